This design comes from an exercise in tuning for a short achievable clock period on the open sky130 flow, not from production work.
Only simulation tests tie the RTL to the original design; equivalence was not proved.
The runs stand in the order in which they began. Some may have run side by side, so a run need not build on the results above it, and the first need not be the original design.
The series may have gaps, and a smaller design here may also do less where the tests do not look.

<file path="design.v">
module instr_mem_ctrl #(
  parameter int DATA_WIDTH = 32,
  parameter int ADDR_WIDTH = 32,
  parameter int DEPTH      = 64
) (
  input  logic                   clk,
  input  logic                   reset,
  input  logic                   load_start,
  input  logic                   load_valid,
  output logic                   load_ready,
  input  logic [DATA_WIDTH-1:0]  load_data,
  input  logic                   load_last,
  output logic [$clog2(DEPTH):0] load_count,
  input  logic                   fetch_valid,
  input  logic [ADDR_WIDTH-1:0]  fetch_addr,
  output logic                   fetch_ready,
  output logic                   instr_valid,
  output logic [DATA_WIDTH-1:0]  instr_out,
  output logic                   instr_fault,
  output logic                   busy
);
  localparam int IDXW = $clog2(DEPTH);
  localparam logic [IDXW-1:0] LAST_IDX = IDXW'(DEPTH - 1);
  typedef enum logic [1:0] {CLEAR, RUN, LOAD} state_t;
  state_t                state;
  state_t                state_nxt;
  logic [IDXW-1:0]       ptr;
  logic [IDXW-1:0]       ptr_nxt;
  logic [IDXW:0]         count_nxt;
  logic                  wr_en;
  logic [DATA_WIDTH-1:0] wr_data;
  logic [DATA_WIDTH-1:0] mem [DEPTH];
  logic                  fetch_acc;
  logic                  addr_fault;
  logic [IDXW-1:0]       fetch_idx;
  assign fetch_ready = (state == RUN);
  assign load_ready  = (state == LOAD);
  assign fetch_acc   = fetch_valid && fetch_ready;
  assign fetch_idx   = fetch_addr[IDXW+1:2];
  assign addr_fault  = (fetch_addr[1:0] != 2'b00) || ((fetch_addr >> (IDXW + 2)) != '0);
  always_comb begin
    state_nxt = state;
    ptr_nxt   = ptr;
    count_nxt = load_count;
    wr_en     = 1'b0;
    wr_data   = '0;
    case (state)
      CLEAR: begin
        wr_en   = 1'b1;
        ptr_nxt = ptr + IDXW'(1);
        if (ptr == LAST_IDX) state_nxt = RUN;
      end
      RUN: begin
        if (load_start) begin
          state_nxt = LOAD;
          ptr_nxt   = '0;
          count_nxt = '0;
        end
      end
      LOAD: begin
        if (load_valid) begin
          wr_en     = 1'b1;
          wr_data   = load_data;
          ptr_nxt   = ptr + IDXW'(1);
          count_nxt = load_count + (IDXW+1)'(1);
          if (load_last || (ptr == LAST_IDX)) state_nxt = RUN;
        end
      end
      default: state_nxt = CLEAR;
    endcase
  end
  always_ff @(posedge clk or negedge reset) begin
    if (!reset) begin
      state      <= CLEAR;
      ptr        <= '0;
      load_count <= '0;
      busy       <= 1'b1;
    end else begin
      state      <= state_nxt;
      ptr        <= ptr_nxt;
      load_count <= count_nxt;
      busy       <= (state_nxt != RUN);
    end
  end
  always_ff @(posedge clk) begin
    if (wr_en) begin
      mem[ptr]     <= wr_data;
    end
  end
  always_ff @(posedge clk or negedge reset) begin
    if (!reset) begin
      instr_valid <= 1'b0;
      instr_out   <= '0;
      instr_fault <= 1'b0;
    end else begin
      instr_valid <= fetch_acc;
      if (fetch_acc) begin
        if (addr_fault) begin
          instr_out   <= '0;
          instr_fault <= 1'b1;
        end else begin
          instr_out   <= mem[fetch_idx];
          instr_fault <= 1'b0;
        end
      end
    end
  end
endmodule
</file>
<file path="run.sh">
#!/bin/bash
# synth_recipe.tcl (not shown) runs the flow's synth.tcl, then flattens the netlist and writes it again
# the make line also repeats each setting of config.mk as NAME=value (left out here)
make -C /OpenROAD-flow-scripts/flow DESIGN_CONFIG=/design/flow/config.mk WORK_HOME=/design/flow/orfs CLKGATE_MAP_FILE= SYNTH_SCRIPT=/design/flow/synth_recipe.tcl finish
</file>
<file path="config.mk">
export PLATFORM = sky130hd
export DESIGN_NAME = instr_mem_ctrl
export DESIGN_NICKNAME = instr_mem_ctrl
export VERILOG_FILES = /design/flow/design.v
export SDC_FILE = /design/flow/constraint.sdc
export NUM_CORES = 4
export LEC_CHECK = 0
export CAP_MARGIN = 20
export CORE_MARGIN = 2
export CORE_UTILIZATION = 40
export SLEW_MARGIN = 20
</file>
<file path="constraint.sdc">
create_clock -name core_clock -period 4.0 [get_ports {clk}]
set_input_delay 0.8000 -clock core_clock [delete_from_list [all_inputs] [get_ports {clk}]]
set_output_delay 0.8000 -clock core_clock [all_outputs]
set_load 0.01 [all_outputs]
</file>
==> flow_summary.ini, run 1 <==
[global_route]
grt_pass1_vias = 40400
track_usage_pct = 20.8
antenna_found_initial = 1
grt_first_pass_wirelength_mm = 303
grt_overflow = 0
grt_max_degree = 67

[timing]
skew_ns = 0.0296
relSlewSlack_pct = 32.6
fmax_ghz = 0.287
maxSlewViolCount = 0
layout_min_cycle_time_ns = 3.49
finalCritPeriodShare_pct = 87.2
finalHoldViolCount = 0
rsz0062_at_grt = false
worst_pin_slew_ns = 1.01
setup_viol = 0
fin_setup_tns_ns = 0

[setup_path]
crit_fanout = 25
r2r_start = state[0]
crit_start = state[0]
path_class = register to primary output
worst_ep_required_time_ns = 3.20
max_stage_delay_ns = 0.67
crit_arrival_ns = 2.69
crit_chain = nor2b_4 -> clkdlybuf4s50_1
end_kind = primary output
critPathLaunchType = register
cp_slowest_cell = clkdlybuf4s50_1

[synthesis]
synth_area_sq_um = 80400
yosys-top-cells-area = edfxtp_1 (76%), mux4_2 (11%), mux2i_1 (2.4%), dfrtp_1 (1.5%), a22oi_1 (1.3%)
avgSynthCellArea_sq_um = 21.4
synth_async_sr_flop_share_pct = 2.38
synth_cell_types = 54
syn_nets = 3829
netlist_instances = 3757
synth_top_area_share_pct = 76.5
synth-main-ff-cell = edfxtp_1
yosys_register_bits = 2098
yosysSeqAreaShare_pct = 78.0
yosysTopAreaCell = edfxtp_1
synth_edf_count = 2048
synth_warnings = 1

[route]
wl_per_cell_microns = 30.8
drc = 0
drt_pass1_iterations = 5
vias = 40300
postRouteWirelength_mm = 214
drt_first_iter_violations = 5001
ant_nets = 0
vias_per_cell = 5.81

[layout]
final_nets = 4177
syn_to_final_growth_pct = 16.1
drive_gt1_share_pct = 26.0
fill_cells = 16600
ff_latch_area_sq_um = 62800
multi_input_area_sq_um = 17100

[clock_network]
clockBufferDepth = 3
tritoncts = done
cts_setup_buffers = 0
cts_sinks = 2098
ctsHoldBuffers = 0
root_buffer = clkbuf_16
path_clk_slew_ns = 0.06
cts_resized = 0
h-tree-depth = 4
cts_buffers = 204
insertion_delay_ns = 0.86

[placement]
port_buffers = 113
dp_hpwl_mm = 129
place_congestion = 0.826

[die]
die_w_microns = 452
io_pins = 114
fp-row-count = 164
core-area_sq_um = 200000
initial_utilization_pct = 40.2
die_h_microns = 452
dieArea_sq_um = 205000

[status]
outcome = finished clean

[flow_run]
timing.max_cap.violations = 0

[hold_path]
hold_class = primary input to asynchronous set/reset pin
==> layout make-up <==
| cell class | instances | area share (%) |
|---|---|---|
| Inverter | 20 | 0.0831 |
| Clock buffer | 258 | 5.75 |
| Antenna cell | 3 | 0.00804 |
| Multi-Input combinational cell | 1427 | 18.3 |
| Timing Repair Buffer | 354 | 3.78 |
| Tap cell | 2656 | 3.56 |
| Sequential cell | 2098 | 67.2 |
| Clock inverter | 122 | 1.35 |
==> Yosys cell counts, types with 5 or more instances <==
library cell and instances:
mux2_2 55, clkbuf_1 103, buf_2 50, nand3_1 35, o21ai_0 18, a221o_1 15, xor2_1 6, or3_1 5
buf_4 26, buf_1 14, nor4_1 7, buf_6 19, a221oi_1 87, o211ai_1 8, nor2_1 120, a21oi_1 67
edfxtp_1 2048, nor2b_1 9, inv_1 19, mux2i_1 194, a22oi_1 140, dfrtp_1 49, nand2_1 86, a211oi_1 15
mux4_2 408, and3_1 33, o21ai_1 27, a22o_1 6, o22ai_1 30, nand4_1 7
==> critical path, delay by kind of cell, from the launching register on <==
kind          cells  cell delay (ns)
simple gates      1             0.65
buf+inv           1             0.67
flops             1             0.51
==> metal layers <==
metal  GRT usage, %  up-vias  wire (microns)  part of all wire [%]
met5              0        -              13                0.0061
met4           5.77        2            5590                   2.6
met1           29.0    21700           88200                    41
met2           33.6     1721          104000                    49
li1               -    16600               -                     -
met3           3.93      302           16100                   7.5
==> worst paths after layout <==
check | to | slack [ns] | cells after the start
max in group asynchronous | state[1] | 3.20 | 1
hold reg to reg | instr_fault | 0.50 | 2
hold / removal | load_count[1] | 0.08 | 1
min in group core_clock | instr_fault | 0.50 | 2
setup / recovery | load_ready | 0.51 | 2
setup reg to reg | instr_out[11] | 0.82 | 10
==> registers in the layout, indices dropped and copies added (netlist names) <==
register / flops
state: 2
mem: 2048
ptr: 6
instr_valid: 1
instr_fault: 1
load_count: 7
busy: 1
instr_out: 32
==> cells in the final DEF, fill, tap and decap left out, types with 5 or more instances in the layout <==
cell,netlist,routed
a211oi_1,15,15
a21oi_1,67,67
a221o_1,15,15
a221oi_1,87,87
a22o_1,6,6
a22oi_1,140,140
and3_2,0,32
buf_12,0,47
buf_4,26,197
bufinv_16,0,18
clkbuf_1,103,50
clkbuf_16,0,206
clkdlybuf4s50_1,0,108
clkinv_1,1,43
clkinv_2,0,35
clkinvlp_4,0,8
dfrtp_1,49,49
edfxtp_1,2048,2048
inv_1,19,19
inv_16,0,5
mux2_2,55,55
mux2i_1,194,194
mux4_2,408,408
nand2_1,86,85
nand3_1,35,35
nand4_1,7,7
nor2_1,120,52
nor2_4,0,67
nor2b_1,9,5
nor4_1,7,7
o211ai_1,8,8
o21ai_0,18,18
o21ai_1,27,27
o22ai_1,30,30
or3_1,5,5
xor2_1,6,6
==> stage by stage <==
| step | area [sq um] | hold slack [ns] | util (%) | setup slack [ns] | std cells |
|---|---|---|---|---|---|
| floorplan | 80400 | 0.504 | - | 0.636 | 3757 |
| global placement | 86700 | 0.485 | 43.4 | 0.140 | 6555 |
| detailed placement | 86700 | 0.497 | 43.4 | 0.246 | 6555 |
| global route | 93400 | 0.0951 | 46.7 | 0.434 | 6935 |
| CTS | 93400 | 0.0676 | 46.7 | 0.407 | 6935 |
| finish | 93400 | 0.0796 | 46.7 | 0.513 | 6938 |
==> cells by family after synthesis <==
logic type	Yosys count	share of synthesized area (%)
adders and majority gates	2	0.0311
buffers and inverters	232	1.46
muxes	657	14.6
xor gates and xnor gates	6	0.0654
DFF	2098	78.0
AOI/OAI and AO/OA	440	3.96
and+or+nand+nor	322	1.82
Power of run 1 is not shown: the default activity estimate is doubtful for this run.
==> run 2: changes to the inputs <==
==> design.v (replaced) <==
module instr_mem_ctrl #(
  parameter int DATA_WIDTH = 32,
  parameter int ADDR_WIDTH = 32,
  parameter int DEPTH      = 64
) (
  input  logic                   clk,
  input  logic                   reset,
  input  logic                   load_start,
  input  logic                   load_valid,
  output logic                   load_ready,
  input  logic [DATA_WIDTH-1:0]  load_data,
  input  logic                   load_last,
  output logic [$clog2(DEPTH):0] load_count,
  input  logic                   fetch_valid,
  input  logic [ADDR_WIDTH-1:0]  fetch_addr,
  output logic                   fetch_ready,
  output logic                   instr_valid,
  output logic [DATA_WIDTH-1:0]  instr_out,
  output logic                   instr_fault,
  output logic                   busy
);
  localparam int IDXW  = $clog2(DEPTH);
  localparam int RD_S  = 1;              
  localparam int RD_N  = 1 << RD_S;
  localparam int GRP   = DEPTH / RD_N;
  logic                  st_clear;
  logic [DEPTH-1:0]      ptr_oh;         
  logic                  ptr_last;
  logic [DEPTH-1:0]      wr_sel;         
  logic [DATA_WIDTH-1:0] wr_data;        
  logic [DATA_WIDTH-1:0] mem      [DEPTH];
  logic [DATA_WIDTH-1:0] mem_nxt  [DEPTH];
  logic                  do_wr;
  logic                  load_done;
  assign ptr_last  = ptr_oh[DEPTH-1];
  assign do_wr     = st_clear || (load_ready && load_valid);
  assign load_done = load_ready && load_valid && (load_last || ptr_last);
  always_ff @(posedge clk or negedge reset) begin
    if (!reset) begin
      st_clear    <= 1'b1;
      fetch_ready <= 1'b0;
      load_ready  <= 1'b0;
      busy        <= 1'b1;
      ptr_oh      <= DEPTH'(1);
      load_count  <= '0;
      wr_sel      <= '0;
      instr_valid <= 1'b0;
    end else begin
      st_clear    <= st_clear && !ptr_last;
      fetch_ready <= (st_clear && ptr_last) || (fetch_ready && !load_start) || load_done;
      load_ready  <= (fetch_ready && load_start) || (load_ready && !load_done);
      busy        <= !((st_clear && ptr_last) || (fetch_ready && !load_start) || load_done);
      if (fetch_ready && load_start)
        ptr_oh <= DEPTH'(1);
      else if (do_wr)
        ptr_oh <= {ptr_oh[DEPTH-2:0], ptr_oh[DEPTH-1]};
      if (fetch_ready && load_start)
        load_count <= '0;
      else if (load_ready && load_valid)
        load_count <= load_count + 1'b1;
      wr_sel      <= do_wr ? ptr_oh : '0;
      instr_valid <= fetch_valid && fetch_ready;
    end
  end
  always_ff @(posedge clk) begin
    if (!fetch_ready)
      wr_data <= st_clear ? '0 : load_data;
  end
  always_comb begin
    for (int w = 0; w < DEPTH; w++)
      mem_nxt[w] = wr_sel[w] ? wr_data : mem[w];
  end
  always_ff @(posedge clk) begin
    for (int w = 0; w < DEPTH; w++)
      mem[w] <= mem_nxt[w];
  end
  logic [IDXW-1:0]       fetch_idx;
  logic                  addr_fault;
  logic [DATA_WIDTH-1:0] cand   [RD_N];
  logic [RD_N-1:0]       rd_sel;
  assign fetch_idx  = fetch_addr[IDXW+1:2];
  assign addr_fault = (fetch_addr[1:0] != 2'b00) || (fetch_addr[ADDR_WIDTH-1:IDXW+2] != '0);
  always_ff @(posedge clk) begin
    for (int j = 0; j < RD_N; j++) begin
      cand[j]   <= mem_nxt[{fetch_idx[IDXW-1:RD_S], RD_S'(j)}];
      rd_sel[j] <= !addr_fault && (fetch_idx[RD_S-1:0] == RD_S'(j));
    end
    instr_fault <= addr_fault;
  end
  always_comb begin
    instr_out = '0;
    for (int j = 0; j < RD_N; j++)
      instr_out = instr_out | (cand[j] & {DATA_WIDTH{rd_sel[j]}});
  end
endmodule
==> flow_summary.ini, run 2 <==
[synthesis]
synth_area_sq_um = 91100
yosys_register_bits = 2287
synth_edf_count = 32
yosysTopAreaCell = dfxtp_1
avgSynthCellArea_sq_um = 10.8
yosysMostFrequentCell = dfxtp_1
synth_warnings = 4
syn_nets = 8506
synth_top_area_share_pct = 46.5
yosys-top-cells-area = dfxtp_1 (46%), mux2_2 (24%), nand3_1 (9.5%), dfrtp_1 (3.8%), nand4_1 (3.5%)
synth-main-ff-cell = dfxtp_1
synth_async_sr_flop_share_pct = 6.12
yosysSeqAreaShare_pct = 51.4
netlist_instances = 8435
synth_cell_types = 39
synth_common_cells = dfxtp_1 (2,115), mux2_2 (1,911), nand3_1 (1,729)

[die]
die_h_microns = 481
dieArea_sq_um = 232000
core-area_sq_um = 227000
io_pins = 114
initial_utilization_pct = 40.1
fp-row-count = 175
die_w_microns = 481

[setup_path]
worst_ep_required_time_ns = 3.20
end_kind = primary output
critPathLaunchType = register
crit_arrival_ns = 3.12
path_class = register to primary output
crit_fanout = 18

[layout]
fill_cells = 20900
largest_reg_flops = 2048
final_area_sq_um = 104000
layout_common_cells = dfxtp_1 (2,113), mux2_2 (1,911), nand3_1 (1,729)
final_nets = 8202
final_common_cell = dfxtp_1
syn_to_final_growth_pct = 14.1
drive_gt1_share_pct = 33.2
largest_register = mem
final_cells = 11300

[clock_network]
cts_sinks = 2287
clockBufferDepth = 3
insertion_delay_ns = 0.88
path_clk_slew_ns = 0.06
h-tree-depth = 4
cts_resized = 0
tritoncts = done
root_buffer = clkbuf_16
cts_setup_buffers = 0
cts_buffers = 227
ctsHoldBuffers = 0

[route]
drt_first_iter_violations = 6183
postRouteWirelength_mm = 306
vias_per_cell = 5.94
drc = 0
wl_per_cell_microns = 27.0
drt_pass1_iterations = 6
vias = 67300
ant_nets = 0

[global_route]
grt_pass1_vias = 66700
antenna_found_initial = 10
grt_first_pass_wirelength_mm = 449
grt_overflow = 0
track_usage_pct = 25.7
grt_max_degree = 94

[timing]
setup_viol = 0
rsz0062_at_grt = false
setup_slack_ns = 0.0847
layout_min_cycle_time_ns = 3.92
fmax_ghz = 0.255
relSlewSlack_pct = 18.9
maxSlewViolCount = 0
worst_pin_slew_ns = 1.22
finalCritPeriodShare_pct = 97.9
fin_setup_tns_ns = 0
skew_ns = 0.0481
finalHoldViolCount = 0

[placement]
post-place-ws_ns = 0.298
post_dp_cell_area_sq_um = 96100
port_buffers = 113
place_congestion = 0.822
dp_hpwl_mm = 177
place_inst = 10900

[hold_path]
hold_class = primary input to asynchronous set/reset pin

[flow_run]
timing.max_cap.violations = 0

[status]
outcome = finished clean
[run 2: cell types whose count changed after synthesis, sizes merged, moves of 193 or more]
cell    previous run  this run
mux4             408         0
edfxtp          2048        32
mux2i            194         1
clkbuf           103       638
mux2              55      2048
dfxtp              0      2115
nand4              7       516
nand3             35      1729
buf              109       327
[run 2: worst paths after layout]
kind	depth (start not counted)	startpoint	slack (ns)	to
max in group asynchronous	2	reset	3.12	ptr_oh[0]
min in group core_clock	1	mem[53][23]	0.45	mem[53][23]
min reg2reg	1	mem[53][23]	0.45	mem[53][23]
max reg2reg	6	wr_sel[31]	0.79	cand[1][18]
max	3	rd_sel[0]	0.08	instr_out[30]
min	1	reset	0.04	ptr_oh[3]
[run 2: metal layers]
metal	global-route usage, %	part of all wire (%)
met1	34.5	43
met2	41.4	46
met3	4.61	7.6
met4	9.19	3.7
met5	0	0.0075
[run 2: final cells by class]
type                       instances  area, sq um  share of cell area [%]
clock inverter                    72          802                   0.772
tap                             3009         3760                    3.62
sequential                      2287        46900                    45.2
antenna                            4         10.0                 0.00964
inverter                          67          251                   0.242
clock buffer                     349         6890                    6.64
timing repair buffer             432         5020                    4.83
multi-input combinational       5116        40200                    38.7
[run 2: worst max-delay path, cell delays in order (launching register included)]
cell and delay, ns:
dfxtp_2 0.98, buf_12 0.31, a22o_1 0.34, clkdlybuf4s50_1 0.59
[run 2: cell families after synthesis]
kind of cell | count (synthesis) | share of synthesized area [%]
AND/OR/NAND/NOR | 2895 | 17.6
buffers and inverters | 1032 | 4.58
flip-flops | 2287 | 51.4
multiplexers | 2049 | 25.3
XOR/XNOR | 5 | 0.0481
adder cells (fa/ha/maj) | 1 | 0.0137
AO/OA/AOI/OAI | 166 | 1.05
[run 2: metrics by stage]
| step | util [%] | hold slack (ns) |
|---|---|---|
| finish | 45.8 | 0.0437 |
| global route | 45.8 | 0.0850 |
| CTS | 45.7 | 0.0383 |
| detailed placement | 42.3 | 0.438 |
| global placement | 42.3 | 0.430 |
| floorplan | - | 0.424 |
Power of run 2 is not shown: the default activity estimate is doubtful for this run.
==> run 3: changes to the inputs <==
==> design.v (replaced) <==
module instr_mem_ctrl #(
  parameter int DATA_WIDTH = 32,
  parameter int ADDR_WIDTH = 32,
  parameter int DEPTH      = 64
) (
  input  logic                   clk,
  input  logic                   reset,
  input  logic                   load_start,
  input  logic                   load_valid,
  output logic                   load_ready,
  input  logic [DATA_WIDTH-1:0]  load_data,
  input  logic                   load_last,
  output logic [$clog2(DEPTH):0] load_count,
  input  logic                   fetch_valid,
  input  logic [ADDR_WIDTH-1:0]  fetch_addr,
  output logic                   fetch_ready,
  output logic                   instr_valid,
  output logic [DATA_WIDTH-1:0]  instr_out,
  output logic                   instr_fault,
  output logic                   busy
);
  localparam int IDXW = $clog2(DEPTH);
  logic                  st_clear;
  logic [DEPTH-1:0]      ptr_oh;         
  logic                  ptr_last;
  logic                  do_wr;
  logic                  load_done;
  logic                  run_nxt;
  logic [DATA_WIDTH-1:0] wr_data;
  logic [DATA_WIDTH-1:0] mem [DEPTH];
  assign ptr_last  = ptr_oh[DEPTH-1];
  assign do_wr     = st_clear || (load_ready && load_valid);
  assign load_done = load_ready && load_valid && (load_last || ptr_last);
  assign run_nxt   = (st_clear && ptr_last) || (fetch_ready && !load_start) || load_done;
  assign wr_data   = load_ready ? load_data : '0;
  always_ff @(posedge clk or negedge reset) begin
    if (!reset) begin
      st_clear    <= 1'b1;
      fetch_ready <= 1'b0;
      load_ready  <= 1'b0;
      busy        <= 1'b1;
      ptr_oh      <= DEPTH'(1);
      load_count  <= '0;
      instr_valid <= 1'b0;
    end else begin
      st_clear    <= st_clear && !ptr_last;
      fetch_ready <= run_nxt;
      load_ready  <= (fetch_ready && load_start) || (load_ready && !load_done);
      busy        <= !run_nxt;
      if (fetch_ready && load_start)
        ptr_oh <= DEPTH'(1);
      else if (do_wr)
        ptr_oh <= {ptr_oh[DEPTH-2:0], ptr_oh[DEPTH-1]};
      if (fetch_ready && load_start)
        load_count <= '0;
      else if (load_ready && load_valid)
        load_count <= load_count + 1'b1;
      instr_valid <= fetch_valid && fetch_ready;
    end
  end
  always_ff @(posedge clk) begin
    for (int w = 0; w < DEPTH; w++)
      if (do_wr && ptr_oh[w]) mem[w] <= wr_data;
  end
  logic [IDXW-1:0] fetch_idx;
  logic            addr_fault;
  assign fetch_idx  = fetch_addr[IDXW+1:2];
  assign addr_fault = (fetch_addr[1:0] != 2'b00) || (fetch_addr[ADDR_WIDTH-1:IDXW+2] != '0);
  always_ff @(posedge clk) begin
    instr_out   <= addr_fault ? '0 : mem[fetch_idx];
    instr_fault <= addr_fault;
  end
endmodule
==> flow_summary.ini, run 3 <==
[clock_network]
cts_buffers = 207
clockBufferDepth = 3
root_buffer = clkbuf_16
cts_sinks = 2157
insertion_delay_ns = 0.89
cts_setup_buffers = 0
h-tree-depth = 4
ctsHoldBuffers = 0
tritoncts = done
path_clk_slew_ns = 0.07
cts_resized = 0

[global_route]
grt_pass1_vias = 48500
track_usage_pct = 34.2
grt_first_pass_wirelength_mm = 452
grt_overflow = 0
antenna_found_initial = 28
grt_max_degree = 77

[synthesis]
yosysSeqAreaShare_pct = 81.4
synth-main-ff-cell = edfxtp_1
yosys-top-cells-area = edfxtp_1 (78%), a22oi_1 (7.6%), dfrtp_1 (2.3%), nand4_1 (1.1%), nand2_1 (1.0%)
netlist_instances = 4461
avgSynthCellArea_sq_um = 17.7
synth_top_area_share_pct = 78.1
synth_async_sr_flop_share_pct = 3.52
synth_cell_types = 77
synth_xor_area_share_pct = 0.0556
synthSimpleGateAreaFrac_pct = 5.64
synth_fa_ha_area_share_pct = 0.0159
yosys-mux-area-fraction_pct = 0.632
yosysTopAreaCell = edfxtp_1
syn_nets = 4532
yosys_register_bits = 2157
synth_edf_count = 2048
synth-compound-area-share_pct = 10.5
yosysMostFrequentCell = edfxtp_1
synth_common_cells = edfxtp_1 (2,048), a22oi_1 (800), nand2_1 (209)
synth_comb_area_leader = compound AO/OA/AOI/OAI gates
synth_area_sq_um = 78700
synth_warnings = 2

[route]
vias = 53300
drt_pass1_iterations = 6
drt_first_iter_violations = 12600
wl_per_cell_microns = 44.5
vias_per_cell = 6.84
postRouteWirelength_mm = 347
drc = 0
ant_nets = 0

[layout]
syn_to_final_growth_pct = 19.9
final_nets = 5034
layout_common_cells = edfxtp_1 (2,048), a22oi_1 (800), buf_4 (301)
final_common_cell = edfxtp_1
largest_register = mem
largest_reg_flops = 2048
largest_registers = mem x2048, ptr_oh x64, instr_out x32
drive_gt1_share_pct = 18.8
fin_util_pct = 48.4

[placement]
dp_hpwl_mm = 207
port_buffers = 113
place_congestion = 0.956

[die]
die_w_microns = 448
core-area_sq_um = 195000
io_pins = 114
dieArea_sq_um = 200000
fp-row-count = 162
initial_utilization_pct = 40.3
die_h_microns = 448

[setup_path]
crit_fanout = 20
crit_start = fetch_addr[4]
r2r_start = st_clear
end_kind = register
crit_arrival_ns = 4.17
critPathLaunchType = primary input
path_class = primary input to register
worst_ep_required_time_ns = 4.71

[status]
outcome = finished clean

[timing]
relSlewSlack_pct = 28.5
rsz0062_at_grt = false
finalCritPeriodShare_pct = 86.5
worst_pin_slew_ns = 1.07
setup_viol = 0
maxSlewViolCount = 0
skew_ns = 0.0437
finalHoldViolCount = 0
fmax_ghz = 0.289
layout_min_cycle_time_ns = 3.46

[hold_path]
hold_class = primary input to asynchronous set/reset pin

[flow_run]
timing.max_cap.violations = 0
-- run 3: stage by stage --
stage | setup TNS (ns) | hold WS, ns | cell area, sq um | cells | worst slack, ns
2_1_floorplan | 0 | 0.398 | 78700 | 4461 | 1.04
3_3_place_gp | 0 | 0.440 | 87500 | 7376 | 0.0253
3_5_place_dp | -0.0197 | 0.438 | 87500 | 7377 | -0.0197
4_1_cts | 0 | 0.0978 | 94300 | 7769 | 0.839
5_1_grt | 0 | 0.161 | 94300 | 7772 | 0.691
6_report | 0 | 0.0783 | 94400 | 7792 | 0.540
-- run 3: routing by layer --
metal / share of wire (%) / wire [microns] / global-route usage, % / vias to the layer above
met1: 33 / 113000 / 44.4 / 26900
li1: - / - / - / 19400
met3: 17 / 57900 / 10.9 / 1280
met5: 0.061 / 212 / 0 / -
met2: 42 / 145000 / 49.3 / 5652
met4: 8.6 / 29800 / 22.9 / 20
-- run 3: cells by family after synthesis --
logic type	count (synthesis)
DFF	2157
AOI/OAI and AO/OA	1121
and+or+nand+nor	804
buffers and inverters	325
muxes	48
xor gates and xnor gates	5
adders and majority gates	1
-- run 3: layout make-up --
type                    count  area (sq um)
diodes                     22          55.1
clock buffers             284          5830
clock inverters           108          1020
fillers                 16100        101000
inverters                  66           248
multi-input cells        1979         13800
flip-flops and latches   2157         64100
well taps                2624          3280
repair buffers            552          6140
-- run 3: worst paths after layout --
path,to,slack (ns),depth (start not counted)
max reg2reg,mem[13][11],1.60,5
max in group asynchronous,load_ready,3.22,1
min reg2reg,st_clear,0.43,1
min in group core_clock,st_clear,0.43,1
min,ptr_oh[6],0.08,1
max,instr_out[29],0.54,8
-- run 3: critical path: stages --
cell and delay [ns]:
buf_2 0.43, and4bb_4 0.33, and2_2 0.47, buf_4 0.42, a222oi_1 0.29, o21ai_0 0.35, nor4_1 0.86, a31oi_1 0.17
Power of run 3 is not shown: the default activity estimate is doubtful for this run.
==> run 4: changes to the inputs <==
--- a/design.v
+++ b/design.v
@@ -21,40 +21,56 @@
 );
   localparam int IDXW = $clog2(DEPTH);
-  logic                  st_clear;
+  localparam int CNTW = IDXW + 1;
+  logic                  st_clear, st_run, st_load;
+  logic                  clear_nxt, run_nxt, load_nxt;
+  logic                  busy_n;
   logic [DEPTH-1:0]      ptr_oh;         
   logic                  ptr_last;
+  logic                  go_load;
+  logic                  do_load;
   logic                  do_wr;
   logic                  load_done;
-  logic                  run_nxt;
+  logic [CNTW-1:0]       cnt;            
   logic [DATA_WIDTH-1:0] wr_data;
   logic [DATA_WIDTH-1:0] mem [DEPTH];
   assign ptr_last  = ptr_oh[DEPTH-1];
-  assign do_wr     = st_clear || (load_ready && load_valid);
-  assign load_done = load_ready && load_valid && (load_last || ptr_last);
-  assign run_nxt   = (st_clear && ptr_last) || (fetch_ready && !load_start) || load_done;
-  assign wr_data   = load_ready ? load_data : '0;
+  assign go_load   = st_run && load_start;
+  assign do_load   = st_load && load_valid;
+  assign do_wr     = st_clear || do_load;
+  assign load_done = do_load && (load_last || ptr_last);
+  assign clear_nxt = st_clear && !ptr_last;
+  assign run_nxt   = (st_clear && ptr_last) || (st_run && !load_start) || load_done;
+  assign load_nxt  = go_load || (st_load && !load_done);
+  assign wr_data   = st_load ? load_data : '0;
+  assign busy      = !busy_n;
   always_ff @(posedge clk or negedge reset) begin
     if (!reset) begin
       st_clear    <= 1'b1;
+      st_run      <= 1'b0;
+      st_load     <= 1'b0;
       fetch_ready <= 1'b0;
       load_ready  <= 1'b0;
-      busy        <= 1'b1;
+      busy_n      <= 1'b0;
       ptr_oh      <= DEPTH'(1);
+      cnt         <= '0;
       load_count  <= '0;
       instr_valid <= 1'b0;
     end else begin
-      st_clear    <= st_clear && !ptr_last;
-      fetch_ready <= run_nxt;
-      load_ready  <= (fetch_ready && load_start) || (load_ready && !load_done);
-      busy        <= !run_nxt;
-      if (fetch_ready && load_start)
+      st_clear    <= clear_nxt;
+      st_run      <= run_nxt;
+      st_load     <= load_nxt;
+      fetch_ready <= !(clear_nxt || load_nxt);
+      load_ready  <= !(clear_nxt || run_nxt);
+      busy_n      <= st_clear ? ptr_last : !load_nxt;
+      if (go_load)
         ptr_oh <= DEPTH'(1);
       else if (do_wr)
         ptr_oh <= {ptr_oh[DEPTH-2:0], ptr_oh[DEPTH-1]};
-      if (fetch_ready && load_start)
+      cnt         <= go_load ? '0 : cnt + CNTW'(do_load);
+      if (go_load)
         load_count <= '0;
-      else if (load_ready && load_valid)
-        load_count <= load_count + 1'b1;
-      instr_valid <= fetch_valid && fetch_ready;
+      else if (do_load)
+        load_count <= cnt + 1'b1;
+      instr_valid <= fetch_valid && st_run;
     end
   end
--- a/config.mk
+++ b/config.mk
@@ -8,4 +8,6 @@
 export CAP_MARGIN = 20
 export CORE_MARGIN = 2
-export CORE_UTILIZATION = 40
+export CORE_UTILIZATION = 35
+export PLACE_DENSITY = 0.45
+export SETUP_SLACK_MARGIN = 2.2
 export SLEW_MARGIN = 20
==> flow_summary.ini, run 4 <==
[synthesis]
avgSynthCellArea_sq_um = 17.7
synth_common_cells = edfxtp_1 (2,048), a22oi_1 (858), clkbuf_1 (226)
synth-main-ff-cell = edfxtp_1
yosysMostFrequentCell = edfxtp_1
yosysTopAreaCell = edfxtp_1
yosysSeqAreaShare_pct = 82.1
netlist_instances = 4423
syn_nets = 4496
synth_top_area_share_pct = 78.5
synth_cell_types = 56
synth_warnings = 2
synth_edf_count = 2048
synth_area_sq_um = 78300
synth_async_sr_flop_share_pct = 3.92
yosys-top-cells-area = edfxtp_1 (79%), a22oi_1 (8.2%), dfrtp_1 (2.7%), nand4_1 (1.3%), clkbuf_1 (1.1%)
yosys_register_bits = 2166

[timing]
finalHoldViolCount = 0
setup_viol = 0
relSlewSlack_pct = 17.2
rsz0062_at_grt = true
fmax_ghz = 0.389
maxSlewViolCount = 0
skew_ns = 0.0689
finalCritPeriodShare_pct = 64.2
setup_slack_ns = 1.43
worst_pin_slew_ns = 1.24
layout_min_cycle_time_ns = 2.57
fin_setup_tns_ns = 0

[layout]
largest_reg_flops = 2048
fill_cells = 17600
largest_registers = mem x2048, ptr_oh x64, instr_out x32
drive_gt1_share_pct = 38.8
final_common_cell = edfxtp_1
layout_common_cells = edfxtp_1 (2,048), a22oi_1 (769), buf_12 (351)
largest_register = mem
final_nets = 5999
final_cells = 9124
syn_to_final_growth_pct = 48.7
fin_util_pct = 52.4

[die]
initial_utilization_pct = 35.2
die_h_microns = 477
die_w_microns = 477
fp-row-count = 173
dieArea_sq_um = 228000
core-area_sq_um = 222000
io_pins = 114

[hold_path]
hold_class = primary input to asynchronous set/reset pin

[clock_network]
insertion_delay_ns = 0.93
cts_buffers = 225
clockBufferDepth = 3
cts_sinks = 2166
path_clk_slew_ns = 0.06
root_buffer = clkbuf_16
h-tree-depth = 4
tritoncts = done
ctsHoldBuffers = 0

[status]
outcome = finished clean

[setup_path]
crit_arrival_ns = 3.35
end_kind = register
max_stage_delay_ns = 1.00
crit_chain = buf_12 -> buf_16 -> and4b_2 -> buf_12 -> and2_4 -> a222oi_1 -> buf_4 -> nand3_4 -> nor4_4 -> buf_4 -> a31oi_1
path_class = primary input to register
crit_fanout = 4
cp_top_family = compound AO/OA/AOI/OAI gates
cp_slowest_cell = a222oi_1
critPathLaunchType = primary input
critPathBufInv = 5
worst_ep_required_time_ns = 4.78

[global_route]
grt_overflow = 0
grtUsageMet2_pct = 50.7
grt_first_pass_wirelength_mm = 517
track_usage_pct = 34.7
grt_max_degree = 69
antenna_found_initial = 44
grt_pass1_vias = 51000
use_met3_pct = 11.4
top_usage_layer = met2
grt_util_met1_pct = 44.2

[route]
drt_pass1_iterations = 10
vias = 59300
ant_nets = 0
drt_first_iter_violations = 11700
vias_per_cell = 6.50
drc = 0
wl_per_cell_microns = 47.9
postRouteWirelength_mm = 437

[placement]
dp_hpwl_mm = 189
port_buffers = 113
place_congestion = 0.835
place_inst = 7626
post-place-ws_ns = -0.582

[flow_run]
timing.max_cap.violations = 0
==> run 4: kinds of logic (layout without fill, tap and decap cells) <==
logic type                 count (synthesis)  after routing  share of synthesized area (%)
xor gates and xnor gates                   6              6                         0.0671
muxes                                     15             15                          0.192
DFF                                     2166           2166                           82.1
adders and majority gates                  3              3                         0.0479
other                                      0             24                              0
buffers and inverters                    358           1994                           1.83
AOI/OAI and AO/OA                       1132           1132                           10.6
and+or+nand+nor                          743            809                           5.21
==> run 4: through the flow <==
step | hold WS (ns) | instance area (sq um)
2_1_floorplan | 0.468 | 79500
6_report | 0.0675 | 116000
5_1_grt | 0.119 | 116000
3_5_place_dp | 0.502 | 87900
4_1_cts | 0.0627 | 110000
3_3_place_gp | 0.494 | 87800
==> run 4: cell type report <==
type	count	area [sq um]	share of cell area, %
repair buffers	1500	24400	20.9
flip-flops and latches	2166	64400	55.3
clock buffers	297	6060	5.20
clock inverters	129	1340	1.15
inverters	68	508	0.436
well taps	2975	3720	3.20
diodes	24	60.1	0.0516
multi-input cells	1965	16000	13.8
==> run 4: final timing paths <==
path	start	end	slack, ns	cells after the start
setup / recovery	fetch_addr[2]	instr_out[11]	1.43	11
hold / removal	reset	ptr_oh[8]	0.07	1
setup reg to reg	st_clear	mem[47][26]	1.56	15
hold reg to reg	st_run	instr_valid	0.48	1
max in group asynchronous	reset	fetch_ready	3.09	2
min in group core_clock	st_run	instr_valid	0.48	1
==> run 4: what timing repair did <==
item / 4_1_cts / 5_1_grt
pin swaps: 178 / 188
endpoints found under the setup margin: 4175 / 3714
gates resized for setup: 1221 / 499
hold endpoints to repair: 0 / 0
gates cloned: 224 / 165
setup buffers: 459 / 200
==> run 4: layer usage <==
metal	wire length, microns	up-vias
met4	40700	22
li1	-	21500
met3	62200	1481
met5	306	-
met1	151000	30900
met2	182000	5344
Power of run 4 is not shown: the default activity estimate is doubtful for this run.
==> run 5: changes to the inputs <==
--- a/config.mk
+++ b/config.mk
@@ -9,4 +9,6 @@
 export CORE_MARGIN = 2
 export CORE_UTILIZATION = 35
+export CTS_CLUSTER_DIAMETER = 80
+export CTS_CLUSTER_SIZE = 30
 export PLACE_DENSITY = 0.45
 export SETUP_SLACK_MARGIN = 2.2
==> flow_summary.ini, run 5 <==
[placement]
port_buffers = 113
dp_hpwl_mm = 189
place_inst = 7626
place_congestion = 0.835
post-place-ws_ns = -0.582

[synthesis]
netlist_instances = 4423
synth_cell_types = 56
synth_async_sr_flop_share_pct = 3.92
synth_warnings = 2
synth_common_cells = edfxtp_1 (2,048), a22oi_1 (858), clkbuf_1 (226)
synth_top_area_share_pct = 78.5
yosys-top-cells-area = edfxtp_1 (79%), a22oi_1 (8.2%), dfrtp_1 (2.7%), nand4_1 (1.3%), clkbuf_1 (1.1%)
yosysMostFrequentCell = edfxtp_1
yosys_register_bits = 2166
yosysSeqAreaShare_pct = 82.1
synth_edf_count = 2048
synth_area_sq_um = 78300
avgSynthCellArea_sq_um = 17.7
syn_nets = 4496
synth-main-ff-cell = edfxtp_1
yosysTopAreaCell = edfxtp_1

[clock_network]
cts_buffers = 115
insertion_delay_ns = 0.86
h-tree-depth = 3
root_buffer = clkbuf_16
path_clk_slew_ns = 0.10
tritoncts = done
clockBufferDepth = 3
cts_sinks = 2166

[layout]
final_nets = 5750
final_common_cell = edfxtp_1
layout_common_cells = edfxtp_1 (2,048), a22oi_1 (749), buf_4 (357)
largest_reg_flops = 2048
fill_cells = 18200
largest_register = mem
multi_input_area_sq_um = 15800
drive_gt1_share_pct = 37.1
syn_to_final_growth_pct = 40.9
final_cells = 8771
ff_latch_area_sq_um = 64400
fin_util_pct = 49.7
largest_registers = mem x2048, ptr_oh x64, instr_out x32

[setup_path]
crit_fanout = 4
worst_ep_required_time_ns = 4.72
worstSetupEndpoint = instr_out[11]
r2r_start = st_clear
ff2ff_setup_slack_ns = 1.53
critPathLaunchType = primary input
path_class = primary input to register
ff2ff_path_depth = 12
cp_slowest_cell = a222oi_1
max_stage_delay_ns = 1.06
end_kind = register
rr_endpoint = mem[60][29]
crit_arrival_ns = 3.42
crit_start = fetch_addr[2]
crit_chain = buf_12 -> buf_16 -> and4b_2 -> buf_12 -> and2_4 -> a222oi_1 -> buf_4 -> nand3_4 -> nor4_4 -> buf_4 -> a31oi_1

[die]
dieArea_sq_um = 228000
fp-row-count = 173
io_pins = 114
die_h_microns = 477
core-area_sq_um = 222000
die_w_microns = 477
initial_utilization_pct = 35.2

[route]
postRouteWirelength_mm = 411
wl_per_cell_microns = 46.9
drt_first_iter_violations = 10800
ant_nets = 0
drc = 0
vias = 55900
drt_pass1_iterations = 9
vias_per_cell = 6.37

[timing]
finalHoldViolCount = 0
layout_min_cycle_time_ns = 2.70
setup_slack_ns = 1.30
maxSlewViolCount = 0
hold_ws_ns = 0.108
rsz0062_at_grt = true
worst_pin_slew_ns = 1.33
skew_ns = 0.0566
finalCritPeriodShare_pct = 67.6
relSlewSlack_pct = 11.3
setup_viol = 0
fmax_ghz = 0.370

[global_route]
grt_max_degree = 69
antenna_found_initial = 37
grt_overflow = 0
grt_pass1_vias = 49800
track_usage_pct = 34.1
grt_first_pass_wirelength_mm = 507

[flow_run]
timing.max_cap.violations = 0

[hold_path]
hold_class = primary input to asynchronous set/reset pin

[status]
outcome = finished clean
run 5: cell types whose count changed in the layout (fill, tap and decap cells not counted), moves of 31 or more:
| cell | before | now |
|---|---|---|
| buf_4 | 324 | 357 |
| clkinv_2 | 40 | 4 |
| and2_4 | 121 | 90 |
| clkbuf_1 | 56 | 4 |
| buf_12 | 351 | 312 |
| clkinv_1 | 47 | 1 |
| clkbuf_16 | 311 | 143 |
run 5: how the worst min path moves through the flow:
stage	from	end	slack, ns	cells after the start
floorplan	ptr_oh[63]	st_clear	0.47	1
global placement	st_run	instr_valid	0.49	1
global route	reset	load_count[0]	0.15	1
CTS	reset	load_count[0]	0.12	1
finish	reset	cnt[6]	0.11	1
detailed placement	st_run	instr_valid	0.50	1
run 5: metal layers:
metal | vias up | wire length [microns] | GRT usage, %
li1 | 20800 | - | -
met1 | 29500 | 146000 | 44.2
met2 | 4430 | 176000 | 50.6
met3 | 1063 | 55100 | 9.83
met4 | 20 | 33800 | 20.5
met5 | - | 141 | 0
run 5: worst max-delay path: cells and delay by family:
kind	cells	cell delay, ns
buf+inv	5	0.85
compound gates	2	1.12
simple gates	4	0.62
run 5: timing repair:
item	4_1_cts	5_1_grt
pin swaps	191	205
hold buffers	0	0
setup endpoints to repair	4177	2864
setup buffers	495	162
cloned	219	33
gates resized for setup	1220	362
run 5: per-stage QoR:
step | setup TNS, ns | area (sq um)
after global placement | -6.20 | 87800
after floorplan | 0 | 79500
after global routing | 0 | 110000
final | 0 | 110000
after detailed placement | -3.66 | 87900
after CTS | 0 | 107000
run 5: final cells by class:
class | count | area share (%)
timing repair buffer | 1392 | 19.7
clock inverter | 97 | 1.09
clock buffer | 123 | 2.70
inverter | 68 | 0.460
multi-input combinational | 1934 | 14.3
tap | 2975 | 3.37
antenna | 16 | 0.0363
sequential | 2166 | 58.3
run 5: cell families after synthesis:
family                     Yosys count  share of synthesized area, %
AOI/OAI and AO/OA                 1132                          10.6
xor gates and xnor gates             6                        0.0671
adders and majority gates            3                        0.0479
buffers and inverters              358                          1.83
DFF                               2166                          82.1
muxes                               15                         0.192
and+or+nand+nor                    743                          5.21
Power of run 5 is not shown: the default activity estimate is doubtful for this run.
==> run 6: changes to the inputs <==
==> flow/run.sh (new file) <==
#!/bin/bash
set -euo pipefail
DU=$(make -s -C "$FLOW_HOME" DESIGN_CONFIG="$PWD/config.mk" WORK_HOME="$PWD/orfs" print-DONT_USE_CELLS \
     | sed -n 's/^DONT_USE_CELLS: //p')
[[ -n "$DU" ]] || { echo "could not read DONT_USE_CELLS" >&2; exit 1; }
bash standard.sh "DONT_USE_CELLS=$DU sky130_fd_sc_hd__a222oi_1" finish > flow_make.log 2>&1
==> standard.sh (new file) <==
#!/bin/bash
# synth_recipe.tcl (not shown) runs the flow's synth.tcl, then flattens the netlist and writes it again
# the make line also repeats each setting of config.mk as NAME=value (left out here)
make -C /OpenROAD-flow-scripts/flow DESIGN_CONFIG=/design/flow/config.mk WORK_HOME=/design/flow/orfs CLKGATE_MAP_FILE= SYNTH_SCRIPT=/design/flow/synth_recipe.tcl "${@:-finish}"
--- a/config.mk
+++ b/config.mk
@@ -9,6 +9,4 @@
 export CORE_MARGIN = 2
 export CORE_UTILIZATION = 35
-export CTS_CLUSTER_DIAMETER = 80
-export CTS_CLUSTER_SIZE = 30
 export PLACE_DENSITY = 0.45
 export SETUP_SLACK_MARGIN = 2.2
removed: run.sh
==> flow_summary.ini, run 6 <==
[layout]
final_common_cell = edfxtp_1
fill_cells = 18000
largest_reg_flops = 2048
final_nets = 5865
largest_register = mem
drive_gt1_share_pct = 36.4
largest_registers = mem x2048, ptr_oh x64, instr_out x32
multi_input_area_sq_um = 15700
ff_latch_area_sq_um = 64400
layout_common_cells = edfxtp_1 (2,048), a22oi_1 (770), buf_12 (368)
syn_to_final_growth_pct = 44.1

[clock_network]
cts_buffers = 224
h-tree-depth = 4
clockBufferDepth = 3
path_clk_slew_ns = 0.06
ctsHoldBuffers = 0
insertion_delay_ns = 0.89
cts_sinks = 2166
tritoncts = done
root_buffer = clkbuf_16

[synthesis]
yosysMostFrequentCell = edfxtp_1
netlist_instances = 4457
synth_async_sr_flop_share_pct = 3.92
yosysTopAreaCell = edfxtp_1
synth_common_cells = edfxtp_1 (2,048), a22oi_1 (888), nand2_1 (221)
synth_edf_count = 2048
yosys_register_bits = 2166
synth_cell_types = 53
synth_area_sq_um = 78400
synth_top_area_share_pct = 78.4
yosysSeqAreaShare_pct = 82.0
synth-main-ff-cell = edfxtp_1
synth_warnings = 2
syn_nets = 4530
avgSynthCellArea_sq_um = 17.6
yosys-top-cells-area = edfxtp_1 (78%), a22oi_1 (8.5%), dfrtp_1 (2.6%), nand4_1 (1.6%), nand2_1 (1.1%)

[timing]
hold_ws_ns = 0.0255
maxSlewViolCount = 0
rsz0062_at_grt = true
setup_viol = 0
layout_min_cycle_time_ns = 2.38
skew_ns = 0.0378
fmax_ghz = 0.421
fin_setup_tns_ns = 0
worst_pin_slew_ns = 1.07
relSlewSlack_pct = 28.9
finalCritPeriodShare_pct = 59.4
finalHoldViolCount = 0

[placement]
place_congestion = 0.855
dp_hpwl_mm = 196
port_buffers = 113

[route]
vias_per_cell = 6.26
ant_nets = 0
drt_pass1_iterations = 8
wl_per_cell_microns = 45.1
postRouteWirelength_mm = 405
vias = 56100
drc = 0
drt_first_iter_violations = 9795

[global_route]
grt_overflow = 0
grt_pass1_vias = 51400
grt_first_pass_wirelength_mm = 512
track_usage_pct = 34.2
grt_max_degree = 65
antenna_found_initial = 40

[setup_path]
crit_arrival_ns = 3.21
path_class = primary input to register
crit_start = fetch_addr[4]
ff2ff_setup_slack_ns = 1.69
worstSetupEndpoint = instr_out[16]
crit_fanout = 8
worst_ep_required_time_ns = 4.83
r2r_start = st_clear
end_kind = register
critPathLaunchType = primary input
ff2ff_path_depth = 11
rr_endpoint = mem[11][30]

[die]
dieArea_sq_um = 228000
io_pins = 114
die_w_microns = 477
die_h_microns = 477
initial_utilization_pct = 35.2
core-area_sq_um = 223000
fp-row-count = 173

[hold_path]
hold_class = primary input to asynchronous set/reset pin

[status]
outcome = finished clean

[flow_run]
timing.max_cap.violations = 0
==> run 6: layout make-up <==
| type | instances | share of cell area (%) |
|---|---|---|
| timing repair buffer | 1371 | 19.2 |
| antenna | 18 | 0.0399 |
| clock buffer | 303 | 5.34 |
| tap | 2975 | 3.29 |
| clock inverter | 113 | 0.866 |
| multi-input combinational | 1961 | 13.9 |
| inverter | 68 | 0.453 |
| sequential | 2166 | 56.9 |
==> run 6: critical path, stage by stage <==
cell,delay [ns]
buf_6,0.10
buf_12,0.14
buf_12,0.13
nor4bb_4,0.57
buf_4,0.22
and2_4,0.20
buf_6,0.12
buf_12,0.16
buf_8,0.13
a22oi_2,0.06
nand2_1,0.07
nor4_1,0.05
buf_4,0.15
a31oi_1,0.16
buf_4,0.12
==> run 6: timing repair <==
item	4_1_cts	5_1_grt
setup endpoints to repair	4113	2643
endpoints found under the hold margin	0	0
setup buffers	484	102
cloned	206	23
pin swaps	220	108
resized for setup	1244	226
==> run 6: logic make-up (layout without fill, tap and decap cells) <==
family / count (synthesis) / in the layout / synth area share (%)
flip-flops: 2166 / 2166 / 82.0
XOR/XNOR: 6 / 6 / 0.0670
other: 0 / 18 / 0
buffers and inverters: 363 / 1855 / 1.87
adder cells (fa/ha/maj): 3 / 3 / 0.0479
multiplexers: 15 / 15 / 0.191
AO/OA/AOI/OAI: 1131 / 1131 / 10.5
AND/OR/NAND/NOR: 773 / 806 / 5.38
==> run 6: worst min path at each step <==
| stage | start | endpoint | slack [ns] | cells past startpoint |
|---|---|---|---|---|
| after floorplan | ptr_oh[63] | st_clear | 0.47 | 1 |
| after global placement | mem[0][25] | instr_out[25] | 0.51 | 1 |
| after detailed placement | st_run | instr_valid | 0.50 | 1 |
| after CTS | reset | load_count[0] | 0.01 | 1 |
| after global routing | reset | load_count[0] | 0.06 | 1 |
| final | reset | load_count[0] | 0.03 | 1 |
==> run 6: layer usage <==
layer	routed length (microns)	vias up	part of all wire [%]	track usage [%]
met5	105	-	0.026	0
met4	31700	16	7.8	21.1
met3	56900	1098	14	12.3
met2	172000	4484	42	49.5
met1	145000	29400	36	43.7
li1	-	21100	-	-
==> run 6: per-stage QoR <==
| stage | instances | cell area, sq um | worst slack [ns] | util [%] |
|---|---|---|---|---|
| final | 8975 | 113000 | 1.62 | 50.8 |
| after global routing | 8963 | 113000 | 1.64 | 50.8 |
| after CTS | 8832 | 111000 | 1.74 | 49.7 |
| after detailed placement | 7726 | 88900 | -0.432 | 39.9 |
| after global placement | 7726 | 88900 | -0.757 | 39.9 |
| after floorplan | 4457 | 79500 | 1.44 | - |
Power of run 6 is not shown: the default activity estimate is doubtful for this run.
==> run 7: changes to the inputs <==
==> flow/run.sh (replaced) <==
#!/bin/bash
set -euo pipefail
DU=$(make -s -C "$FLOW_HOME" DESIGN_CONFIG="$PWD/config.mk" WORK_HOME="$PWD/orfs" print-DONT_USE_CELLS \
     | sed -n 's/^DONT_USE_CELLS: //p')
[[ -n "$DU" ]] || { echo "could not read DONT_USE_CELLS" >&2; exit 1; }
bash standard.sh "DONT_USE_CELLS=$DU sky130_fd_sc_hd__a222oi_1" \
  "PRE_DETAIL_PLACE_TCL=$PWD/flow/pull_out.tcl" finish > flow_make.log 2>&1
==> flow/pull_out.tcl (new file) <==
# PRE_DETAIL_PLACE hook: put the register behind each output port (and an inverter between
# them, if any) beside the port's buffer, so the clock-to-output path has no long wire.
# Detailed placement then legalises them.
proc pull_out_driver {net} {
  foreach it [$net getITerms] {
    if {[$it isOutputSignal]} { return [$it getInst] }
  }
  return ""
}
proc pull_out_input_net {inst} {
  foreach it [$inst getITerms] {
    if {[$it isInputSignal] && [$it getNet] ne "NULL"} {
      set n [$it getNet]
      if {[$n getSigType] eq "SIGNAL"} { return $n }
    }
  }
  return ""
}
set pull_out_moved 0
foreach bterm [[ord::get_db_block] getBTerms] {
  if {[$bterm getIoType] ne "OUTPUT"} continue
  set net [$bterm getNet]
  if {$net eq "NULL"} continue
  set buf [pull_out_driver $net]
  if {$buf eq ""} continue
  set loc [$buf getLocation]
  set cur $buf
  # Walk back through at most two single-input cells to the register.
  for {set hop 0} {$hop < 3} {incr hop} {
    set in [pull_out_input_net $cur]
    if {$in eq ""} break
    set drv [pull_out_driver $in]
    if {$drv eq ""} break
    set master [[$drv getMaster] getName]
    set is_reg [string match "*__df*" $master]
    # Pull a register whatever else it feeds (its own hold mux); pull a gate only if it feeds
    # just this path.
    set nload 0
    foreach it [$in getITerms] { if {[$it isInputSignal]} { incr nload } }
    if {!$is_reg && $nload != 1} break
    $drv setLocation [lindex $loc 0] [lindex $loc 1]
    incr pull_out_moved
    if {$is_reg} break
    set cur $drv
  }
}
puts "pull_out: moved $pull_out_moved cells next to output buffers"
==> flow_summary.ini, run 7 <==
[synthesis]
synth_edf_count = 2048
syn_nets = 4530
yosysSeqAreaShare_pct = 82.0
avgSynthCellArea_sq_um = 17.6
synth_common_cells = edfxtp_1 (2,048), a22oi_1 (888), nand2_1 (221)
yosys-top-cells-area = edfxtp_1 (78%), a22oi_1 (8.5%), dfrtp_1 (2.6%), nand4_1 (1.6%), nand2_1 (1.1%)
synth_top_area_share_pct = 78.4
netlist_instances = 4457
yosysTopAreaCell = edfxtp_1
synth_warnings = 2
yosys_register_bits = 2166
synth-main-ff-cell = edfxtp_1
synth_cell_types = 53
synth_area_sq_um = 78400
synth_async_sr_flop_share_pct = 3.92
yosysMostFrequentCell = edfxtp_1

[global_route]
antenna_found_initial = 42
grt_overflow = 0
track_usage_pct = 33.6
grt_max_degree = 65
grt_first_pass_wirelength_mm = 504
grt_pass1_vias = 50900

[die]
fp-row-count = 173
die_w_microns = 477
core-area_sq_um = 223000
dieArea_sq_um = 228000
die_h_microns = 477
initial_utilization_pct = 35.2
io_pins = 114

[placement]
post_dp_cell_area_sq_um = 88900
place_congestion = 0.855
port_buffers = 113
dp_hpwl_mm = 196

[timing]
finalCritPeriodShare_pct = 62.7
rsz0062_at_grt = true
finalHoldViolCount = 0
skew_ns = 0.0673
fin_setup_tns_ns = 0
fmax_ghz = 0.399
layout_min_cycle_time_ns = 2.51
worst_pin_slew_ns = 1.09
maxSlewViolCount = 0
setup_viol = 0
relSlewSlack_pct = 27.5

[route]
vias = 55800
postRouteWirelength_mm = 396
vias_per_cell = 6.20
drt_pass1_iterations = 6
wl_per_cell_microns = 44.0
drt_first_iter_violations = 9454
drc = 0
ant_nets = 0

[clock_network]
cts_sinks = 2166
h-tree-depth = 4
path_clk_slew_ns = 0.06
ctsHoldBuffers = 0
tritoncts = done
clockBufferDepth = 3
root_buffer = clkbuf_16
cts_buffers = 226
insertion_delay_ns = 0.91

[layout]
final_area_sq_um = 113000
largest_registers = mem x2048, ptr_oh x64, instr_out x32
layout_common_cells = edfxtp_1 (2,048), a22oi_1 (758), buf_12 (368)
syn_to_final_growth_pct = 44.7
largest_register = mem
final_nets = 5865
largest_reg_flops = 2048
final_common_cell = edfxtp_1
drive_gt1_share_pct = 37.4

[setup_path]
ff2ff_setup_slack_ns = 1.64
ff2ff_path_depth = 14
rr_endpoint = mem[16][23]
r2r_start = st_clear
crit_fanout = 6
critPathLaunchType = primary input
worst_ep_required_time_ns = 4.71
end_kind = register
crit_arrival_ns = 3.21
path_class = primary input to register

[hold_path]
hold_class = primary input to asynchronous set/reset pin

[status]
outcome = finished clean

[flow_run]
timing.max_cap.violations = 0
run 7: layer usage:
metal	part of all wire [%]	GRT usage, %	vias to the layer above
li1	-	-	21100
met1	36	43.5	29300
met2	43	49.0	4289
met3	13	11.0	1067
met4	7.6	20.1	13
met5	0.048	0.0630	-
run 7: metrics by stage:
step / cells / hold WS, ns / util, % / worst slack [ns]
floorplan: 4457 / 0.468 / - / 1.44
global placement: 7726 / 0.508 / 39.9 / -0.757
detailed placement: 7726 / 0.512 / 39.9 / -0.797
CTS: 8820 / 0.00423 / 49.6 / 1.62
global route: 8969 / 0.0516 / 51.0 / 1.54
finish: 8990 / 0.00842 / 51.0 / 1.49
run 7: logic make-up after synthesis:
family                   count (synthesis)  synth area share [%]
flip-flops                            2166                  82.0
AO/OA/AOI/OAI                         1131                  10.5
AND/OR/NAND/NOR                        773                  5.38
buffers and inverters                  363                  1.87
multiplexers                            15                 0.191
XOR/XNOR                                 6                0.0670
adder cells (fa/ha/maj)                  3                0.0479
run 7: area by class of cell:
class | count | area, sq um
fillers | 18000 | 109000
flip-flops and latches | 2166 | 64300
repair buffers | 1371 | 21200
multi-input cells | 1959 | 16300
clock buffers | 306 | 6200
well taps | 2975 | 3720
clock inverters | 118 | 1120
inverters | 68 | 500
diodes | 27 | 67.6
run 7: critical path, cell delays in order:
cell and delay (ns):
buf_6 0.08, buf_12 0.13, buf_12 0.11, buf_16 0.10, and4b_4 0.24, and2_4 0.19
buf_12 0.13, a2111oi_4 0.48, nand3_2 0.14, nor4_4 0.52, a31oi_4 0.27
run 7: timing repair:
action / CTS / global route
resized for setup: 1218 / 303
setup buffers: 478 / 127
endpoints found under the setup margin: 4031 / 2498
endpoints found under the hold margin: 0 / 0
pin swaps: 216 / 166
gates cloned: 192 / 16
run 7: worst max path at each step:
stage / slack (ns) / to / start
2_1_floorplan: 1.44 / instr_out[25] / fetch_addr[2]
3_3_place_gp: -0.76 / instr_out[8] / fetch_addr[3]
3_5_place_dp: -0.80 / instr_out[14] / fetch_addr[4]
4_1_cts: 1.62 / instr_out[14] / fetch_addr[4]
5_1_grt: 1.54 / instr_out[29] / fetch_addr[4]
6_report: 1.49 / instr_out[14] / fetch_addr[4]
Power of run 7 is not shown: the default activity estimate is doubtful for this run.
==> run 8: changes to the inputs <==
--- a/flow/run.sh
+++ b/flow/run.sh
@@ -4,4 +4,10 @@
      | sed -n 's/^DONT_USE_CELLS: //p')
 [[ -n "$DU" ]] || { echo "could not read DONT_USE_CELLS" >&2; exit 1; }
-bash standard.sh "DONT_USE_CELLS=$DU sky130_fd_sc_hd__a222oi_1" \
+EXTRA=""
+for c in a222oi_1 nor4_1 nor4_2 nor4_4 nor4b_1 nor4b_2 nor4b_4 nor4bb_1 nor4bb_2 nor4bb_4 \
+         or4_1 or4_2 or4_4 or4b_1 or4b_2 or4b_4 or4bb_1 or4bb_2 or4bb_4 \
+         a2111oi_0 a2111oi_1 a2111oi_2 a2111oi_4; do
+  EXTRA="$EXTRA sky130_fd_sc_hd__$c"
+done
+bash standard.sh "DONT_USE_CELLS=$DU $EXTRA" \
   "PRE_DETAIL_PLACE_TCL=$PWD/flow/pull_out.tcl" finish > flow_make.log 2>&1
==> flow_summary.ini, run 8 <==
[timing]
relSlewSlack_pct = 31.8
skew_ns = 0.0709
layout_min_cycle_time_ns = 2.92
worst_pin_slew_ns = 1.02
maxSlewViolCount = 0
setup_viol = 0
finalCritPeriodShare_pct = 73.0
fmax_ghz = 0.343
fin_setup_tns_ns = 0
rsz0062_at_grt = true
finalHoldViolCount = 0

[synthesis]
yosys-top-cells-area = edfxtp_1 (77%), a22oi_1 (4.9%), dfrtp_1 (2.6%), a22o_1 (2.4%), nand4_1 (1.5%)
synth_top_area_share_pct = 77.3
synth_area_sq_um = 79600
yosysMostFrequentCell = edfxtp_1
avgSynthCellArea_sq_um = 17.6
yosys_register_bits = 2166
yosysSeqAreaShare_pct = 80.8
synth_edf_count = 2048
synth-main-ff-cell = edfxtp_1
synth_async_sr_flop_share_pct = 3.92
syn_nets = 4603
synth_common_cells = edfxtp_1 (2,048), a22oi_1 (520), a22o_1 (222)
synth_cell_types = 55
yosysTopAreaCell = edfxtp_1
synth_warnings = 2
netlist_instances = 4530

[clock_network]
cts_buffers = 225
cts_sinks = 2166
path_clk_slew_ns = 0.06
h-tree-depth = 4
tritoncts = done
insertion_delay_ns = 0.91
root_buffer = clkbuf_16
clockBufferDepth = 3

[route]
drt_pass1_iterations = 8
postRouteWirelength_mm = 420
ant_nets = 0
vias = 58400
drc = 0
wl_per_cell_microns = 46.0
vias_per_cell = 6.40
drt_first_iter_violations = 10200

[layout]
largest_reg_flops = 2048
final_cells = 9124
largest_registers = mem x2048, ptr_oh x64, instr_out x32
layout_common_cells = edfxtp_1 (2,048), a22oi_1 (482), buf_4 (374)
final_common_cell = edfxtp_1
fin_util_pct = 50.3
ff_latch_area_sq_um = 64300
final_area_sq_um = 114000
multi_input_area_sq_um = 16100
drive_gt1_share_pct = 35.5
syn_to_final_growth_pct = 43.3
fill_cells = 18600
largest_register = mem
final_nets = 5966

[die]
die_h_microns = 481
io_pins = 114
dieArea_sq_um = 231000
core-area_sq_um = 227000
initial_utilization_pct = 35.1
fp-row-count = 175
die_w_microns = 481

[setup_path]
cp_slowest_cell = nand4_1
worstSetupEndpoint = instr_out[4]
ff2ff_setup_slack_ns = 1.43
crit_fanout = 4
path_class = primary input to register
ff2ff_path_depth = 7
crit_arrival_ns = 3.65
worst_ep_required_time_ns = 4.73
end_kind = register
crit_chain = buf_12 -> buf_16 -> and4b_2 -> buf_12 -> and2_4 -> buf_12 -> buf_4 -> a22oi_2 -> and4_4 -> nand4_1 -> buf_4 -> o31a_1
r2r_start = mem[41][1]
rr_endpoint = instr_out[1]
path_common_cell = buf_12
crit_start = fetch_addr[3]
critPathLaunchType = primary input
max_stage_delay_ns = 0.52

[global_route]
top_usage_layer = met2
grt_overflow = 0
grtUsageMet2_pct = 49.4
grt_first_pass_wirelength_mm = 526
track_usage_pct = 35.0
grt_util_met1_pct = 45.5
use_met3_pct = 12.3
antenna_found_initial = 52
grt_pass1_vias = 52200
grt_max_degree = 65

[status]
outcome = finished clean

[hold_path]
hold_class = primary input to asynchronous set/reset pin

[placement]
dp_hpwl_mm = 202
place_inst = 7779
post_dp_cell_area_sq_um = 89600
port_buffers = 113
place_congestion = 0.862

[flow_run]
timing.max_cap.violations = 0
## run 8: cell count changes in the layout (fill, tap and decap cells not counted), moves of 33 or more
| cell | before | now |
|---|---|---|
| nand2_1 | 154 | 112 |
| a221oi_2 | 0 | 61 |
| nor2_1 | 29 | 70 |
| and3_1 | 74 | 2 |
| nand3_1 | 16 | 182 |
| a21oi_2 | 42 | 9 |
| a22o_1 | 26 | 216 |
| a22oi_2 | 130 | 38 |
| and4_1 | 0 | 85 |
| a22oi_1 | 758 | 482 |
## run 8: worst min-delay path by stage
stage | start | end | slack (ns)
detailed placement | st_run | instr_valid | 0.51
CTS | reset | ptr_oh[55] | 0.42
finish | reset | ptr_oh[55] | 0.43
global route | fetch_valid | instr_valid | 0.45
floorplan | ptr_oh[63] | st_clear | 0.47
global placement | st_run | instr_valid | 0.50
## run 8: final cells by class
class                   instances  area share, %
repair buffers               1409           19.3
clock inverters               114          0.936
multi-input cells            2024           14.1
inverters                      67          0.442
flip-flops and latches       2166           56.4
well taps                    3009           3.30
clock buffers                 308           5.39
diodes                         27         0.0593
## run 8: logic make-up after synthesis
kind of cell / Yosys count / synth area share (%)
AND/OR/NAND/NOR: 937 / 6.64
multiplexers: 15 / 0.189
flip-flops: 2166 / 80.8
adder cells (fa/ha/maj): 3 / 0.0472
XOR/XNOR: 6 / 0.0660
buffers and inverters: 371 / 2.26
AO/OA/AOI/OAI: 1032 / 9.99
## run 8: routing by layer
metal  up-vias  routed length [microns]
met5         -                      376
met2      4922                   174000
met4        22                    33700
met1     30700                   152000
met3      1195                    60700
li1      21500                        -
## run 8: what timing repair did
action                                  in CTS  in global routing
setup buffers                              485                179
hold buffers                                 1                  0
endpoints found under the setup margin    4017               2815
pin swaps                                  121                124
resized for setup                         1049                324
hold endpoints to repair                    35                  0
gates cloned                               208                 23
## run 8: stage by stage
stage,setup WS (ns),hold WS (ns)
6_report,1.08,0.429
5_1_grt,1.00,0.451
4_1_cts,1.33,0.420
3_5_place_dp,-0.720,0.514
3_3_place_gp,-0.308,0.501
2_1_floorplan,1.51,0.468
## run 8: critical path: cells and delay by family
kind | cells | cell delay [ns]
simple gates | 4 | 1.23
buf+inv | 6 | 1.06
compound gates | 2 | 0.53
Power of run 8 is not shown: the default activity estimate is doubtful for this run.
==> run 9: changes to the inputs <==
==> flow/run.sh (replaced) <==
#!/bin/bash
set -euo pipefail
DU=$(make -s -C "$FLOW_HOME" DESIGN_CONFIG="$PWD/config.mk" WORK_HOME="$PWD/orfs" print-DONT_USE_CELLS \
     | sed -n 's/^DONT_USE_CELLS: //p')
[[ -n "$DU" ]] || { echo "could not read DONT_USE_CELLS" >&2; exit 1; }
bash standard.sh "DONT_USE_CELLS=$DU sky130_fd_sc_hd__a222oi_1" finish > flow_make.log 2>&1
--- a/config.mk
+++ b/config.mk
@@ -10,4 +10,4 @@
 export CORE_UTILIZATION = 35
 export PLACE_DENSITY = 0.45
-export SETUP_SLACK_MARGIN = 2.2
+export SETUP_SLACK_MARGIN = 1.9
 export SLEW_MARGIN = 20
removed: flow/pull_out.tcl
==> flow_summary.ini, run 9 <==
[status]
outcome = finished clean

[setup_path]
critPathLaunchType = primary input
crit_arrival_ns = 3.17
path_class = primary input to register
worst_ep_required_time_ns = 4.78
end_kind = register
crit_fanout = 17

[synthesis]
syn_nets = 4530
synth_cell_types = 53
yosysSeqAreaShare_pct = 82.0
yosysMostFrequentCell = edfxtp_1
yosys_register_bits = 2166
avgSynthCellArea_sq_um = 17.6
synth_async_sr_flop_share_pct = 3.92
yosysTopAreaCell = edfxtp_1
synth_area_sq_um = 78400
synth_common_cells = edfxtp_1 (2,048), a22oi_1 (888), nand2_1 (221)
synth_warnings = 2
synth-main-ff-cell = edfxtp_1
netlist_instances = 4457
synth_top_area_share_pct = 78.4
yosys-top-cells-area = edfxtp_1 (78%), a22oi_1 (8.5%), dfrtp_1 (2.6%), nand4_1 (1.6%), nand2_1 (1.1%)
synth_edf_count = 2048

[clock_network]
cts_sinks = 2166
tritoncts = done
path_clk_slew_ns = 0.06
clockBufferDepth = 3
h-tree-depth = 4
root_buffer = clkbuf_16
cts_buffers = 225
insertion_delay_ns = 0.93

[layout]
layout_common_cells = edfxtp_1 (2,048), a22oi_1 (710), buf_4 (351)
final_cells = 8714
largest_register = mem
largest_reg_flops = 2048
fin_util_pct = 48.7
final_nets = 5601
fill_cells = 18600
multi_input_area_sq_um = 15700
largest_registers = mem x2048, ptr_oh x64, instr_out x32
syn_to_final_growth_pct = 38.3
drive_gt1_share_pct = 34.4
final_common_cell = edfxtp_1
ff_latch_area_sq_um = 64400

[route]
wl_met3_mm = 52.9
ant_nets = 0
vias_per_cell = 6.25
drt_first_iter_violations = 9455
drc = 0
vias = 54400
postRouteWirelength_mm = 389
wl_met1_mm = 144
drt_pass1_iterations = 6
wl_per_cell_microns = 44.6
wl_met2_mm = 164
highest_layer = met5

[hold_path]
hold_class = primary input to register

[die]
die_w_microns = 477
dieArea_sq_um = 228000
core-area_sq_um = 223000
initial_utilization_pct = 35.2
io_pins = 114
die_h_microns = 477
fp-row-count = 173

[placement]
port_buffers = 113
post-place-ws_ns = -0.565
dp_hpwl_mm = 192
place_inst = 7684
place_congestion = 0.828

[global_route]
grt_max_degree = 80
grt_pass1_vias = 48700
track_usage_pct = 30.3
antenna_found_initial = 25
grt_first_pass_wirelength_mm = 461
grt_overflow = 0

[timing]
setup_slack_ns = 1.60
layout_min_cycle_time_ns = 2.40
finalHoldViolCount = 0
skew_ns = 0.0913
rsz0062_at_grt = true
maxSlewViolCount = 0
setup_viol = 0
finalCritPeriodShare_pct = 59.9
relSlewSlack_pct = 41.0
worst_pin_slew_ns = 0.881
fmax_ghz = 0.417

[flow_run]
timing.max_cap.violations = 0
==> run 9: metrics by stage <==
stage / instance area, sq um / hold WS [ns] / setup TNS (ns)
floorplan: 79000 / 0.459 / 0
global placement: 87700 / 0.506 / -4.40
detailed placement: 87700 / 0.499 / -4.10
CTS: 102000 / 0.453 / 0
global route: 108000 / 0.515 / 0
finish: 108000 / 0.501 / 0
==> run 9: per-layer routing <==
layer / vias up / GRT usage, %
li1: 20500 / -
met1: 28700 / 41.9
met2: 4176 / 45.2
met3: 1005 / 7.24
met4: 10 / 13.4
met5: - / 0
==> run 9: final cells by class <==
| cell class | instances | area share [%] |
|---|---|---|
| sequential | 2166 | 59.4 |
| timing repair buffer | 1128 | 15.5 |
| multi-input combinational | 1939 | 14.5 |
| clock buffer | 302 | 5.66 |
| tap | 2975 | 3.43 |
| clock inverter | 121 | 1.06 |
| inverter | 68 | 0.493 |
| antenna | 15 | 0.0346 |
==> run 9: logic make-up after synthesis <==
| group | count (synthesis) | synth area share [%] |
|---|---|---|
| buf+inv | 363 | 1.87 |
| mux | 15 | 0.191 |
| fa+ha+maj | 3 | 0.0479 |
| simple gates | 773 | 5.38 |
| flops | 2166 | 82.0 |
| compound gates | 1131 | 10.5 |
| xor+xnor | 6 | 0.0670 |
==> run 9: critical path: stages <==
cell and delay, ns:
buf_8 0.11, buf_6 0.13, buf_12 0.13, and4b_4 0.26, and2_4 0.24, buf_8 0.18, a22oi_2 0.22, nand4_1 0.22
nor4_4 0.63, a31oi_4 0.15
==> run 9: what timing repair did <==
item	CTS	global route
endpoints found under the setup margin	3225	2322
cloned	79	89
endpoints found under the hold margin	37	0
gates resized for setup	944	445
hold buffers	1	0
setup buffers	237	186
pin swaps	176	198
==> run 9: worst paths after layout <==
kind | startpoint | to | slack [ns] | cells past startpoint
min reg2reg | st_run | instr_valid | 0.52 | 1
min | fetch_valid | instr_valid | 0.50 | 2
min in group asynchronous | reset | load_ready | 0.55 | 2
max reg2reg | st_clear | mem[36][26] | 1.70 | 10
max in group asynchronous | reset | ptr_oh[29] | 2.65 | 3
max | fetch_addr[5] | instr_out[16] | 1.60 | 10
Power of run 9 is not shown: the default activity estimate is doubtful for this run.
==> run 10: changes to the inputs <==
--- a/config.mk
+++ b/config.mk
@@ -10,4 +10,5 @@
 export CORE_UTILIZATION = 35
 export PLACE_DENSITY = 0.45
-export SETUP_SLACK_MARGIN = 1.9
+export SETUP_SLACK_MARGIN = 2.2
 export SLEW_MARGIN = 20
+export TNS_END_PERCENT = 10
==> flow_summary.ini, run 10 <==
[layout]
final_nets = 5403
fill_cells = 19000
largest_register = mem
syn_to_final_growth_pct = 33.6
drive_gt1_share_pct = 31.8
final_area_sq_um = 105000
final_common_cell = edfxtp_1
final_cells = 8528
multi_input_area_sq_um = 15700
largest_registers = mem x2048, ptr_oh x64, instr_out x32
largest_reg_flops = 2048
layout_common_cells = edfxtp_1 (2,048), a22oi_1 (743), buf_4 (341)
ff_latch_area_sq_um = 64400

[clock_network]
insertion_delay_ns = 0.89
cts_sinks = 2166
root_buffer = clkbuf_16
clockBufferDepth = 3
h-tree-depth = 4
path_clk_slew_ns = 0.06
cts_buffers = 225
tritoncts = done

[setup_path]
ff2ff_setup_slack_ns = 1.90
end_kind = register
path_class = primary input to register
ff2ff_path_depth = 10
crit_arrival_ns = 3.03
r2r_start = st_clear
worst_ep_required_time_ns = 4.75
crit_fanout = 6
critPathLaunchType = primary input
rr_endpoint = mem[1][21]

[synthesis]
yosys_register_bits = 2166
synth_cell_types = 53
synth_top_area_share_pct = 78.4
synth-main-ff-cell = edfxtp_1
yosysTopAreaCell = edfxtp_1
syn_nets = 4530
netlist_instances = 4457
synth_common_cells = edfxtp_1 (2,048), a22oi_1 (888), nand2_1 (221)
synth_async_sr_flop_share_pct = 3.92
synth_warnings = 2
yosysMostFrequentCell = edfxtp_1
yosys-top-cells-area = edfxtp_1 (78%), a22oi_1 (8.5%), dfrtp_1 (2.6%), nand4_1 (1.6%), nand2_1 (1.1%)
synth_area_sq_um = 78400
avgSynthCellArea_sq_um = 17.6
yosysSeqAreaShare_pct = 82.0
synth_edf_count = 2048

[timing]
relSlewSlack_pct = 37.0
fmax_ghz = 0.439
skew_ns = 0.0484
finalHoldViolCount = 0
finalCritPeriodShare_pct = 56.9
layout_min_cycle_time_ns = 2.28
worst_pin_slew_ns = 0.945
maxSlewViolCount = 0
setup_viol = 0
fin_setup_tns_ns = 0
rsz0062_at_grt = true

[global_route]
grt_max_degree = 80
antenna_found_initial = 30
grt_overflow = 0
grt_pass1_vias = 48200
grt_first_pass_wirelength_mm = 450
track_usage_pct = 29.4

[route]
wl_per_cell_microns = 42.6
drc = 0
postRouteWirelength_mm = 363
drt_first_iter_violations = 9320
ant_nets = 0
vias_per_cell = 6.19
vias = 52800
drt_pass1_iterations = 7

[hold_path]
hold_class = primary input to asynchronous set/reset pin

[placement]
dp_hpwl_mm = 192
post_dp_cell_area_sq_um = 87900
place_congestion = 0.861
place_inst = 7685
port_buffers = 113

[die]
die_h_microns = 477
io_pins = 114
initial_utilization_pct = 35.2
core-area_sq_um = 223000
die_w_microns = 477
fp-row-count = 173
dieArea_sq_um = 228000

[flow_run]
timing.max_cap.violations = 0

[status]
outcome = finished clean
run 10: repair_timing:
item                        CTS  global route
resized for setup           905           366
hold endpoints to repair     30             0
setup buffers               182            96
setup endpoints to repair  4121          3675
hold buffers                  1             0
gates cloned                 63            51
pin swaps                   207           127
run 10: layout make-up:
type,instances,share of cell area (%)
sequential,2166,61.4
multi-input combinational,1959,15.0
timing repair buffer,908,12.0
clock buffer,287,5.82
tap,2975,3.55
clock inverter,143,1.50
inverter,68,0.654
antenna,20,0.0478
timing repair inverter,2,0.0167
run 10: cells by family after synthesis:
logic type      Yosys count  synth area share (%)
fa+ha+maj                 3                0.0479
mux                      15                 0.191
flops                  2166                  82.0
simple gates            773                  5.38
buf+inv                 363                  1.87
compound gates         1131                  10.5
xor+xnor                  6                0.0670
run 10: critical path, stage by stage:
cell and delay (ns):
buf_12 0.12, buf_12 0.12, and4b_2 0.32, and2_4 0.26, buf_12 0.18, a22oi_1 0.20, nand4_1 0.40, nor4_4 0.34
buf_4 0.21, a21oi_2 0.05
run 10: stage by stage:
step	util, %	hold WS, ns	setup slack [ns]
final	47.1	0.429	1.72
after global routing	47.1	0.454	1.73
after CTS	45.4	0.379	1.69
after detailed placement	39.5	0.516	-0.410
after global placement	39.5	0.508	-0.390
after floorplan	-	0.461	1.44
run 10: worst max-delay path by stage:
| stage | cells after the start | slack [ns] | startpoint | to |
|---|---|---|---|---|
| after floorplan | 8 | 1.44 | fetch_addr[2] | instr_out[25] |
| after global placement | 10 | -0.39 | fetch_addr[5] | instr_out[7] |
| after detailed placement | 10 | -0.41 | fetch_addr[5] | instr_out[7] |
| after CTS | 1 | 1.69 | load_ready | load_ready |
| after global routing | 1 | 1.73 | load_count[5] | load_count[5] |
| final | 10 | 1.72 | fetch_addr[2] | instr_out[1] |
run 10: layer usage:
metal	up-vias	track usage [%]	routed length (microns)
li1	20100	-	-
met3	859	5.75	43800
met4	14	11.2	21300
met2	3877	44.8	160000
met1	27900	41.5	139000
met5	-	0	123
Power of run 10 is not shown: the default activity estimate is doubtful for this run.
==> run 11: changes to the inputs <==
--- a/design.v
+++ b/design.v
@@ -1,2 +1,12 @@
+module imem_rd_slice #(
+  parameter int DEPTH = 64
+) (
+  input  logic [DEPTH-1:0]         bits,
+  input  logic [$clog2(DEPTH)-1:0] idx,
+  input  logic                     fault,
+  output logic                     y
+);
+  assign y = !fault && bits[idx];
+endmodule
 module instr_mem_ctrl #(
   parameter int DATA_WIDTH = 32,
@@ -79,10 +89,20 @@
       if (do_wr && ptr_oh[w]) mem[w] <= wr_data;
   end
-  logic [IDXW-1:0] fetch_idx;
-  logic            addr_fault;
+  logic [IDXW-1:0]       fetch_idx;
+  logic                  addr_fault;
+  logic [DATA_WIDTH-1:0] rd_word;
   assign fetch_idx  = fetch_addr[IDXW+1:2];
   assign addr_fault = (fetch_addr[1:0] != 2'b00) || (fetch_addr[ADDR_WIDTH-1:IDXW+2] != '0);
+  for (genvar b = 0; b < DATA_WIDTH; b++) begin : g_rd
+    logic [DEPTH-1:0] col;
+    for (genvar w = 0; w < DEPTH; w++) begin : g_col
+      assign col[w] = mem[w][b];
+    end
+    imem_rd_slice #(.DEPTH(DEPTH)) u_rd (
+      .bits(col), .idx(fetch_idx), .fault(addr_fault), .y(rd_word[b])
+    );
+  end
   always_ff @(posedge clk) begin
-    instr_out   <= addr_fault ? '0 : mem[fetch_idx];
+    instr_out   <= rd_word;
     instr_fault <= addr_fault;
   end
--- a/config.mk
+++ b/config.mk
@@ -12,3 +12,3 @@
 export SETUP_SLACK_MARGIN = 2.2
 export SLEW_MARGIN = 20
-export TNS_END_PERCENT = 10
+export SYNTH_HIERARCHICAL = 1
==> flow_summary.ini, run 11 <==
[timing]
relSlewSlack_pct = 21.5
worst_pin_slew_ns = 1.18
skew_ns = 0.0366
finalHoldViolCount = 0
maxSlewViolCount = 0
rsz0062_at_grt = true
fmax_ghz = 0.437
fin_setup_tns_ns = 0
hold_ws_ns = 0.452
setup_viol = 0
finalCritPeriodShare_pct = 57.3
layout_min_cycle_time_ns = 2.29

[die]
fp-row-count = 181
initial_utilization_pct = 35.1
dieArea_sq_um = 247000
io_pins = 114
core-area_sq_um = 243000
die_h_microns = 497
die_w_microns = 497

[placement]
post_dp_cell_area_sq_um = 92300
port_buffers = 113
dp_hpwl_mm = 127
place_congestion = 0.717

[setup_path]
max_stage_delay_ns = 0.49
critPathBufInv = 9
end_kind = register
cp_top_family = buffers and inverters
path_class = register to register
crit_arrival_ns = 2.88
crit_chain = buf_12 -> a21o_4 -> buf_6 -> buf_6 -> buf_6 -> buf_16 -> buf_6 -> nand2_4 -> clkinvlp_4 -> buf_12 -> clkbuf_16
crit_fanout = 8
path_common_cell = buf_6
critPathLaunchType = register
cp_slowest_cell = dfrtp_4
worst_ep_required_time_ns = 4.59

[synthesis]
netlist_instances = 3905
synth_top_area_share_pct = 72.2
synth_warnings = 8
synth_area_sq_um = 85200
synth_common_cells = edfxtp_1 (2,048), mux4_2 (288), mux4_1 (256)
yosysSeqAreaShare_pct = 75.5
avgSynthCellArea_sq_um = 21.8
synth-main-ff-cell = edfxtp_1
yosys_register_bits = 2166
yosysTopAreaCell = edfxtp_1
syn_nets = 3977
synth_async_sr_flop_share_pct = 3.92
yosys-top-cells-area = edfxtp_1 (72%), mux4_1 (7.9%), mux4_2 (7.6%), dfrtp_1 (2.4%), buf_6 (0.89%)
yosysMostFrequentCell = edfxtp_1
synth_edf_count = 2048
synth_cell_types = 52

[route]
wl_per_cell_microns = 36.5
drt_first_iter_violations = 5180
vias = 45300
postRouteWirelength_mm = 297
drt_pass1_iterations = 7
vias_per_cell = 5.58
ant_nets = 0
drc = 0

[status]
outcome = finished clean

[layout]
largest_registers = mem x2048, ptr_oh x64, instr_out x32
final_area_sq_um = 109000
largest_register = mem
fill_cells = 20400
final_common_cell = edfxtp_1
final_nets = 4773
layout_common_cells = edfxtp_1 (2,048), mux4_2 (308), clkbuf_16 (290)
drive_gt1_share_pct = 35.4
syn_to_final_growth_pct = 28.2
largest_reg_flops = 2048

[global_route]
grt_pass1_vias = 44000
track_usage_pct = 21.3
grt_overflow = 0
antenna_found_initial = 18
grt_max_degree = 69
grt_first_pass_wirelength_mm = 366

[clock_network]
root_buffer = clkbuf_16
clockBufferDepth = 3
h-tree-depth = 4
path_clk_slew_ns = 0.06
tritoncts = done
insertion_delay_ns = 0.88
cts_buffers = 232
cts_sinks = 2166

[flow_run]
timing.max_cap.violations = 0

[hold_path]
hold_class = primary input to asynchronous set/reset pin
[run 11: cell count changes in the layout (fill, tap and decap cells not counted), moves of 70 or more]
cell,change
nand4_1,-199
a22oi_2,-137
and3_1,-70
a22oi_1,-719
mux4_1,+236
buf_4,-174
mux4_2,+308
[run 11: per-layer routing]
layer  track usage [%]  up-vias  routed length [microns]
li1                  -    18200                        -
met1              30.7    25100                   131000
met2              34.9     1614                   143000
met3              3.01      316                    17600
met4              3.83        0                     5820
met5                 0        -                        0
[run 11: worst register-to-register path: cells and delay by family, from the launching register on]
family	cells	cell delay (ns)
buffers and inverters	9	1.23
and+or+nand+nor	1	0.06
AOI/OAI and AO/OA	1	0.20
DFF	1	0.49
[run 11: stage by stage]
stage | util [%] | worst slack [ns] | instances
2_1_floorplan | - | 0.608 | 3905
3_3_place_gp | 38.0 | 0.678 | 7244
3_5_place_dp | 38.1 | 0.686 | 7245
4_1_cts | 43.4 | 1.74 | 7923
5_1_grt | 45.0 | 1.70 | 8117
6_report | 45.0 | 1.71 | 8118
[run 11: cell families after synthesis]
logic type	synth area share, %
buffers and inverters	2.10
muxes	16.7
and+or+nand+nor	3.08
xor gates and xnor gates	0.0514
AOI/OAI and AO/OA	2.53
adders and majority gates	0.0294
DFF	75.5
[run 11: repair_timing]
action                                  4_1_cts  5_1_grt
hold endpoints to repair                     32        0
endpoints found under the setup margin     4200     3258
setup buffers                               153       88
pin swaps                                    45       46
hold buffers                                  1        0
cloned                                       82      100
gates resized for setup                     786      239
[run 11: layout make-up]
type / count / area [sq um] / area share [%]
well taps: 3202 / 4010 / 3.67
clock buffers: 316 / 6280 / 5.76
inverters: 101 / 616 / 0.564
repair buffers: 720 / 11800 / 10.8
multi-input cells: 1480 / 21000 / 19.3
clock inverters: 126 / 1020 / 0.939
flip-flops and latches: 2166 / 64400 / 59.0
diodes: 7 / 17.5 / 0.0160
[run 11: path summary, 6_finish.rpt]
check / end / start / cells past startpoint / slack, ns
min reg2reg: load_count[0] / load_count[0] / 2 / 0.54
max in group asynchronous: ptr_oh[0] / reset / 3 / 2.69
max reg2reg: mem[40][26] / st_load / 11 / 1.71
max: mem[40][26] / st_load / 11 / 1.71
min in group core_clock: instr_valid / fetch_valid / 2 / 0.50
min: st_load / reset / 2 / 0.45
Power of run 11 is not shown: the default activity estimate is doubtful for this run.
==> run 12: changes to the inputs <==
--- a/config.mk
+++ b/config.mk
@@ -13,2 +13,3 @@
 export SLEW_MARGIN = 20
 export SYNTH_HIERARCHICAL = 1
+export TNS_END_PERCENT = 10
==> flow_summary.ini, run 12 <==
[route]
ant_nets = 0
drt_first_iter_violations = 4952
postRouteWirelength_mm = 263
vias = 42700
vias_per_cell = 5.45
drt_pass1_iterations = 6
wl_per_cell_microns = 33.5
drc = 0

[die]
die_h_microns = 497
core-area_sq_um = 243000
die_w_microns = 497
io_pins = 114
dieArea_sq_um = 247000
initial_utilization_pct = 35.1
fp-row-count = 181

[synthesis]
synth_warnings = 8
synth_async_sr_flop_share_pct = 3.92
avgSynthCellArea_sq_um = 21.8
synth_area_sq_um = 85200
yosys_register_bits = 2166
synth_edf_count = 2048
yosysTopAreaCell = edfxtp_1
synth_cell_types = 52
yosysMostFrequentCell = edfxtp_1
synth-main-ff-cell = edfxtp_1
yosysSeqAreaShare_pct = 75.5
synth_top_area_share_pct = 72.2
yosys-top-cells-area = edfxtp_1 (72%), mux4_1 (7.9%), mux4_2 (7.6%), dfrtp_1 (2.4%), buf_6 (0.89%)
netlist_instances = 3905
synth_common_cells = edfxtp_1 (2,048), mux4_2 (288), mux4_1 (256)
syn_nets = 3977

[placement]
place_congestion = 0.736
dp_hpwl_mm = 138
post_dp_cell_area_sq_um = 92000
port_buffers = 113
place_inst = 7284

[flow_run]
timing.max_cap.violations = 0

[status]
outcome = finished clean

[clock_network]
insertion_delay_ns = 0.89
tritoncts = done
cts_sinks = 2166
clockBufferDepth = 3
path_clk_slew_ns = 0.06
h-tree-depth = 4
cts_buffers = 228
root_buffer = clkbuf_16

[layout]
fin_util_pct = 42.4
layout_common_cells = edfxtp_1 (2,048), mux4_2 (288), clkbuf_16 (262)
largest_register = mem
largest_registers = mem x2048, ptr_oh x64, instr_out x32
final_cells = 7842
syn_to_final_growth_pct = 20.6
largest_reg_flops = 2048
drive_gt1_share_pct = 28.1
final_nets = 4501
final_area_sq_um = 103000
final_common_cell = edfxtp_1

[setup_path]
cp_top_family = multiplexers
path_class = primary input to register
end_kind = register
worst_ep_required_time_ns = 4.74
cp_slowest_cell = mux4_1
crit_arrival_ns = 3.00
critPathLaunchType = primary input
max_stage_delay_ns = 0.64
crit_fanout = 21
crit_chain = buf_16 -> buf_4 -> mux4_1 -> mux2_2 -> o22ai_1 -> o32ai_1
critPathBufInv = 2

[timing]
layout_min_cycle_time_ns = 2.26
setup_viol = 0
maxSlewViolCount = 0
worst_pin_slew_ns = 0.856
finalHoldViolCount = 0
rsz0062_at_grt = true
fmax_ghz = 0.443
skew_ns = 0.0424
fin_setup_tns_ns = 0
relSlewSlack_pct = 42.9
finalCritPeriodShare_pct = 56.4

[global_route]
antenna_found_initial = 16
grt_first_pass_wirelength_mm = 348
grt_max_degree = 66
grt_overflow = 0
grt_pass1_vias = 42600
track_usage_pct = 20.1

[hold_path]
hold_class = primary input to register
## run 12: cell type report
cell class	count	area [sq um]
timing repair buffer	471	6500
tap	3202	4010
clock inverter	138	1420
clock buffer	294	6210
multi-input combinational	1461	19700
sequential	2166	64400
fill	21000	140000
inverter	101	520
antenna	9	22.5
## run 12: worst paths after layout
kind | start | end | slack [ns] | cells past startpoint
hold / removal | load_valid | st_load | 0.49 | 4
setup reg to reg | mem[0][23] | instr_out[23] | 1.87 | 5
hold reg to reg | ptr_oh[56] | ptr_oh[56] | 0.52 | 2
setup / recovery | fetch_addr[3] | instr_out[27] | 1.74 | 6
min in group asynchronous | reset | ptr_oh[50] | 0.51 | 2
max in group asynchronous | reset | ptr_oh[28] | 2.67 | 3
## run 12: tightest hold or removal path: stages
cell            delay [ns]
dlymetal6s2s_1        0.27
inv_1                 0.12
o21ai_0               0.09
nand2_1               0.06
## run 12: what timing repair did
item,4_1_cts,5_1_grt
hold buffers,1,0
pin swaps,20,5
setup buffers,8,48
setup endpoints to repair,4225,3693
cloned,21,39
endpoints found under the hold margin,42,0
gates resized for setup,366,203
## run 12: logic make-up after synthesis
kind of cell / count (synthesis) / share of synthesized area, %
fa+ha+maj: 2 / 0.0294
flops: 2166 / 75.5
mux: 640 / 16.7
simple gates: 518 / 3.08
buf+inv: 289 / 2.10
xor+xnor: 5 / 0.0514
compound gates: 285 / 2.53
## run 12: stage by stage
stage | hold slack (ns) | worst slack [ns]
2_1_floorplan | 0.459 | 0.608
3_3_place_gp | 0.510 | 0.270
3_5_place_dp | 0.516 | 0.236
4_1_cts | 0.416 | 1.69
5_1_grt | 0.457 | 1.71
6_report | 0.488 | 1.74
## run 12: layer usage
| metal | GRT usage, % | share of wire (%) |
|---|---|---|
| met1 | 29.6 | 45 |
| met2 | 32.2 | 48 |
| met4 | 4.06 | 1.6 |
| met5 | 0 | 0 |
| met3 | 2.58 | 5.2 |
Power of run 12 is not shown: the default activity estimate is doubtful for this run.
==> run 13: changes to the inputs <==
==> flow/run.sh (replaced) <==
#!/bin/bash
set -euo pipefail
DU=$(make -s -C "$FLOW_HOME" DESIGN_CONFIG="$PWD/config.mk" WORK_HOME="$PWD/orfs" print-DONT_USE_CELLS \
     | sed -n 's/^DONT_USE_CELLS: //p')
[[ -n "$DU" ]] || { echo "could not read DONT_USE_CELLS" >&2; exit 1; }
bash standard.sh "DONT_USE_CELLS=$DU sky130_fd_sc_hd__a222oi_1" \
  "PRE_DETAIL_PLACE_TCL=$PWD/flow/pull_out.tcl" finish > flow_make.log 2>&1
==> flow/pull_out.tcl (new file) <==
# PRE_DETAIL_PLACE hook: put the register behind each output port (and an inverter between
# them, if any) beside the port's buffer, so the clock-to-output path has no long wire.
# Detailed placement then legalises them.
proc pull_out_driver {net} {
  foreach it [$net getITerms] {
    if {[$it isOutputSignal]} { return [$it getInst] }
  }
  return ""
}
proc pull_out_input_net {inst} {
  foreach it [$inst getITerms] {
    if {[$it isInputSignal] && [$it getNet] ne "NULL"} {
      set n [$it getNet]
      if {[$n getSigType] eq "SIGNAL"} { return $n }
    }
  }
  return ""
}
set pull_out_moved 0
foreach bterm [[ord::get_db_block] getBTerms] {
  if {[$bterm getIoType] ne "OUTPUT"} continue
  set net [$bterm getNet]
  if {$net eq "NULL"} continue
  set buf [pull_out_driver $net]
  if {$buf eq ""} continue
  set loc [$buf getLocation]
  set cur $buf
  # Walk back through at most two single-input cells to the register.
  for {set hop 0} {$hop < 3} {incr hop} {
    set in [pull_out_input_net $cur]
    if {$in eq ""} break
    set drv [pull_out_driver $in]
    if {$drv eq ""} break
    set master [[$drv getMaster] getName]
    set is_reg [string match "*__df*" $master]
    # Pull a register whatever else it feeds (its own hold mux); pull a gate only if it feeds
    # just this path.
    set nload 0
    foreach it [$in getITerms] { if {[$it isInputSignal]} { incr nload } }
    if {!$is_reg && $nload != 1} break
    $drv setLocation [lindex $loc 0] [lindex $loc 1]
    incr pull_out_moved
    if {$is_reg} break
    set cur $drv
  }
}
puts "pull_out: moved $pull_out_moved cells next to output buffers"
==> flow_summary.ini, run 13 <==
[clock_network]
clockBufferDepth = 3
path_clk_slew_ns = 0.06
cts_sinks = 2166
tritoncts = done
insertion_delay_ns = 0.89
h-tree-depth = 4
root_buffer = clkbuf_16
cts_buffers = 233

[timing]
finalHoldViolCount = 0
skew_ns = 0.0673
fin_setup_tns_ns = 0
maxSlewViolCount = 0
setup_slack_ns = 1.70
finalCritPeriodShare_pct = 57.6
worst_pin_slew_ns = 0.895
relSlewSlack_pct = 40.3
layout_min_cycle_time_ns = 2.30
rsz0062_at_grt = true
setup_viol = 0
fmax_ghz = 0.434

[die]
initial_utilization_pct = 35.1
die_w_microns = 497
dieArea_sq_um = 247000
core-area_sq_um = 243000
fp-row-count = 181
io_pins = 114
die_h_microns = 497

[placement]
place_congestion = 0.736
post-place-ws_ns = 0.134
port_buffers = 113
dp_hpwl_mm = 138
post_dp_cell_area_sq_um = 92000

[global_route]
track_usage_pct = 20.3
grt_util_met1_pct = 29.5
use_met3_pct = 3.03
grt_max_degree = 66
top_usage_layer = met2
grtUsageMet2_pct = 32.3
grt_pass1_vias = 42500
antenna_found_initial = 24
grt_overflow = 0
grt_first_pass_wirelength_mm = 349

[synthesis]
synth_top_area_share_pct = 72.2
synth_async_sr_flop_share_pct = 3.92
synth-main-ff-cell = edfxtp_1
yosysSeqAreaShare_pct = 75.5
synth_cell_types = 52
synth_edf_count = 2048
synth_area_sq_um = 85200
netlist_instances = 3905
syn_nets = 3977
avgSynthCellArea_sq_um = 21.8
yosysTopAreaCell = edfxtp_1
yosys-top-cells-area = edfxtp_1 (72%), mux4_1 (7.9%), mux4_2 (7.6%), dfrtp_1 (2.4%), buf_6 (0.89%)
yosysMostFrequentCell = edfxtp_1
synth_warnings = 8
yosys_register_bits = 2166
synth_common_cells = edfxtp_1 (2,048), mux4_2 (288), mux4_1 (256)

[route]
drt_first_iter_violations = 4706
drt_pass1_iterations = 6
wl_per_cell_microns = 33.9
vias_per_cell = 5.45
ant_nets = 0
drc = 0
postRouteWirelength_mm = 267
vias = 42900

[layout]
final_nets = 4540
drive_gt1_share_pct = 28.9
final_common_cell = edfxtp_1
largest_registers = mem x2048, ptr_oh x64, instr_out x32
fill_cells = 20900
largest_reg_flops = 2048
largest_register = mem
final_area_sq_um = 104000
syn_to_final_growth_pct = 22.0
layout_common_cells = edfxtp_1 (2,048), mux4_2 (288), clkbuf_16 (263)

[setup_path]
ff2ff_setup_slack_ns = 1.77
worst_ep_required_time_ns = 4.72
crit_chain = buf_16 -> buf_16 -> mux4_1 -> mux2_2 -> o22ai_1 -> o32ai_2
critPathLaunchType = primary input
path_common_cell = buf_16
crit_fanout = 53
crit_arrival_ns = 3.03
end_kind = register
path_class = primary input to register
max_stage_delay_ns = 0.62
cp_slowest_cell = mux4_1

[flow_run]
timing.max_cap.violations = 0

[hold_path]
hold_class = primary input to asynchronous set/reset pin

[status]
outcome = finished clean
==> run 13: cell counts after synthesis <==
Identical to the previous run, type by type.
==> run 13: per-stage QoR <==
step | util, % | hold slack, ns | std cells
floorplan | - | 0.459 | 3905
global placement | 37.9 | 0.510 | 7284
detailed placement | 37.9 | 0.516 | 7284
CTS | 41.9 | 0.402 | 7786
global route | 42.8 | 0.459 | 7876
finish | 42.8 | 0.487 | 7878
==> run 13: metal layers <==
layer	up-vias	wire length [microns]
met4	2	5880
met3	312	16500
met5	-	13
met2	1360	126000
met1	23600	118000
li1	17700	-
==> run 13: layout make-up <==
cell class                      instances  area (sq um)  area share (%)
Multi-Input combinational cell       1463         20400            19.7
Clock inverter                        130          1340            1.29
Clock buffer                          310          6280            6.04
Inverter                              101           554           0.533
Timing Repair Buffer                  503          6990            6.73
Tap cell                             3202          4010            3.86
Sequential cell                      2166         64300            61.9
Antenna cell                            3          7.51         0.00723
==> run 13: kinds of logic (layout without fill, tap and decap cells) <==
group                    after synthesis  after routing  share of synthesized area, %
multiplexers                         640            640                          16.7
AO/OA/AOI/OAI                        285            286                          2.53
adder cells (fa/ha/maj)                2              2                        0.0294
AND/OR/NAND/NOR                      518            530                          3.08
flip-flops                          2166           2166                          75.5
other                                  0              3                             0
XOR/XNOR                               5              5                        0.0514
buffers and inverters                289           1044                          2.10
==> run 13: path summary, 6_finish.rpt <==
path	startpoint	endpoint	cells after the start
max	fetch_addr[3]	instr_out[5]	6
max reg2reg	mem[50][22]	instr_out[22]	4
max in group asynchronous	reset	ptr_oh[30]	3
min	reset	st_load	2
min in group core_clock	fetch_valid	instr_valid	2
min reg2reg	ptr_oh[56]	ptr_oh[56]	2
==> run 13: repair_timing <==
action | in CTS | in global routing
endpoints found under the setup margin | 4225 | 3922
pin swaps | 29 | 13
setup buffers | 33 | 54
hold buffers | 1 | 0
gates cloned | 28 | 35
hold endpoints to repair | 42 | 0
resized for setup | 377 | 244
==> run 13: critical path, delay by kind of cell <==
kind	cells	cell delay, ns
muxes	2	0.91
buffers and inverters	2	0.45
AOI/OAI and AO/OA	2	0.69
Power of run 13 is not shown: the default activity estimate is doubtful for this run.
==> run 14: changes to the inputs <==
--- a/design.v
+++ b/design.v
@@ -35,22 +35,21 @@
   logic                  clear_nxt, run_nxt, load_nxt;
   logic                  busy_n;
-  logic [DEPTH-1:0]      ptr_oh;         
-  logic                  ptr_last;
+  logic [DEPTH-1:0]      clr_ptr;        
+  logic [DEPTH-1:0]      ld_ptr;         
   logic                  go_load;
   logic                  do_load;
-  logic                  do_wr;
   logic                  load_done;
   logic [CNTW-1:0]       cnt;            
   logic [DATA_WIDTH-1:0] wr_data;
+  logic [DEPTH-1:0]      wr_en;
   logic [DATA_WIDTH-1:0] mem [DEPTH];
-  assign ptr_last  = ptr_oh[DEPTH-1];
   assign go_load   = st_run && load_start;
   assign do_load   = st_load && load_valid;
-  assign do_wr     = st_clear || do_load;
-  assign load_done = do_load && (load_last || ptr_last);
-  assign clear_nxt = st_clear && !ptr_last;
-  assign run_nxt   = (st_clear && ptr_last) || (st_run && !load_start) || load_done;
+  assign load_done = do_load && (load_last || ld_ptr[DEPTH-1]);
+  assign clear_nxt = st_clear && !clr_ptr[DEPTH-1];
+  assign run_nxt   = (st_clear && clr_ptr[DEPTH-1]) || (st_run && !load_start) || load_done;
   assign load_nxt  = go_load || (st_load && !load_done);
   assign wr_data   = st_load ? load_data : '0;
+  assign wr_en     = clr_ptr | (ld_ptr & {DEPTH{load_valid}});
   assign busy      = !busy_n;
   always_ff @(posedge clk or negedge reset) begin
@@ -62,5 +61,6 @@
       load_ready  <= 1'b0;
       busy_n      <= 1'b0;
-      ptr_oh      <= DEPTH'(1);
+      clr_ptr     <= DEPTH'(1);
+      ld_ptr      <= '0;
       cnt         <= '0;
       load_count  <= '0;
@@ -72,9 +72,10 @@
       fetch_ready <= !(clear_nxt || load_nxt);
       load_ready  <= !(clear_nxt || run_nxt);
-      busy_n      <= st_clear ? ptr_last : !load_nxt;
+      busy_n      <= st_clear ? clr_ptr[DEPTH-1] : !load_nxt;
+      clr_ptr     <= {clr_ptr[DEPTH-2:0], 1'b0};
       if (go_load)
-        ptr_oh <= DEPTH'(1);
-      else if (do_wr)
-        ptr_oh <= {ptr_oh[DEPTH-2:0], ptr_oh[DEPTH-1]};
+        ld_ptr <= DEPTH'(1);
+      else if (load_valid)
+        ld_ptr <= load_last ? '0 : {ld_ptr[DEPTH-2:0], 1'b0};
       cnt         <= go_load ? '0 : cnt + CNTW'(do_load);
       if (go_load)
@@ -87,5 +88,5 @@
   always_ff @(posedge clk) begin
     for (int w = 0; w < DEPTH; w++)
-      if (do_wr && ptr_oh[w]) mem[w] <= wr_data;
+      if (wr_en[w]) mem[w] <= wr_data;
   end
   logic [IDXW-1:0]       fetch_idx;
==> flow/run.sh (replaced) <==
#!/bin/bash
set -euo pipefail
DU=$(make -s -C "$FLOW_HOME" DESIGN_CONFIG="$PWD/config.mk" WORK_HOME="$PWD/orfs" print-DONT_USE_CELLS \
     | sed -n 's/^DONT_USE_CELLS: //p')
[[ -n "$DU" ]] || { echo "could not read DONT_USE_CELLS" >&2; exit 1; }
bash standard.sh "DONT_USE_CELLS=$DU sky130_fd_sc_hd__a222oi_1" finish > flow_make.log 2>&1
removed: flow/pull_out.tcl
==> flow_summary.ini, run 14 <==
[layout]
final_common_cell = edfxtp_1
syn_to_final_growth_pct = 19.2
layout_common_cells = edfxtp_1 (2,048), mux4_2 (309), clkbuf_16 (263)
largest_register = mem
final_area_sq_um = 103000
drive_gt1_share_pct = 28.7
largest_reg_flops = 2048
fill_cells = 21400
largest_registers = mem x2048, clr_ptr x64, ld_ptr x64
fin_util_pct = 42.0
final_nets = 4398

[synthesis]
yosys-top-cells-area = edfxtp_1 (71%), mux4_1 (7.8%), mux4_2 (7.5%), dfrtp_1 (4.2%), buf_6 (0.92%)
synth_edf_count = 2048
synth_cell_types = 46
yosys_register_bits = 2230
synth_area_sq_um = 86800
yosysMostFrequentCell = edfxtp_1
synth_common_cells = edfxtp_1 (2,048), mux4_2 (288), mux4_1 (256)
synth_warnings = 8
synth_top_area_share_pct = 70.9
yosysSeqAreaShare_pct = 75.9
netlist_instances = 3844
syn_nets = 3916
synth_async_sr_flop_share_pct = 6.68
avgSynthCellArea_sq_um = 22.6
synth-main-ff-cell = edfxtp_1
yosysTopAreaCell = edfxtp_1

[global_route]
grt_pass1_vias = 42800
grt_overflow = 0
track_usage_pct = 19.7
grt_first_pass_wirelength_mm = 347
antenna_found_initial = 18
grt_max_degree = 70

[clock_network]
tritoncts = done
root_buffer = clkbuf_16
clockBufferDepth = 3
cts_buffers = 235
insertion_delay_ns = 0.89
cts_sinks = 2230
h-tree-depth = 4
path_clk_slew_ns = 0.07

[timing]
finalHoldViolCount = 0
skew_ns = 0.0645
setup_slack_ns = 1.77
maxSlewViolCount = 0
fmax_ghz = 0.449
setup_viol = 0
relSlewSlack_pct = 27.7
finalCritPeriodShare_pct = 55.6
worst_pin_slew_ns = 1.08
fin_setup_tns_ns = 0
rsz0062_at_grt = true
layout_min_cycle_time_ns = 2.23

[die]
die_w_microns = 502
core-area_sq_um = 246000
dieArea_sq_um = 252000
io_pins = 114
initial_utilization_pct = 35.2
die_h_microns = 502
fp-row-count = 182

[route]
drt_first_iter_violations = 4446
drc = 0
wl_per_cell_microns = 33.6
postRouteWirelength_mm = 264
drt_pass1_iterations = 5
ant_nets = 0
vias_per_cell = 5.43
vias = 42600

[status]
outcome = finished clean

[setup_path]
max_stage_delay_ns = 0.42
end_kind = primary output
path_class = register to primary output
crit_chain = buf_2
cp.depth = 1
crit_fanout = 2
critPathBufInv = 1
cp_slowest_cell = dfrtp_1
worst_ep_required_time_ns = 3.20
ff2ff_path_depth = 4
critPathLaunchType = register
crit_arrival_ns = 1.43
cp_top_family = flip-flops

[placement]
dp_hpwl_mm = 137
port_buffers = 113
place_congestion = 0.719
post-place-ws_ns = 0.585
post_dp_cell_area_sq_um = 93500

[hold_path]
hold_depth = 0
hold_class = register to register

[flow_run]
timing.max_cap.violations = 0
==> run 14: cell types whose count changed after synthesis, sizes merged, moves of 4 or more <==
cell,previous run,this run
nand2,198,72
a21oi,74,8
a21o,1,65
dfrtp,83,147
a22o,0,63
inv,101,38
buf,147,151
clkbuf,41,37
o21ai,8,12
==> run 14: area by class of cell <==
class / instances / area (sq um) / area share, %
clock inverter: 120 / 1050 / 1.01
multi-input combinational: 1394 / 20200 / 19.5
timing repair buffer: 427 / 5520 / 5.33
clock buffer: 320 / 6370 / 6.16
sequential: 2230 / 66000 / 63.8
inverter: 38 / 143 / 0.138
antenna: 6 / 15.0 / 0.0145
tap: 3312 / 4140 / 4.01
==> run 14: per-stage QoR <==
stage | hold WS (ns) | cells
2_1_floorplan | 0.355 | 3844
3_3_place_gp | 0.359 | 7318
3_5_place_dp | 0.361 | 7318
4_1_cts | 0.334 | 7764
5_1_grt | 0.356 | 7843
6_report | 0.333 | 7847
==> run 14: cells by family (layout without fill, tap and decap cells) <==
kind of cell               after synthesis  count (layout)  share of synthesized area [%]
AOI/OAI and AO/OA                      344             344                           3.24
xor gates and xnor gates                 5               5                         0.0505
adders and majority gates                2               2                         0.0288
buffers and inverters                  226             905                           1.81
DFF                                   2230            2230                           75.9
muxes                                  640             640                           16.4
other                                    1               7                        0.00432
and+or+nand+nor                        396             402                           2.50
==> run 14: metal layers <==
| layer | share of wire [%] | wire, microns | track usage (%) | vias to the layer above |
|---|---|---|---|---|
| li1 | - | - | - | 17500 |
| met1 | 44 | 116000 | 28.0 | 23600 |
| met2 | 49 | 128000 | 32.3 | 1260 |
| met3 | 5.6 | 14800 | 2.85 | 305 |
| met4 | 1.8 | 4690 | 3.96 | 4 |
| met5 | 0.010 | 27 | 0 | - |
==> run 14: what timing repair did <==
action	CTS	global route
resized for setup	289	268
gates cloned	5	28
endpoints found under the setup margin	2473	2019
setup buffers	0	48
endpoints found under the hold margin	66	0
pin swaps	5	27
hold buffers	1	0
==> run 14: worst register-to-register path: cells and delay by family (launching register included) <==
| family | cells | cell delay, ns |
|---|---|---|
| AOI/OAI and AO/OA | 2 | 0.79 |
| DFF | 1 | 0.36 |
| muxes | 1 | 0.50 |
| and+or+nand+nor | 1 | 0.15 |
==> run 14: path summary, 6_finish.rpt <==
kind                          startpoint            end  slack, ns
max in group asynchronous          reset     clr_ptr[0]       2.61
setup reg to reg              mem[1][30]  instr_out[30]       2.07
hold / removal               clr_ptr[41]    clr_ptr[42]       0.33
min in group asynchronous          reset    clr_ptr[48]       0.50
setup / recovery           load_count[4]  load_count[4]       1.77
hold reg to reg              clr_ptr[41]    clr_ptr[42]       0.33
Power of run 14 is not shown: the default activity estimate is doubtful for this run.
==> run 15: changes to the inputs <==
--- a/design.v
+++ b/design.v
@@ -1,11 +1,32 @@
-module imem_rd_slice #(
-  parameter int DEPTH = 64
-) (
-  input  logic [DEPTH-1:0]         bits,
-  input  logic [$clog2(DEPTH)-1:0] idx,
-  input  logic                     fault,
-  output logic                     y
+module imem_dec3 (
+  input  logic [2:0] a,
+  output logic [7:0] oh
 );
-  assign y = !fault && bits[idx];
+  always_comb begin
+    for (int i = 0; i < 8; i++) oh[i] = (a == 3'(i));
+  end
+endmodule
+module imem_ao8 (
+  input  logic [7:0] d,
+  input  logic [7:0] sel,
+  output logic       y
+);
+  assign y = |(d & sel);
+endmodule
+module imem_rd_slice (
+  input  logic [63:0] bits,
+  input  logic [5:0]  idx,
+  input  logic        fault,
+  output logic        y
+);
+  logic [7:0] lo_sel, hi_sel, grp;
+  imem_dec3 u_dec_lo (.a(idx[2:0]), .oh(lo_sel));
+  imem_dec3 u_dec_hi (.a(idx[5:3]), .oh(hi_sel));
+  for (genvar g = 0; g < 8; g++) begin : g_grp
+    imem_ao8 u_ao (.d(bits[8*g +: 8]), .sel(lo_sel), .y(grp[g]));
+  end
+  logic hit;
+  imem_ao8 u_ao_hi (.d(grp), .sel(hi_sel), .y(hit));
+  assign y = hit && !fault;
 endmodule
 module instr_mem_ctrl #(
@@ -100,5 +121,5 @@
       assign col[w] = mem[w][b];
     end
-    imem_rd_slice #(.DEPTH(DEPTH)) u_rd (
+    imem_rd_slice u_rd (
       .bits(col), .idx(fetch_idx), .fault(addr_fault), .y(rd_word[b])
     );
==> flow_summary.ini, run 15 <==
[die]
core-area_sq_um = 235000
fp-row-count = 178
die_w_microns = 490
die_h_microns = 490
io_pins = 114
initial_utilization_pct = 35.2
dieArea_sq_um = 241000

[layout]
layout_common_cells = edfxtp_1 (2,048), a22oi_1 (1,023), nand4_1 (291)
final_common_cell = edfxtp_1
multi_input_area_sq_um = 18400
largest_registers = mem x2048, clr_ptr x64, ld_ptr x64
largest_reg_flops = 2048
final_area_sq_um = 102000
fin_util_pct = 43.3
drive_gt1_share_pct = 25.6
fill_cells = 20900
ff_latch_area_sq_um = 66000
final_nets = 5267
largest_register = mem
syn_to_final_growth_pct = 22.9

[route]
drt_pass1_iterations = 6
vias_per_cell = 6.08
drt_first_iter_violations = 7559
drc = 0
wl_per_cell_microns = 38.1
vias = 52000
ant_nets = 0
postRouteWirelength_mm = 326

[setup_path]
critPathLaunchType = register
worstSetupEndpoint = instr_out[12]
crit_chain = buf_6
crit_start = instr_out[12]
end_kind = primary output
crit_arrival_ns = 1.43
max_stage_delay_ns = 0.42
worst_ep_required_time_ns = 3.20
cp_top_family = flip-flops
crit_fanout = 1
rr_endpoint = mem[35][13]
critPathBufInv = 1
cp.depth = 1
path_class = register to primary output
ff2ff_setup_slack_ns = 1.93
cp_slowest_cell = dfxtp_4
r2r_start = st_load
ff2ff_path_depth = 3

[synthesis]
yosysMostFrequentCell = edfxtp_1
synth_edf_count = 2048
synth_top_area_share_pct = 74.2
yosys-top-cells-area = edfxtp_1 (74%), a22oi_1 (10%), dfrtp_1 (4.4%), and3b_2 (2.3%), nand4_1 (2.2%)
syn_nets = 4556
synth_cell_types = 41
netlist_instances = 4484
yosysSeqAreaShare_pct = 79.5
avgSynthCellArea_sq_um = 18.5
synth_warnings = 9
synth_area_sq_um = 82800
synth_common_cells = edfxtp_1 (2,048), a22oi_1 (1,152), nand4_1 (291)
yosysTopAreaCell = edfxtp_1
synth-main-ff-cell = edfxtp_1
yosys_register_bits = 2230
synth_async_sr_flop_share_pct = 6.68

[timing]
hold_ws_ns = 0.387
layout_min_cycle_time_ns = 2.23
maxSlewViolCount = 0
relSlewSlack_pct = 25.5
setup_viol = 0
finalHoldViolCount = 0
skew_ns = 0.0349
fmax_ghz = 0.449
finalCritPeriodShare_pct = 55.7
rsz0062_at_grt = true
fin_setup_tns_ns = 0
worst_pin_slew_ns = 1.12

[clock_network]
insertion_delay_ns = 0.90
tritoncts = done
cts_buffers = 232
root_buffer = clkbuf_16
cts_sinks = 2230
clockBufferDepth = 3
h-tree-depth = 4
path_clk_slew_ns = 0.06

[placement]
post_dp_cell_area_sq_um = 91500
port_buffers = 113
dp_hpwl_mm = 169
place_congestion = 0.823

[flow_run]
timing.max_cap.violations = 0

[hold_path]
hold_class = register to register

[status]
outcome = finished clean

[global_route]
grt_max_degree = 96
antenna_found_initial = 12
grt_first_pass_wirelength_mm = 421
track_usage_pct = 25.4
grt_pass1_vias = 48400
grt_overflow = 0
## run 15: changes by cell type after synthesis, moves of 64 or more
cell      change
nor3b_1     +192
nor2_1       -64
and3b_2     +192
and3_2       +64
mux4_2      -288
buf_6        -64
mux2_2       -64
nand4_1     +288
nand2_1      -64
a22oi_1    +1120
nand2b_1     -64
nor2b_1      -64
nor3_1       +64
mux4_1      -256
## run 15: through the flow
stage,std cells,worst slack [ns]
detailed placement,8020,0.663
global route,8556,1.72
finish,8558,1.77
floorplan,4484,-0.838
CTS,8484,1.71
global placement,8020,0.566
## run 15: per-module statistics from Yosys (local to each module, per instance)
module	times used	cells inside
instr_mem_ctrl	1	2500
imem_dec3	64	8
imem_ao8	288	5
imem_rd_slice	32	1
## run 15: routing by layer
metal,vias up,track usage [%],wire length [microns]
li1,21000,-,-
met1,28000,36.9,142000
met2,2616,39.5,151000
met3,433,3.90,24900
met4,2,6.73,8550
met5,-,0,13
## run 15: repair_timing
| action | in CTS | in global routing |
|---|---|---|
| setup endpoints to repair | 2771 | 2575 |
| pin swaps | 9 | 39 |
| endpoints found under the hold margin | 22 | 0 |
| setup buffers | 3 | 33 |
| resized for setup | 280 | 228 |
| hold buffers | 1 | 0 |
| gates cloned | 17 | 36 |
## run 15: cells by family (layout without fill, tap and decap cells)
family,after synthesis,in the layout,share of synthesized area [%]
xor+xnor,5,5,0.0529
flops,2230,2230,79.5
fa+ha+maj,2,2,0.0302
compound gates,1304,1305,11.8
buf+inv,34,923,0.248
other cells,1,5,0.00453
simple gates,908,938,8.27
## run 15: layout make-up
cell class	count	share of cell area [%]
diodes	4	0.00983
well taps	3150	3.87
inverters	6	0.0221
clock inverters	138	1.62
repair buffers	474	5.38
multi-input cells	2251	18.1
flip-flops and latches	2230	64.8
clock buffers	305	6.22
## run 15: how the worst min path moves through the flow
stage / from / to / slack [ns] / cells past startpoint
2_1_floorplan: clr_ptr[9] / clr_ptr[10] / 0.36 / 0
4_1_cts: clr_ptr[11] / clr_ptr[12] / 0.38 / 0
3_3_place_gp: clr_ptr[26] / clr_ptr[27] / 0.38 / 0
6_report: clr_ptr[2] / clr_ptr[3] / 0.39 / 0
3_5_place_dp: clr_ptr[5] / clr_ptr[6] / 0.38 / 0
5_1_grt: clr_ptr[11] / clr_ptr[12] / 0.39 / 0
Power of run 15 is not shown: the default activity estimate is doubtful for this run.

## port drivers added, routing unchanged
How much do the figures lean on ideal ports? The routed layouts below were timed once more, with nothing changed but the port constraints.
Step 1, drivers: a clkbuf_16 drives clk and a buf_2 each remaining input, both assumed.
Step 2 adds t to the input delays and takes it off the output delays; t is the mean of the earliest and latest rising clock arrival at the registers after step 1. Input paths then give back, and output paths get back, about the clock's delay inside the block.
Slacks: no drivers / after step 1 / after step 2; pairs: no drivers / after step 1.
run | t, ns | setup WS [ns] | hold slack, ns | clock arrival spread, ns | worst register clock-pin slew, ns | worst slew at a driven data input, ns
run 1 | 0.921 | 0.513 / 0.437 / 0.260 | 0.080 / 0.027 / 0.504 | 0.035 / 0.035 | 0.07 / 0.07 | 0.07
run 2 | 0.952 | 0.085 / -0.009 / 0.174 | 0.044 / -0.010 / 0.453 | 0.064 / 0.064 | 0.07 / 0.07 | 0.14
run 3 | 0.948 | 0.540 / 0.542 / -0.406 | 0.078 / 0.018 / 0.425 | 0.047 / 0.047 | 0.07 / 0.07 | 0.09
run 4 | 0.995 | 1.432 / 1.488 / 0.493 | 0.068 / -0.011 / 0.481 | 0.074 / 0.075 | 0.07 / 0.07 | 0.07
run 5 | 0.932 | 1.298 / 1.349 / 0.417 | 0.108 / 0.034 / 0.530 | 0.066 / 0.066 | 0.12 / 0.12 | 0.08
run 6 | 0.963 | 1.622 / 1.627 / 0.664 | 0.025 / -0.042 / 0.530 | 0.043 / 0.044 | 0.07 / 0.07 | 0.11
run 7 | 0.972 | 1.491 / 1.509 / 0.536 | 0.008 / -0.061 / 0.525 | 0.068 / 0.067 | 0.07 / 0.07 | 0.10
run 8 | 0.977 | 1.082 / 1.120 / 0.143 | 0.429 / 0.358 / 0.509 | 0.099 / 0.098 | 0.07 / 0.07 | 0.08
run 9 | 0.976 | 1.604 / 1.638 / 0.674 | 0.501 / 0.430 / 0.517 | 0.092 / 0.092 | 0.07 / 0.07 | 0.08
run 10 | 0.965 | 1.722 / 1.660 / 0.804 | 0.429 / 0.351 / 0.523 | 0.057 / 0.057 | 0.07 / 0.07 | 0.08
run 11 | 0.948 | 1.709 / 1.698 / 0.750 | 0.452 / 0.392 / 0.539 | 0.040 / 0.040 | 0.07 / 0.07 | 0.40
run 12 | 0.957 | 1.742 / 1.665 / 0.708 | 0.488 / 0.418 / 0.524 | 0.043 / 0.042 | 0.07 / 0.07 | 0.17
run 13 | 0.940 | 1.695 / 1.606 / 0.667 | 0.487 / 0.426 / 0.523 | 0.069 / 0.069 | 0.07 / 0.07 | 0.17
run 14 | 0.946 | 1.775 / 1.614 / 0.669 | 0.333 / 0.333 / 0.333 | 0.066 / 0.065 | 0.07 / 0.07 | 0.54
run 15 | 0.974 | 1.773 / 1.682 / 0.788 | 0.387 / 0.387 / 0.387 | 0.037 / 0.036 | 0.07 / 0.07 | 0.48
With both steps, setup timing fails in run 3, where it was met with ideal ports. The setup slack of run 14, which loses most, moves by -0.161 ns with the drivers and by -1.106 ns with both steps.
